From an optimization exercise on the open Yosys and OpenROAD flow, aimed at small area, a short achievable clock period and few clock cycles; shortcuts taken in it are not production practice. The RTL was checked by simulation tests, not by an equivalence proof against the original design. Order is by start time. A run may have started before the one above it ended, and the first run may already hold edits. The series may have gaps, and a smaller design here may also do less where the tests do not look. No activity file was given, so power comes from the tool's default toggle rates.

$ cat flow/run.sh
#!/bin/bash
# synth_recipe.tcl (not shown) runs the flow's synth.tcl, then flattens the netlist and writes it again
# the make line also repeats each setting of config.mk as NAME=value (left out here)
make -C /OpenROAD-flow-scripts/flow DESIGN_CONFIG=/design/flow/config.mk WORK_HOME=/design/flow/orfs CLKGATE_MAP_FILE= SYNTH_SCRIPT=/design/flow/synth_recipe.tcl finish
$ cat flow/constraint.sdc
create_clock -name core_clock -period 5.0 [get_ports {clk}]
set_input_delay 1.0000 -clock core_clock [delete_from_list [all_inputs] [get_ports {clk}]]
set_output_delay 1.0000 -clock core_clock [all_outputs]
set_load 0.01 [all_outputs]
$ cat flow/design.v
`timescale 1ns/10ps
package rs_pkg;
    localparam int DATA_SYMS = 64;
    localparam int N68       = 68;    
    localparam int N72       = 72;    
    localparam int NSYN      = 4;
    typedef logic [7:0]             symbol_t;
    typedef logic [DATA_SYMS*8-1:0] data_word_t;
    typedef logic [N68*8-1:0]       code68_t;
    typedef logic [N72*8-1:0]       code72_t;
    typedef logic [6:0]             sym_idx_t;
    typedef logic [3:0]             err_count_t;
    typedef enum logic [1:0] {
        ERR_NONE,
        ERR_SINGLE,
        ERR_MULTI
    } err_class_t;
    localparam symbol_t GF_POLY_LOW = 8'h1D;
    localparam symbol_t ALPHA       = 8'h02;
    function automatic symbol_t gf_mul(symbol_t a, symbol_t b);
        symbol_t prod;
        symbol_t x;
        prod = '0;
        x    = a;
        for (int i = 0; i < 8; i++) begin
            if (b[i]) begin
                prod = prod ^ x;
            end
            if (x[7]) begin
                x = symbol_t'(x << 1) ^ GF_POLY_LOW;
            end else begin
                x = symbol_t'(x << 1);
            end
        end
        gf_mul = prod;
    endfunction
endpackage
`timescale 1ns/10ps
module symbol_counter (
    input  logic      clk,
    input  logic      rst_n,
    input  logic      clear,
    input  logic      step,
    output rs_pkg::sym_idx_t idx,
    output logic      last
);
    rs_pkg::sym_idx_t count;
    always_ff @(posedge clk or negedge rst_n) begin
        if (!rst_n) begin
            count <= '0;
        end else if (clear) begin    
            count <= '0;
        end else if (step) begin
            count <= count + 1'b1;
        end
    end
    assign idx  = count;
    assign last = (count == rs_pkg::sym_idx_t'(rs_pkg::N68 - 1));
endmodule
`timescale 1ns/10ps
module syndrome_unit (
    input  logic           clk,
    input  logic           rst_n,
    input  rs_pkg::code68_t received,
    input  logic           clear,
    input  logic           step,
    input  rs_pkg::sym_idx_t idx,
    input  logic           last,
    output rs_pkg::symbol_t s0,
    output rs_pkg::symbol_t s1,
    output rs_pkg::symbol_t s2,
    output rs_pkg::symbol_t s3
);
    rs_pkg::symbol_t acc    [rs_pkg::NSYN];
    rs_pkg::symbol_t scaled [rs_pkg::NSYN];
    rs_pkg::symbol_t sym;
    logic    active;    
    always_comb begin
        if (idx < rs_pkg::N68) begin
            sym = received[8*idx +: 8];
        end else begin
            sym = '0;
        end
    end
    always_comb begin
        for (int j = 0; j < rs_pkg::NSYN; j++) begin
            scaled[j] = acc[j];
            for (int k = 0; k < j; k++) begin
                scaled[j] = rs_pkg::gf_mul(scaled[j], rs_pkg::ALPHA);
            end
        end
    end
    always_ff @(posedge clk or negedge rst_n) begin
        if (!rst_n) begin
            active <= 1'b0;
        end else if (clear) begin
            active <= 1'b1;
        end else if (active && step && last) begin
            active <= 1'b0;    
        end
    end
    always_ff @(posedge clk) begin
        if (clear) begin
            for (int j = 0; j < rs_pkg::NSYN; j++) begin
                acc[j] <= '0;
            end
        end else if (active && step) begin
            for (int j = 0; j < rs_pkg::NSYN; j++) begin
                acc[j] <= scaled[j] ^ sym;
            end
        end
    end
    assign s0 = acc[0];
    assign s1 = acc[1];
    assign s2 = acc[2];
    assign s3 = acc[3];
endmodule
`timescale 1ns/10ps
module error_locator (
    input  logic              clk,
    input  logic              rst_n,
    input  logic              search,
    input  logic              load,
    input  rs_pkg::sym_idx_t  idx,
    input  logic              last,
    input  rs_pkg::symbol_t   s0,
    input  rs_pkg::symbol_t   s1,
    input  rs_pkg::symbol_t   s2,
    input  rs_pkg::symbol_t   s3,
    output rs_pkg::err_class_t err_class,
    output rs_pkg::sym_idx_t  err_pos,
    output rs_pkg::symbol_t   err_value,
    output logic              locate_done
);
    rs_pkg::symbol_t srch;          
    logic    all_zero;
    logic    match;
    logic    consistent;
    logic    first;
    assign all_zero = ((s0 | s1 | s2 | s3) == '0);
    assign match    = (srch == s1);
    assign first    = (idx == '0);
    assign consistent = (s0 != '0) &&
                        (rs_pkg::gf_mul(s0, s2) == rs_pkg::gf_mul(s1, s1)) &&
                        (rs_pkg::gf_mul(s1, s3) == rs_pkg::gf_mul(s2, s2));
    always_ff @(posedge clk) begin
        if (load) begin
            srch      <= s0;
            err_value <= s0;    
        end else if (search) begin
            srch <= rs_pkg::gf_mul(srch, rs_pkg::ALPHA);
        end
    end
    always_ff @(posedge clk or negedge rst_n) begin
        if (!rst_n) begin
            err_class   <= rs_pkg::ERR_NONE;
            err_pos     <= '0;
            locate_done <= 1'b0;
        end else if (load) begin
            err_class   <= rs_pkg::ERR_NONE;
            err_pos     <= '0;
            locate_done <= 1'b0;
        end else if (search) begin
            if (first && all_zero) begin
                err_class   <= rs_pkg::ERR_NONE;
                locate_done <= 1'b1;
            end else if (match && consistent) begin
                err_class   <= rs_pkg::ERR_SINGLE;
                err_pos     <= rs_pkg::sym_idx_t'(rs_pkg::N68 - 1) - idx;    
                locate_done <= 1'b1;
            end else if (match || last) begin
                err_class   <= rs_pkg::ERR_MULTI;
                locate_done <= 1'b1;
            end
        end
    end
endmodule
`timescale 1ns/10ps
module symbol_corrector (
    input  logic               clk,
    input  logic               rst_n,
    input  rs_pkg::code68_t    word68,
    input  rs_pkg::code72_t    word72,
    input  logic               load,
    input  logic               apply,
    input  rs_pkg::sym_idx_t   err_pos,
    input  rs_pkg::symbol_t    err_value,
    output rs_pkg::data_word_t data,
    output logic               corrected
);
    rs_pkg::sym_idx_t   mapped;     
    logic       fixable;
    rs_pkg::data_word_t patched;
    always_comb begin
        if (err_pos < rs_pkg::DATA_SYMS) begin
            mapped = err_pos;
        end else begin
            mapped = err_pos + rs_pkg::sym_idx_t'(rs_pkg::N72 - rs_pkg::N68);    
        end
        fixable = (mapped < rs_pkg::DATA_SYMS);
        patched = word72[rs_pkg::DATA_SYMS*8-1:0];
        if (fixable) begin
            patched[8*mapped[5:0] +: 8] = patched[8*mapped[5:0] +: 8] ^ err_value;
        end
    end
    always_ff @(posedge clk) begin
        if (load) begin
            data <= word68[rs_pkg::DATA_SYMS*8-1:0];
        end else if (apply && fixable) begin
            data <= patched;
        end
    end
    always_ff @(posedge clk or negedge rst_n) begin
        if (!rst_n) begin
            corrected <= 1'b0;
        end else if (load) begin
            corrected <= 1'b0;
        end else if (apply && fixable) begin
            corrected <= 1'b1;
        end
    end
endmodule
`timescale 1ns/10ps
module decode_ctrl (
    input  logic               clk,
    input  logic               rst_n,
    input  logic               start,
    output logic               cnt_clear,
    output logic               cnt_step,
    input  logic               cnt_last,
    output logic               syn_clear,
    output logic               search,
    output logic               loc_load,
    output logic               cor_load,
    output logic               cor_apply,
    input  logic               locate_done,
    input  rs_pkg::err_class_t err_class,
    input  logic               corrected,
    input  rs_pkg::sym_idx_t   err_pos,
    output rs_pkg::err_count_t errors_detected,
    output rs_pkg::sym_idx_t   error_position,
    output logic               decode_success,
    output logic               valid_out
);
    typedef enum logic [2:0] {
        ST_IDLE,
        ST_SYNDROME,
        ST_LOCATE,
        ST_CORRECT,
        ST_DONE
    } state_t;
    state_t state;
    logic   loaded;    
    always_comb begin
        cnt_clear = 1'b0;
        cnt_step  = 1'b0;
        syn_clear = 1'b0;
        search    = 1'b0;
        loc_load  = 1'b0;
        cor_load  = 1'b0;
        cor_apply = 1'b0;
        case (state)
            ST_IDLE: begin
                if (start) begin
                    cnt_clear = 1'b1;
                    syn_clear = 1'b1;
                    cor_load  = 1'b1;
                end
            end
            ST_SYNDROME: cnt_step = 1'b1;
            ST_LOCATE: begin
                if (!loaded) begin
                    loc_load  = 1'b1;
                    cnt_clear = 1'b1;    
                end else if (!locate_done) begin
                    search   = 1'b1;
                    cnt_step = 1'b1;
                end
            end
            ST_CORRECT: cor_apply = (err_class == rs_pkg::ERR_SINGLE);
            default: ;
        endcase
    end
    always_ff @(posedge clk or negedge rst_n) begin
        if (!rst_n) begin
            state           <= ST_IDLE;
            loaded          <= 1'b0;
            errors_detected <= '0;
            error_position  <= '0;
            decode_success  <= 1'b0;
            valid_out       <= 1'b0;
        end else begin
            case (state)
                ST_IDLE: begin
                    if (start) begin
                        state           <= ST_SYNDROME;
                        errors_detected <= '0;
                        error_position  <= '0;
                        decode_success  <= 1'b0;
                    end
                end
                ST_SYNDROME: begin
                    if (cnt_last) begin    
                        state  <= ST_LOCATE;
                        loaded <= 1'b0;
                    end
                end
                ST_LOCATE: begin
                    if (!loaded) begin
                        loaded <= 1'b1;
                    end else if (locate_done) begin
                        state <= ST_CORRECT;
                    end
                end
                ST_CORRECT: begin
                    case (err_class)
                        rs_pkg::ERR_NONE:   errors_detected <= rs_pkg::err_count_t'(0);
                        rs_pkg::ERR_SINGLE: errors_detected <= rs_pkg::err_count_t'(1);
                        default:    errors_detected <= rs_pkg::err_count_t'(2);
                    endcase
                    error_position <= (err_class == rs_pkg::ERR_SINGLE) ? err_pos : '0;
                    state          <= ST_DONE;
                end
                ST_DONE: begin
                    if (!valid_out) begin
                        valid_out      <= 1'b1;
                        decode_success <= corrected || (err_class != rs_pkg::ERR_MULTI);
                    end else if (!start) begin
                        valid_out <= 1'b0;
                        state     <= ST_IDLE;
                    end
                end
                default: state <= ST_IDLE;
            endcase
        end
    end
endmodule
`timescale 1ns/10ps
module crs_decoder (
    input  logic               clk,
    input  logic               rst_n,
    input  logic               start,
    input  logic [575:0]       received_data_72,
    input  logic [543:0]       received_data_68,
    output logic [511:0]       decoded_data,
    output logic [3:0]         errors_detected,
    output logic               errors_corrected,
    output logic [6:0]         error_position,
    output logic               valid_out,
    output logic               decode_success
);
    logic       syn_clear;
    logic       search;
    logic       loc_load;
    logic       cor_load;
    logic       cor_apply;
    logic       locate_done;
    rs_pkg::err_class_t err_class;
    rs_pkg::sym_idx_t   err_pos;
    rs_pkg::symbol_t    err_value;
    logic       cnt_clear;
    logic       cnt_step;
    rs_pkg::sym_idx_t   cnt_idx;
    logic       cnt_last;
    rs_pkg::symbol_t    syn_s0;
    rs_pkg::symbol_t    syn_s1;
    rs_pkg::symbol_t    syn_s2;
    rs_pkg::symbol_t    syn_s3;
    decode_ctrl ctrl_i (
        .clk             (clk),
        .rst_n           (rst_n),
        .start           (start),
        .cnt_clear       (cnt_clear),
        .cnt_step        (cnt_step),
        .cnt_last        (cnt_last),
        .syn_clear       (syn_clear),
        .search          (search),
        .loc_load        (loc_load),
        .cor_load        (cor_load),
        .cor_apply       (cor_apply),
        .locate_done     (locate_done),
        .err_class       (err_class),
        .corrected       (errors_corrected),
        .err_pos         (err_pos),
        .errors_detected (errors_detected),
        .error_position  (error_position),
        .decode_success  (decode_success),
        .valid_out       (valid_out)
    );
    symbol_counter counter_i (
        .clk   (clk),
        .rst_n (rst_n),
        .clear (cnt_clear),
        .step  (cnt_step),
        .idx   (cnt_idx),
        .last  (cnt_last)
    );
    syndrome_unit syndrome_i (
        .clk      (clk),
        .rst_n    (rst_n),
        .received (received_data_68),
        .clear    (syn_clear),
        .step     (cnt_step),
        .idx      (cnt_idx),
        .last     (cnt_last),
        .s0       (syn_s0),
        .s1       (syn_s1),
        .s2       (syn_s2),
        .s3       (syn_s3)
    );
    error_locator locator_i (
        .clk         (clk),
        .rst_n       (rst_n),
        .search      (search),
        .load        (loc_load),
        .idx         (cnt_idx),
        .last        (cnt_last),
        .s0          (syn_s0),
        .s1          (syn_s1),
        .s2          (syn_s2),
        .s3          (syn_s3),
        .err_class   (err_class),
        .err_pos     (err_pos),
        .err_value   (err_value),
        .locate_done (locate_done)
    );
    symbol_corrector corrector_i (
        .clk       (clk),
        .rst_n     (rst_n),
        .word68    (received_data_68),
        .word72    (received_data_72),
        .load      (cor_load),
        .apply     (cor_apply),
        .err_pos   (err_pos),
        .err_value (err_value),
        .data      (decoded_data),
        .corrected (errors_corrected)
    );
endmodule
$ cat flow/config.mk
export PLATFORM = sky130hd
export DESIGN_NAME = crs_decoder
export DESIGN_NICKNAME = crs_decoder
export VERILOG_FILES = /design/flow/design.v
export SDC_FILE = /design/flow/constraint.sdc
export NUM_CORES = 4
export LEC_CHECK = 0
export CAP_MARGIN = 20
export CORE_AREA = 10 10 990 990
export DIE_AREA = 0 0 1000 1000
export SLEW_MARGIN = 20
==> impl_metrics.env, run 1 <==
export IMPL_outcome="complete, no violations"
export IMPL_multi_input_area_mm2=0.02340
export IMPL_worstMarginPinSlew_ps=1243
export IMPL_synth_seq_cells=594
export IMPL_dieWidth_mm=1.000
export IMPL_hp_class="input port to asynchronous set/reset pin"
export IMPL_drv_slew=0
export IMPL_setup_slack_ps=204.6
export IMPL_place_area_mm2=0.07836
export IMPL_gp_congestion=0.9570
export IMPL_total_power_mw=39.14
export IMPL_cp_max_fo=34
export IMPL_grt_use_total_pct=14.67
export IMPL_crit_buf_inv=5
export IMPL_grt_max_degree=156
export IMPL_synth_area_leaders="edfxtp_1, mux4_2, nand2_1"
export IMPL_synthCells=4470
export IMPL_cts_buffers=98
export IMPL_clkLatencyLatePin_ps=910
export IMPL_yosys_warnings=7
export IMPL_setup_tns_final_ps=0
export IMPL_fin_area_mm2=0.08296
export IMPL_worstRegToRegCells=13
export IMPL_place_ws_ps=-382.5
export IMPL_drive_above_1_share_pct=17.24
export IMPL_io_pins=1649
export IMPL_arrival_ps=5580
export IMPL_fillCellCount=111100
export IMPL_grt_pass1_wl_mm=870.3
export IMPL_synthFlopType="edfxtp_1"
export IMPL_wire_per_inst_um=39.17
export IMPL_power_density_mw_per_mm2=471.9
export IMPL_h_tree_depth=3
export IMPL_stdcell_count=19600
export IMPL_cell_internal_pwr_mw=19.97
export IMPL_maxCapViolCount=0
export IMPL_grt_ovfl_total=0
export IMPL_clk_path_buf_depth=4
export IMPL_critPathMaxStageDelay_ps=820
export IMPL_dp_cells=18860
export IMPL_finClkSkew_ps=124.4
export IMPL_crit_required_ps=5790
export IMPL_final_util_pct=8.671
export IMPL_switchingPower_mw=19.18
export IMPL_synth_edf_count=528
export IMPL_ys_seq_area_share_pct=41.14
export IMPL_rsz0062_at_grt="false"
export IMPL_vias=50810
export IMPL_reg2reg_to="corrector_i.data[411]$_DFFE_PP_"
export IMPL_p_seq_share_pct=20.2
export IMPL_ff_latch_area_mm2=0.01737
export IMPL_synth_distinct_cells=69
export IMPL_cpMostUsedCell="buf_12"
export IMPL_worstSetupPathType="register to register"
export IMPL_power_leakage_nw=23.15
export IMPL_root_buffer="clkbuf_16"
export IMPL_antenna_found_initial=629
export IMPL_cp_end_kind="register"
export IMPL_crit_family="multiplexers"
export IMPL_grt_pass1_vias=46310
export IMPL_rows=359
export IMPL_dp_hpwl_mm=700.6
export IMPL_synth_area_mm2=0.04217
export IMPL_ant_nets=0
export IMPL_first_iter_violations=6173
export IMPL_period_minus_slack_ps=4795
export IMPL_fin_hold_ws_ps=258.3
export IMPL_power_share_clock_pct=18.3
export IMPL_cts_tree="built"
export IMPL_postSynth_asyncResetShare_pct=5.724
export IMPL_max_freq_mhz=208.5
export IMPL_regToRegStartpoint="locator_i.err_pos[0]$_DFFE_PN0P_"
export IMPL_coreArea_mm2=0.9568
export IMPL_cts_hold_buffers_added=0
export IMPL_setup_viol=0
export IMPL_dieArea_mm2=1.000
export IMPL_cts_clk_slew_worst_paths_ps=60
export IMPL_first_pass_iters=6
export IMPL_io_buffer_count=1582
export IMPL_combPwrFrac_pct=61.4
export IMPL_routed_wl_mm=767.7
export IMPL_cpMaxStageDelayCell="mux4_2"
export IMPL_die_h_mm=1.000
export IMPL_vias_per_cell=2.592
export IMPL_finalHoldViolCount=0
export IMPL_synthToLayoutAreaGrowth_pct=96.72
export IMPL_switching_share_pct=49.00
export IMPL_finalNetCount=7466
export IMPL_period_share_pct=95.91
export IMPL_clock_sinks=594
export IMPL_initial_core_util_pct=4.408
export IMPL_critPathLaunchType="register"
export IMPL_reg2reg_setup_slack_ps=200
export IMPL_synth_top_cell_area_share_pct=37.60
export IMPL_irDropWorstVdd_uv=396.8
export IMPL_crit_start="locator_i.err_pos[0]$_DFFE_PN0P_"
export IMPL_synth_top_cell_by_area="edfxtp_1"
export IMPL_syn_area_per_cell_um2=9.434
export IMPL_slew_headroom_pct=17.14
export IMPL_crit_chain="buf_12, buf_12, mux4_2, mux4_2, mux2i_1, buf_4, a21oi_1, xnor2_4, buf_12, nand2_1, o21ai_0, o21ai_0, buf_4"
export IMPL_drc=0
==> power groups by stage <==
stage	clock network [mW]	logic [mW]	registers, mW
4_1_cts	7.46	24.3	7.98
5_1_grt	7.55	25.2	8.01
3_3_place_gp	0	24.3	8.05
3_5_place_dp	0	24.1	8.06
6_report	7.17	24.0	7.92
2_1_floorplan	0	11.5	7.54
==> how the worst max path moves through the flow <==
stage                                                  to  slack (ps)  cells after the start
after floorplan             corrector_i.data[0]$_DFFE_PP_        -420                      6
after global placement    corrector_i.data[173]$_DFFE_PP_        -430                     12
after detailed placement  corrector_i.data[173]$_DFFE_PP_        -380                     12
after CTS                 corrector_i.data[505]$_DFFE_PP_          70                     13
after global routing      corrector_i.data[179]$_DFFE_PP_         110                     14
final                     corrector_i.data[411]$_DFFE_PP_         200                     13
==> what timing repair did <==
action | CTS | global route
setup buffers | 0 | 4
resized for setup | 1 | 2
setup endpoints to repair | 1 | 11
==> final cells by class <==
cell class	count	share of cell area, %
Timing Repair Buffer	2162	26.25
Inverter	21	0.09502
Antenna cell	559	1.686
Clock buffer	118	3.108
Clock inverter	55	0.6591
Multi-Input combinational cell	3455	28.20
Sequential cell	594	20.94
Tap cell	12640	19.06
==> layer usage <==
metal / GRT usage, % / vias up / share of wire, %
met5: 0 / - / 0.21
met4: 6.923 / 240 / 5.9
met3: 8.275 / 1302 / 13
met2: 24.69 / 3723 / 47
met1: 14.63 / 25010 / 34
li1: - / 20530 / -
==> placed cells by master, fill, tap and decap left out, types with 19 or more instances in the layout <==
| cell type | Yosys | layout |
|---|---|---|
| xnor2_1 | 181 | 181 |
| mux4_2 | 297 | 297 |
| xor2_1 | 71 | 69 |
| buf_4 | 4 | 455 |
| a21oi_1 | 64 | 64 |
| dfxtp_1 | 32 | 31 |
| o21ai_1 | 161 | 207 |
| dfrtp_1 | 34 | 27 |
| diode_2 | 0 | 559 |
| clkdlybuf4s50_1 | 0 | 1575 |
| xnor3_1 | 22 | 22 |
| buf_12 | 0 | 129 |
| nor2_1 | 136 | 113 |
| edfxtp_1 | 528 | 528 |
| nor2b_1 | 19 | 19 |
| o21ai_0 | 892 | 845 |
| clkbuf_16 | 0 | 99 |
| a211oi_1 | 52 | 52 |
| mux2i_1 | 43 | 41 |
| nand2_1 | 1288 | 1287 |
| nor2_2 | 1 | 23 |
==> synth_stat cells, types with 3 or more instances <==
cell      count
nand2_1    1288
o21ai_0     892
edfxtp_1    528
mux4_2      297
clkbuf_1    296
xnor2_1     181
o21ai_1     161
nor2_1      136
xor2_1       71
a21oi_1      64
buf_2        57
a211oi_1     52
mux2i_1      43
buf_1        42
dfrtp_1      34
dfxtp_1      32
xnor3_1      22
nand3_1      19
nor2b_1      19
nand2b_1     18
and2_1       16
inv_1        15
a22o_1       14
nor3_1       14
ha_1         11
and3_1       10
a22oi_1       9
o22ai_1       9
a31oi_1       8
mux2_2        8
nand4_1       8
nor4_1        8
xnor2_2       8
a21o_1        6
a311oi_1      6
nand4b_1      6
or3_1         6
buf_4         4
clkinv_1      4
o221ai_1      4
xor2_2        4
nor3b_1       3
==> worst reg2reg max path: cells and delay by family, from the launching register on <==
family | cells | cell delay [ps]
mux | 3 | 1860
buf+inv | 5 | 1040
compound gates | 3 | 950
flops | 1 | 530
xor+xnor | 1 | 240
simple gates | 1 | 70
==> state kept, by name, indices dropped and copies added (netlist names), 3 cells and up <==
signal	count
corrector_i.data	512
syndrome_i.acc	32
locator_i.err_value	8
locator_i.srch	8
counter_i.count	7
ctrl_i.error_position	7
locator_i.err_pos	7
ctrl_i.state	3
==> cells by family (layout without fill, tap and decap cells) <==
family	Yosys count	after routing	synth area share (%)
and+or+nand+nor	1563	1563	14.77
AOI/OAI and AO/OA	1241	1241	15.56
DFF	594	594	41.14
buffers and inverters	422	2356	3.997
muxes	348	348	17.10
xor gates and xnor gates	290	290	7.109
adders and majority gates	11	11	0.3264
other	1	561	0.008893
Testbench counts, summed over its fixed seeds: cycles 18,510.
--- run 2: outline of the changes from run 1 ---
flow/design.v: 439 -> 3166 lines; modules unchanged: 0
  syndrome_unit: edited, 57 -> 2546 lines, shown in part
  error_locator: edited, 59 -> 532 lines
  crs_decoder: edited, 101 -> 81 lines
  removed: symbol_counter, symbol_corrector, decode_ctrl
  code outside the modules changed too, not shown
==> module syndrome_unit as of run 2, first 31 of 2546 lines <==
module syndrome_unit (
    input  logic [543:0] received_data_68,
    output logic [31:0]  syn
);
    wire x544 = received_data_68[84] ^ received_data_68[93];
    wire x545 = received_data_68[186] ^ received_data_68[298];
    wire x546 = received_data_68[73] ^ received_data_68[103];
    wire x547 = received_data_68[115] ^ received_data_68[307];
    wire x548 = received_data_68[246] ^ received_data_68[326];
    wire x549 = received_data_68[204] ^ received_data_68[380];
    wire x550 = received_data_68[3] ^ received_data_68[318];
    wire x551 = received_data_68[193] ^ received_data_68[369];
    wire x552 = received_data_68[209] ^ received_data_68[236];
    wire x553 = received_data_68[184] ^ received_data_68[229];
    wire x554 = received_data_68[247] ^ received_data_68[327];
    wire x555 = received_data_68[92] ^ received_data_68[316];
    wire x556 = received_data_68[213] ^ received_data_68[389];
    wire x557 = received_data_68[33] ^ received_data_68[97];
    wire x558 = received_data_68[370] ^ received_data_68[458];
    wire x559 = received_data_68[291] ^ x550;
    wire x560 = received_data_68[99] ^ received_data_68[110];
    wire x561 = received_data_68[227] ^ received_data_68[237];
    wire x562 = received_data_68[378] ^ received_data_68[405];
    wire x563 = received_data_68[119] ^ received_data_68[352];
    wire x564 = received_data_68[49] ^ received_data_68[94];
    wire x565 = received_data_68[78] ^ received_data_68[102];
    wire x566 = received_data_68[40] ^ received_data_68[211];
    wire x567 = received_data_68[201] ^ received_data_68[377];
    wire x568 = received_data_68[13] ^ received_data_68[301];
    wire x569 = received_data_68[362] ^ received_data_68[450];
    wire x570 = received_data_68[177] ^ received_data_68[353];
==> module error_locator as of run 2 <==
module error_locator (
    input  logic [7:0] s0,
    input  logic [7:0] s1,
    output logic [7:0] pos
);
    function automatic logic [7:0] neg_log_s1(logic [7:0] a);
        case (a)
            8'h00: neg_log_s1 = 8'h00;
            8'h01: neg_log_s1 = 8'h00;
            8'h02: neg_log_s1 = 8'hfe;
            8'h03: neg_log_s1 = 8'he6;
            8'h04: neg_log_s1 = 8'hfd;
            8'h05: neg_log_s1 = 8'hcd;
            8'h06: neg_log_s1 = 8'he5;
            8'h07: neg_log_s1 = 8'h39;
            8'h08: neg_log_s1 = 8'hfc;
            8'h09: neg_log_s1 = 8'h20;
            8'h0a: neg_log_s1 = 8'hcc;
            8'h0b: neg_log_s1 = 8'h11;
            8'h0c: neg_log_s1 = 8'he4;
            8'h0d: neg_log_s1 = 8'h97;
            8'h0e: neg_log_s1 = 8'h38;
            8'h0f: neg_log_s1 = 8'hb4;
            8'h10: neg_log_s1 = 8'hfb;
            8'h11: neg_log_s1 = 8'h9b;
            8'h12: neg_log_s1 = 8'h1f;
            8'h13: neg_log_s1 = 8'hf1;
            8'h14: neg_log_s1 = 8'hcb;
            8'h15: neg_log_s1 = 8'h72;
            8'h16: neg_log_s1 = 8'h10;
            8'h17: neg_log_s1 = 8'h7e;
            8'h18: neg_log_s1 = 8'he3;
            8'h19: neg_log_s1 = 8'h3e;
            8'h1a: neg_log_s1 = 8'h96;
            8'h1b: neg_log_s1 = 8'h07;
            8'h1c: neg_log_s1 = 8'h37;
            8'h1d: neg_log_s1 = 8'hf7;
            8'h1e: neg_log_s1 = 8'hb3;
            8'h1f: neg_log_s1 = 8'h8e;
            8'h20: neg_log_s1 = 8'hfa;
            8'h21: neg_log_s1 = 8'h75;
            8'h22: neg_log_s1 = 8'h9a;
            8'h23: neg_log_s1 = 8'hd0;
            8'h24: neg_log_s1 = 8'h1e;
            8'h25: neg_log_s1 = 8'hdb;
            8'h26: neg_log_s1 = 8'hf0;
            8'h27: neg_log_s1 = 8'hde;
            8'h28: neg_log_s1 = 8'hca;
            8'h29: neg_log_s1 = 8'h6c;
            8'h2a: neg_log_s1 = 8'h71;
            8'h2b: neg_log_s1 = 8'h25;
            8'h2c: neg_log_s1 = 8'h0f;
            8'h2d: neg_log_s1 = 8'hed;
            8'h2e: neg_log_s1 = 8'h7d;
            8'h2f: neg_log_s1 = 8'hba;
            8'h30: neg_log_s1 = 8'he2;
            8'h31: neg_log_s1 = 8'h4a;
            8'h32: neg_log_s1 = 8'h3d;
            8'h33: neg_log_s1 = 8'h82;
            8'h34: neg_log_s1 = 8'h95;
            8'h35: neg_log_s1 = 8'hd8;
            8'h36: neg_log_s1 = 8'h06;
            8'h37: neg_log_s1 = 8'h46;
            8'h38: neg_log_s1 = 8'h36;
            8'h39: neg_log_s1 = 8'h65;
            8'h3a: neg_log_s1 = 8'hf6;
            8'h3b: neg_log_s1 = 8'h87;
            8'h3c: neg_log_s1 = 8'hb2;
            8'h3d: neg_log_s1 = 8'h1b;
            8'h3e: neg_log_s1 = 8'h8d;
            8'h3f: neg_log_s1 = 8'h59;
            8'h40: neg_log_s1 = 8'hf9;
            8'h41: neg_log_s1 = 8'h40;
            8'h42: neg_log_s1 = 8'h74;
            8'h43: neg_log_s1 = 8'h9d;
            8'h44: neg_log_s1 = 8'h99;
            8'h45: neg_log_s1 = 8'h22;
            8'h46: neg_log_s1 = 8'hcf;
            8'h47: neg_log_s1 = 8'h02;
            8'h48: neg_log_s1 = 8'h1d;
            8'h49: neg_log_s1 = 8'h67;
            8'h4a: neg_log_s1 = 8'hda;
            8'h4b: neg_log_s1 = 8'h4c;
            8'h4c: neg_log_s1 = 8'hef;
            8'h4d: neg_log_s1 = 8'h6e;
            8'h4e: neg_log_s1 = 8'hdd;
            8'h4f: neg_log_s1 = 8'h77;
            8'h50: neg_log_s1 = 8'hc9;
            8'h51: neg_log_s1 = 8'h2f;
            8'h52: neg_log_s1 = 8'h6b;
            8'h53: neg_log_s1 = 8'h31;
            8'h54: neg_log_s1 = 8'h70;
            8'h55: neg_log_s1 = 8'h69;
            8'h56: neg_log_s1 = 8'h24;
            8'h57: neg_log_s1 = 8'h42;
            8'h58: neg_log_s1 = 8'h0e;
            8'h59: neg_log_s1 = 8'h2d;
            8'h5a: neg_log_s1 = 8'hec;
            8'h5b: neg_log_s1 = 8'ha3;
            8'h5c: neg_log_s1 = 8'h7c;
            8'h5d: neg_log_s1 = 8'hc7;
            8'h5e: neg_log_s1 = 8'hb9;
            8'h5f: neg_log_s1 = 8'hbf;
            8'h60: neg_log_s1 = 8'he1;
            8'h61: neg_log_s1 = 8'hbd;
            8'h62: neg_log_s1 = 8'h49;
            8'h63: neg_log_s1 = 8'h5c;
            8'h64: neg_log_s1 = 8'h3c;
            8'h65: neg_log_s1 = 8'hb7;
            8'h66: neg_log_s1 = 8'h81;
            8'h67: neg_log_s1 = 8'h91;
            8'h68: neg_log_s1 = 8'h94;
            8'h69: neg_log_s1 = 8'hc5;
            8'h6a: neg_log_s1 = 8'hd7;
            8'h6b: neg_log_s1 = 8'hab;
            8'h6c: neg_log_s1 = 8'h05;
            8'h6d: neg_log_s1 = 8'h7a;
            8'h6e: neg_log_s1 = 8'h45;
            8'h6f: neg_log_s1 = 8'hc2;
            8'h70: neg_log_s1 = 8'h35;
            8'h71: neg_log_s1 = 8'ha1;
            8'h72: neg_log_s1 = 8'h64;
            8'h73: neg_log_s1 = 8'h60;
            8'h74: neg_log_s1 = 8'hf5;
            8'h75: neg_log_s1 = 8'hea;
            8'h76: neg_log_s1 = 8'h86;
            8'h77: neg_log_s1 = 8'hd4;
            8'h78: neg_log_s1 = 8'hb1;
            8'h79: neg_log_s1 = 8'h2b;
            8'h7a: neg_log_s1 = 8'h1a;
            8'h7b: neg_log_s1 = 8'h53;
            8'h7c: neg_log_s1 = 8'h8c;
            8'h7d: neg_log_s1 = 8'h0c;
            8'h7e: neg_log_s1 = 8'h58;
            8'h7f: neg_log_s1 = 8'ha8;
            8'h80: neg_log_s1 = 8'hf8;
            8'h81: neg_log_s1 = 8'h8f;
            8'h82: neg_log_s1 = 8'h3f;
            8'h83: neg_log_s1 = 8'h08;
            8'h84: neg_log_s1 = 8'h73;
            8'h85: neg_log_s1 = 8'h7f;
            8'h86: neg_log_s1 = 8'h9c;
            8'h87: neg_log_s1 = 8'hf2;
            8'h88: neg_log_s1 = 8'h98;
            8'h89: neg_log_s1 = 8'hb5;
            8'h8a: neg_log_s1 = 8'h21;
            8'h8b: neg_log_s1 = 8'h12;
            8'h8c: neg_log_s1 = 8'hce;
            8'h8d: neg_log_s1 = 8'h3a;
            8'h8e: neg_log_s1 = 8'h01;
            8'h8f: neg_log_s1 = 8'he7;
            8'h90: neg_log_s1 = 8'h1c;
            8'h91: neg_log_s1 = 8'h5a;
            8'h92: neg_log_s1 = 8'h66;
            8'h93: neg_log_s1 = 8'h88;
            8'h94: neg_log_s1 = 8'hd9;
            8'h95: neg_log_s1 = 8'h47;
            8'h96: neg_log_s1 = 8'h4b;
            8'h97: neg_log_s1 = 8'h83;
            8'h98: neg_log_s1 = 8'hee;
            8'h99: neg_log_s1 = 8'hbb;
            8'h9a: neg_log_s1 = 8'h6d;
            8'h9b: neg_log_s1 = 8'h26;
            8'h9c: neg_log_s1 = 8'hdc;
            8'h9d: neg_log_s1 = 8'hdf;
            8'h9e: neg_log_s1 = 8'h76;
            8'h9f: neg_log_s1 = 8'hd1;
            8'ha0: neg_log_s1 = 8'hc8;
            8'ha1: neg_log_s1 = 8'hc0;
            8'ha2: neg_log_s1 = 8'h2e;
            8'ha3: neg_log_s1 = 8'ha4;
            8'ha4: neg_log_s1 = 8'h6a;
            8'ha5: neg_log_s1 = 8'h43;
            8'ha6: neg_log_s1 = 8'h30;
            8'ha7: neg_log_s1 = 8'h32;
            8'ha8: neg_log_s1 = 8'h6f;
            8'ha9: neg_log_s1 = 8'h78;
            8'haa: neg_log_s1 = 8'h68;
            8'hab: neg_log_s1 = 8'h4d;
            8'hac: neg_log_s1 = 8'h23;
            8'had: neg_log_s1 = 8'h03;
            8'hae: neg_log_s1 = 8'h41;
            8'haf: neg_log_s1 = 8'h9e;
            8'hb0: neg_log_s1 = 8'h0d;
            8'hb1: neg_log_s1 = 8'ha9;
            8'hb2: neg_log_s1 = 8'h2c;
            8'hb3: neg_log_s1 = 8'h54;
            8'hb4: neg_log_s1 = 8'heb;
            8'hb5: neg_log_s1 = 8'hd5;
            8'hb6: neg_log_s1 = 8'ha2;
            8'hb7: neg_log_s1 = 8'h61;
            8'hb8: neg_log_s1 = 8'h7b;
            8'hb9: neg_log_s1 = 8'hc3;
            8'hba: neg_log_s1 = 8'hc6;
            8'hbb: neg_log_s1 = 8'hac;
            8'hbc: neg_log_s1 = 8'hb8;
            8'hbd: neg_log_s1 = 8'h92;
            8'hbe: neg_log_s1 = 8'hbe;
            8'hbf: neg_log_s1 = 8'h5d;
            8'hc0: neg_log_s1 = 8'he0;
            8'hc1: neg_log_s1 = 8'hd2;
            8'hc2: neg_log_s1 = 8'hbc;
            8'hc3: neg_log_s1 = 8'h27;
            8'hc4: neg_log_s1 = 8'h48;
            8'hc5: neg_log_s1 = 8'h84;
            8'hc6: neg_log_s1 = 8'h5b;
            8'hc7: neg_log_s1 = 8'h89;
            8'hc8: neg_log_s1 = 8'h3b;
            8'hc9: neg_log_s1 = 8'he8;
            8'hca: neg_log_s1 = 8'hb6;
            8'hcb: neg_log_s1 = 8'h13;
            8'hcc: neg_log_s1 = 8'h80;
            8'hcd: neg_log_s1 = 8'hf3;
            8'hce: neg_log_s1 = 8'h90;
            8'hcf: neg_log_s1 = 8'h09;
            8'hd0: neg_log_s1 = 8'h93;
            8'hd1: neg_log_s1 = 8'h5e;
            8'hd2: neg_log_s1 = 8'hc4;
            8'hd3: neg_log_s1 = 8'had;
            8'hd4: neg_log_s1 = 8'hd6;
            8'hd5: neg_log_s1 = 8'h62;
            8'hd6: neg_log_s1 = 8'haa;
            8'hd7: neg_log_s1 = 8'h55;
            8'hd8: neg_log_s1 = 8'h04;
            8'hd9: neg_log_s1 = 8'h9f;
            8'hda: neg_log_s1 = 8'h79;
            8'hdb: neg_log_s1 = 8'h4e;
            8'hdc: neg_log_s1 = 8'h44;
            8'hdd: neg_log_s1 = 8'h33;
            8'hde: neg_log_s1 = 8'hc1;
            8'hdf: neg_log_s1 = 8'ha5;
            8'he0: neg_log_s1 = 8'h34;
            8'he1: neg_log_s1 = 8'ha6;
            8'he2: neg_log_s1 = 8'ha0;
            8'he3: neg_log_s1 = 8'h4f;
            8'he4: neg_log_s1 = 8'h63;
            8'he5: neg_log_s1 = 8'h56;
            8'he6: neg_log_s1 = 8'h5f;
            8'he7: neg_log_s1 = 8'hae;
            8'he8: neg_log_s1 = 8'hf4;
            8'he9: neg_log_s1 = 8'h0a;
            8'hea: neg_log_s1 = 8'he9;
            8'heb: neg_log_s1 = 8'h14;
            8'hec: neg_log_s1 = 8'h85;
            8'hed: neg_log_s1 = 8'h8a;
            8'hee: neg_log_s1 = 8'hd3;
            8'hef: neg_log_s1 = 8'h28;
            8'hf0: neg_log_s1 = 8'hb0;
            8'hf1: neg_log_s1 = 8'h51;
            8'hf2: neg_log_s1 = 8'h2a;
            8'hf3: neg_log_s1 = 8'h16;
            8'hf4: neg_log_s1 = 8'h19;
            8'hf5: neg_log_s1 = 8'h18;
            8'hf6: neg_log_s1 = 8'h52;
            8'hf7: neg_log_s1 = 8'h17;
            8'hf8: neg_log_s1 = 8'h8b;
            8'hf9: neg_log_s1 = 8'h29;
            8'hfa: neg_log_s1 = 8'h0b;
            8'hfb: neg_log_s1 = 8'h15;
            8'hfc: neg_log_s1 = 8'h57;
            8'hfd: neg_log_s1 = 8'haf;
            8'hfe: neg_log_s1 = 8'ha7;
            8'hff: neg_log_s1 = 8'h50;
        endcase
    endfunction
    function automatic logic [7:0] log_s0_67(logic [7:0] a);
        case (a)
            8'h00: log_s0_67 = 8'h00;
            8'h01: log_s0_67 = 8'h43;
            8'h02: log_s0_67 = 8'h44;
            8'h03: log_s0_67 = 8'h5c;
            8'h04: log_s0_67 = 8'h45;
            8'h05: log_s0_67 = 8'h75;
            8'h06: log_s0_67 = 8'h5d;
            8'h07: log_s0_67 = 8'h0a;
            8'h08: log_s0_67 = 8'h46;
            8'h09: log_s0_67 = 8'h23;
            8'h0a: log_s0_67 = 8'h76;
            8'h0b: log_s0_67 = 8'h32;
            8'h0c: log_s0_67 = 8'h5e;
            8'h0d: log_s0_67 = 8'hab;
            8'h0e: log_s0_67 = 8'h0b;
            8'h0f: log_s0_67 = 8'h8e;
            8'h10: log_s0_67 = 8'h47;
            8'h11: log_s0_67 = 8'ha7;
            8'h12: log_s0_67 = 8'h24;
            8'h13: log_s0_67 = 8'h51;
            8'h14: log_s0_67 = 8'h77;
            8'h15: log_s0_67 = 8'hd0;
            8'h16: log_s0_67 = 8'h33;
            8'h17: log_s0_67 = 8'hc4;
            8'h18: log_s0_67 = 8'h5f;
            8'h19: log_s0_67 = 8'h05;
            8'h1a: log_s0_67 = 8'hac;
            8'h1b: log_s0_67 = 8'h3c;
            8'h1c: log_s0_67 = 8'h0c;
            8'h1d: log_s0_67 = 8'h4b;
            8'h1e: log_s0_67 = 8'h8f;
            8'h1f: log_s0_67 = 8'hb4;
            8'h20: log_s0_67 = 8'h48;
            8'h21: log_s0_67 = 8'hcd;
            8'h22: log_s0_67 = 8'ha8;
            8'h23: log_s0_67 = 8'h72;
            8'h24: log_s0_67 = 8'h25;
            8'h25: log_s0_67 = 8'h67;
            8'h26: log_s0_67 = 8'h52;
            8'h27: log_s0_67 = 8'h64;
            8'h28: log_s0_67 = 8'h78;
            8'h29: log_s0_67 = 8'hd6;
            8'h2a: log_s0_67 = 8'hd1;
            8'h2b: log_s0_67 = 8'h1e;
            8'h2c: log_s0_67 = 8'h34;
            8'h2d: log_s0_67 = 8'h55;
            8'h2e: log_s0_67 = 8'hc5;
            8'h2f: log_s0_67 = 8'h88;
            8'h30: log_s0_67 = 8'h60;
            8'h31: log_s0_67 = 8'hf8;
            8'h32: log_s0_67 = 8'h06;
            8'h33: log_s0_67 = 8'hc0;
            8'h34: log_s0_67 = 8'had;
            8'h35: log_s0_67 = 8'h6a;
            8'h36: log_s0_67 = 8'h3d;
            8'h37: log_s0_67 = 8'hfc;
            8'h38: log_s0_67 = 8'h0d;
            8'h39: log_s0_67 = 8'hdd;
            8'h3a: log_s0_67 = 8'h4c;
            8'h3b: log_s0_67 = 8'hbb;
            8'h3c: log_s0_67 = 8'h90;
            8'h3d: log_s0_67 = 8'h28;
            8'h3e: log_s0_67 = 8'hb5;
            8'h3f: log_s0_67 = 8'he9;
            8'h40: log_s0_67 = 8'h49;
            8'h41: log_s0_67 = 8'h03;
            8'h42: log_s0_67 = 8'hce;
            8'h43: log_s0_67 = 8'ha5;
            8'h44: log_s0_67 = 8'ha9;
            8'h45: log_s0_67 = 8'h21;
            8'h46: log_s0_67 = 8'h73;
            8'h47: log_s0_67 = 8'h41;
            8'h48: log_s0_67 = 8'h26;
            8'h49: log_s0_67 = 8'hdb;
            8'h4a: log_s0_67 = 8'h68;
            8'h4b: log_s0_67 = 8'hf6;
            8'h4c: log_s0_67 = 8'h53;
            8'h4d: log_s0_67 = 8'hd4;
            8'h4e: log_s0_67 = 8'h65;
            8'h4f: log_s0_67 = 8'hcb;
            8'h50: log_s0_67 = 8'h79;
            8'h51: log_s0_67 = 8'h14;
            8'h52: log_s0_67 = 8'hd7;
            8'h53: log_s0_67 = 8'h12;
            8'h54: log_s0_67 = 8'hd2;
            8'h55: log_s0_67 = 8'hd9;
            8'h56: log_s0_67 = 8'h1f;
            8'h57: log_s0_67 = 8'h01;
            8'h58: log_s0_67 = 8'h35;
            8'h59: log_s0_67 = 8'h16;
            8'h5a: log_s0_67 = 8'h56;
            8'h5b: log_s0_67 = 8'h9f;
            8'h5c: log_s0_67 = 8'hc6;
            8'h5d: log_s0_67 = 8'h7b;
            8'h5e: log_s0_67 = 8'h89;
            8'h5f: log_s0_67 = 8'h83;
            8'h60: log_s0_67 = 8'h61;
            8'h61: log_s0_67 = 8'h85;
            8'h62: log_s0_67 = 8'hf9;
            8'h63: log_s0_67 = 8'he6;
            8'h64: log_s0_67 = 8'h07;
            8'h65: log_s0_67 = 8'h8b;
            8'h66: log_s0_67 = 8'hc1;
            8'h67: log_s0_67 = 8'hb1;
            8'h68: log_s0_67 = 8'hae;
            8'h69: log_s0_67 = 8'h7d;
            8'h6a: log_s0_67 = 8'h6b;
            8'h6b: log_s0_67 = 8'h97;
            8'h6c: log_s0_67 = 8'h3e;
            8'h6d: log_s0_67 = 8'hc8;
            8'h6e: log_s0_67 = 8'hfd;
            8'h6f: log_s0_67 = 8'h80;
            8'h70: log_s0_67 = 8'h0e;
            8'h71: log_s0_67 = 8'ha1;
            8'h72: log_s0_67 = 8'hde;
            8'h73: log_s0_67 = 8'he2;
            8'h74: log_s0_67 = 8'h4d;
            8'h75: log_s0_67 = 8'h58;
            8'h76: log_s0_67 = 8'hbc;
            8'h77: log_s0_67 = 8'h6e;
            8'h78: log_s0_67 = 8'h91;
            8'h79: log_s0_67 = 8'h18;
            8'h7a: log_s0_67 = 8'h29;
            8'h7b: log_s0_67 = 8'hef;
            8'h7c: log_s0_67 = 8'hb6;
            8'h7d: log_s0_67 = 8'h37;
            8'h7e: log_s0_67 = 8'hea;
            8'h7f: log_s0_67 = 8'h9a;
            8'h80: log_s0_67 = 8'h4a;
            8'h81: log_s0_67 = 8'hb3;
            8'h82: log_s0_67 = 8'h04;
            8'h83: log_s0_67 = 8'h3b;
            8'h84: log_s0_67 = 8'hcf;
            8'h85: log_s0_67 = 8'hc3;
            8'h86: log_s0_67 = 8'ha6;
            8'h87: log_s0_67 = 8'h50;
            8'h88: log_s0_67 = 8'haa;
            8'h89: log_s0_67 = 8'h8d;
            8'h8a: log_s0_67 = 8'h22;
            8'h8b: log_s0_67 = 8'h31;
            8'h8c: log_s0_67 = 8'h74;
            8'h8d: log_s0_67 = 8'h09;
            8'h8e: log_s0_67 = 8'h42;
            8'h8f: log_s0_67 = 8'h5b;
            8'h90: log_s0_67 = 8'h27;
            8'h91: log_s0_67 = 8'he8;
            8'h92: log_s0_67 = 8'hdc;
            8'h93: log_s0_67 = 8'hba;
            8'h94: log_s0_67 = 8'h69;
            8'h95: log_s0_67 = 8'hfb;
            8'h96: log_s0_67 = 8'hf7;
            8'h97: log_s0_67 = 8'hbf;
            8'h98: log_s0_67 = 8'h54;
            8'h99: log_s0_67 = 8'h87;
            8'h9a: log_s0_67 = 8'hd5;
            8'h9b: log_s0_67 = 8'h1d;
            8'h9c: log_s0_67 = 8'h66;
            8'h9d: log_s0_67 = 8'h63;
            8'h9e: log_s0_67 = 8'hcc;
            8'h9f: log_s0_67 = 8'h71;
            8'ha0: log_s0_67 = 8'h7a;
            8'ha1: log_s0_67 = 8'h82;
            8'ha2: log_s0_67 = 8'h15;
            8'ha3: log_s0_67 = 8'h9e;
            8'ha4: log_s0_67 = 8'hd8;
            8'ha5: log_s0_67 = 8'h00;
            8'ha6: log_s0_67 = 8'h13;
            8'ha7: log_s0_67 = 8'h11;
            8'ha8: log_s0_67 = 8'hd3;
            8'ha9: log_s0_67 = 8'hca;
            8'haa: log_s0_67 = 8'hda;
            8'hab: log_s0_67 = 8'hf5;
            8'hac: log_s0_67 = 8'h20;
            8'had: log_s0_67 = 8'h40;
            8'hae: log_s0_67 = 8'h02;
            8'haf: log_s0_67 = 8'ha4;
            8'hb0: log_s0_67 = 8'h36;
            8'hb1: log_s0_67 = 8'h99;
            8'hb2: log_s0_67 = 8'h17;
            8'hb3: log_s0_67 = 8'hee;
            8'hb4: log_s0_67 = 8'h57;
            8'hb5: log_s0_67 = 8'h6d;
            8'hb6: log_s0_67 = 8'ha0;
            8'hb7: log_s0_67 = 8'he1;
            8'hb8: log_s0_67 = 8'hc7;
            8'hb9: log_s0_67 = 8'h7f;
            8'hba: log_s0_67 = 8'h7c;
            8'hbb: log_s0_67 = 8'h96;
            8'hbc: log_s0_67 = 8'h8a;
            8'hbd: log_s0_67 = 8'hb0;
            8'hbe: log_s0_67 = 8'h84;
            8'hbf: log_s0_67 = 8'he5;
            8'hc0: log_s0_67 = 8'h62;
            8'hc1: log_s0_67 = 8'h70;
            8'hc2: log_s0_67 = 8'h86;
            8'hc3: log_s0_67 = 8'h1c;
            8'hc4: log_s0_67 = 8'hfa;
            8'hc5: log_s0_67 = 8'hbe;
            8'hc6: log_s0_67 = 8'he7;
            8'hc7: log_s0_67 = 8'hb9;
            8'hc8: log_s0_67 = 8'h08;
            8'hc9: log_s0_67 = 8'h5a;
            8'hca: log_s0_67 = 8'h8c;
            8'hcb: log_s0_67 = 8'h30;
            8'hcc: log_s0_67 = 8'hc2;
            8'hcd: log_s0_67 = 8'h4f;
            8'hce: log_s0_67 = 8'hb2;
            8'hcf: log_s0_67 = 8'h3a;
            8'hd0: log_s0_67 = 8'haf;
            8'hd1: log_s0_67 = 8'he4;
            8'hd2: log_s0_67 = 8'h7e;
            8'hd3: log_s0_67 = 8'h95;
            8'hd4: log_s0_67 = 8'h6c;
            8'hd5: log_s0_67 = 8'he0;
            8'hd6: log_s0_67 = 8'h98;
            8'hd7: log_s0_67 = 8'hed;
            8'hd8: log_s0_67 = 8'h3f;
            8'hd9: log_s0_67 = 8'ha3;
            8'hda: log_s0_67 = 8'hc9;
            8'hdb: log_s0_67 = 8'hf4;
            8'hdc: log_s0_67 = 8'hfe;
            8'hdd: log_s0_67 = 8'h10;
            8'hde: log_s0_67 = 8'h81;
            8'hdf: log_s0_67 = 8'h9d;
            8'he0: log_s0_67 = 8'h0f;
            8'he1: log_s0_67 = 8'h9c;
            8'he2: log_s0_67 = 8'ha2;
            8'he3: log_s0_67 = 8'hf3;
            8'he4: log_s0_67 = 8'hdf;
            8'he5: log_s0_67 = 8'hec;
            8'he6: log_s0_67 = 8'he3;
            8'he7: log_s0_67 = 8'h94;
            8'he8: log_s0_67 = 8'h4e;
            8'he9: log_s0_67 = 8'h39;
            8'hea: log_s0_67 = 8'h59;
            8'heb: log_s0_67 = 8'h2f;
            8'hec: log_s0_67 = 8'hbd;
            8'hed: log_s0_67 = 8'hb8;
            8'hee: log_s0_67 = 8'h6f;
            8'hef: log_s0_67 = 8'h1b;
            8'hf0: log_s0_67 = 8'h92;
            8'hf1: log_s0_67 = 8'hf1;
            8'hf2: log_s0_67 = 8'h19;
            8'hf3: log_s0_67 = 8'h2d;
            8'hf4: log_s0_67 = 8'h2a;
            8'hf5: log_s0_67 = 8'h2b;
            8'hf6: log_s0_67 = 8'hf0;
            8'hf7: log_s0_67 = 8'h2c;
            8'hf8: log_s0_67 = 8'hb7;
            8'hf9: log_s0_67 = 8'h1a;
            8'hfa: log_s0_67 = 8'h38;
            8'hfb: log_s0_67 = 8'h2e;
            8'hfc: log_s0_67 = 8'heb;
            8'hfd: log_s0_67 = 8'h93;
            8'hfe: log_s0_67 = 8'h9b;
            8'hff: log_s0_67 = 8'hf2;
        endcase
    endfunction
    logic [7:0] la, lb;
    logic [8:0] sum;
    assign la  = neg_log_s1(s1);
    assign lb  = log_s0_67(s0);
    assign sum = {1'b0, la} + {1'b0, lb};
    assign pos = (sum >= 9'd255) ? 8'(sum - 9'd255) : sum[7:0];
endmodule
==> module crs_decoder as of run 2 <==
module crs_decoder (
    input  logic               clk,
    input  logic               rst_n,
    input  logic               start,
    input  logic [575:0]       received_data_72,
    input  logic [543:0]       received_data_68,
    output logic [511:0]       decoded_data,
    output logic [3:0]         errors_detected,
    output logic               errors_corrected,
    output logic [6:0]         error_position,
    output logic               valid_out,
    output logic               decode_success
);
    function automatic logic [7:0] mulx(logic [7:0] a);
        mulx = {a[6:0], 1'b0} ^ (a[7] ? 8'h1D : 8'h00);
    endfunction
    function automatic logic [7:0] gf_mul(logic [7:0] a, logic [7:0] b);
        logic [7:0] p, x;
        p = '0; x = a;
        for (int i = 0; i < 8; i++) begin
            if (b[i]) p = p ^ x;
            x = mulx(x);
        end
        gf_mul = p;
    endfunction
    logic [31:0] syn, syn_q;
    logic [7:0]  s0, s1, s2, s3;
    syndrome_unit syndrome_i (.received_data_68(received_data_68), .syn(syn));
    always_ff @(posedge clk) syn_q <= syn;
    assign {s3, s2, s1, s0} = syn_q;
    logic [7:0] pos8;
    error_locator locator_i (.s0(s0), .s1(s1), .pos(pos8));
    logic cons, nonzero;
    assign cons = (s0 != '0) && (gf_mul(s0, s2) == gf_mul(s1, s1)) &&
                  (gf_mul(s1, s3) == gf_mul(s2, s2));
    assign nonzero = ((s0 | s1 | s2 | s3) != '0);
    logic [7:0] pos_q;
    logic       cons_q, nonzero_q, s1nz_q;
    always_ff @(posedge clk) begin
        pos_q     <= pos8;
        cons_q    <= cons;
        nonzero_q <= nonzero;
        s1nz_q    <= (s1 != '0);
    end
    logic single, corr, multi;
    logic [6:0] pos;
    logic [511:0] fixed;
    assign single = cons_q && s1nz_q && (pos_q <= 8'd67);
    assign corr   = cons_q && s1nz_q && (pos_q[7:6] == 2'b00);
    assign multi  = nonzero_q && !single;
    assign pos    = single ? pos_q[6:0] : 7'd0;
    always_comb begin
        for (int p = 0; p < 64; p++)
            fixed[8*p +: 8] = received_data_72[8*p +: 8] ^
                              ((corr && pos_q[5:0] == 6'(p)) ? s0 : 8'h00);
    end
    logic busy1, busy2;    
    always_ff @(posedge clk or negedge rst_n) begin
        if (!rst_n) begin
            busy1     <= 1'b0;
            busy2     <= 1'b0;
            valid_out <= 1'b0;
        end else begin
            busy1     <= start && !busy1 && !busy2 && !valid_out;
            busy2     <= start && busy1;
            valid_out <= start && (busy2 || valid_out);
        end
    end
    logic r_multi, r_single;
    always_ff @(posedge clk) begin
        if (busy2) begin
            decoded_data     <= corr ? fixed : received_data_68[511:0];
            errors_corrected <= corr;
            error_position   <= pos;
            r_single         <= single;
            r_multi          <= multi;
        end
    end
    assign errors_detected = {2'b00, r_multi, r_single};
    assign decode_success  = !r_multi;
endmodule
--- a/flow/config.mk
+++ b/flow/config.mk
@@ -6,6 +6,6 @@
 export NUM_CORES = 4
 export LEC_CHECK = 0
 export CAP_MARGIN = 20
-export CORE_AREA = 10 10 990 990
-export DIE_AREA = 0 0 1000 1000
+export CORE_AREA = 5 5 565 565
+export DIE_AREA = 0 0 570 570
 export SLEW_MARGIN = 20
==> run 2 against run 1 <==
Effect of this change: now fails the layout checks on setup timing; first-iteration DRC count increased by 140%; wire length grew 9.0%; flip-flop and latch count shrank 10; clock skew down 44 ps; non-clock buffer count is 2503 higher; area after synthesis grew 52%; sequential share of layout area is 6.6 points lower; global-route usage increased by 35 points; worst hold slack improved by 130 ps; design area rose by 43%; critical path type is now input port to register.
==> impl_metrics.env, run 2 <==
export IMPL_root_buffer="clkbuf_16"
export IMPL_place_ws_ps=-2313
export IMPL_finalHoldViolCount=0
export IMPL_vias=82700
export IMPL_grt_ovfl_total=0
export IMPL_ys_seq_area_share_pct=26.43
export IMPL_reg2reg_setup_slack_ps=640
export IMPL_rsz0062_at_grt="true"
export IMPL_cts_hold_buffers_added=0
export IMPL_finalNetCount=12480
export IMPL_gp_congestion=1.156
export IMPL_crit_required_ps=5720
export IMPL_worstMarginPinSlew_ps=1311
export IMPL_grt_pass1_wl_mm=992.5
export IMPL_cp_max_fo=5
export IMPL_reg2reg_to="decoded_data[92]$_DFFE_PP_"
export IMPL_setup_tns_final_ps=-975.5
export IMPL_first_pass_iters=8
export IMPL_dieArea_mm2=0.3249
export IMPL_grt_pass1_vias=74940
export IMPL_finClkSkew_ps=80.84
export IMPL_routed_wl_mm=836.6
export IMPL_cpMostUsedCell="buf_12"
export IMPL_drc=0
export IMPL_synth_area_leaders="xnor2_1, edfxtp_1, xor2_1"
export IMPL_drive_above_1_share_pct=33.47
export IMPL_crit_chain="dlygate4sd2_1, xor3_2, buf_12, xnor2_4, buf_12, xor3_1, xor3_1, xnor3_2, xnor2_4, buf_12, inv_8, ha_4, inv_4, mux4_2, mux2_4, nor2_4, a2111oi_4, a2111oi_2"
export IMPL_io_buffer_count=1582
export IMPL_synth_distinct_cells=94
export IMPL_dieWidth_um=570
export IMPL_synth_commonest_cells="xnor2_1, nand2_1, xor2_1"
export IMPL_largest_register_ffs=512
export IMPL_synth_edf_count=522
export IMPL_setup_slack_ps=-137.6
export IMPL_synth_area_mm2=0.06406
export IMPL_final_common_cell="buf_4"
export IMPL_yosys_warnings=2
export IMPL_cts_tree="built"
export IMPL_ant_nets=0
export IMPL_cpMaxStageDelayCell="xnor3_2"
export IMPL_initial_core_util_pct=20.52
export IMPL_grt_use_total_pct=49.32
export IMPL_postSynth_asyncResetShare_pct=0.5137
export IMPL_vias_per_cell=5.241
export IMPL_crit_end="locator_i.la[3]$_DFF_P_"
export IMPL_synth_seq_cells=584
export IMPL_synthToLayoutAreaGrowth_pct=84.66
export IMPL_so_faults="setup timing"
export IMPL_wire_per_inst_um=53.02
export IMPL_crit_start="received_data_68[59]"
export IMPL_drv_slew=0
export IMPL_coreArea_mm2=0.3122
export IMPL_setup_viol=12
export IMPL_synthFlopType="edfxtp_1"
export IMPL_hp_class="input port to asynchronous set/reset pin"
export IMPL_dp_hpwl_mm=739.7
export IMPL_antenna_found_initial=267
export IMPL_io_pins=1649
export IMPL_arrival_ps=5860
export IMPL_first_iter_violations=14670
export IMPL_slew_headroom_pct=12.57
export IMPL_worstSetupPathType="input port to register"
export IMPL_maxCapViolCount=0
export IMPL_regToRegStartpoint="pos_q[2]$_DFF_P_"
export IMPL_period_minus_slack_ps=5138
export IMPL_die_h_um=570
export IMPL_layout_common_cells="buf_4, xnor2_1, clkdlybuf4s50_1"
export IMPL_crit_family="XOR/XNOR gates"
export IMPL_h_tree_depth=3
export IMPL_syn_area_per_cell_um2=9.117
export IMPL_grt_max_degree=201
export IMPL_cp_end_kind="register"
export IMPL_synth_top_cell_by_area="xnor2_1"
export IMPL_synth_most_common_cell="xnor2_1"
export IMPL_rows=205
export IMPL_top_regs="decoded_data (512), syn_q (32)"
export IMPL_stdcell_count=15780
export IMPL_worstRegToRegCells=7
export IMPL_max_freq_mhz=194.6
export IMPL_crit_buf_inv=6
export IMPL_dp_cells=15240
export IMPL_cts_clk_slew_worst_paths_ps=70
export IMPL_critPathLaunchType="input port"
export IMPL_synthCells=7026
export IMPL_synth_top_cell_area_share_pct=25.14
export IMPL_period_share_pct=102.8
export IMPL_outcome="finished with violations"
export IMPL_cts_buffers=84
export IMPL_regMostFlops="decoded_data"
export IMPL_critPathMaxStageDelay_ps=470
export IMPL_clkLatencyLatePin_ps=870
export IMPL_clock_sinks=584
export IMPL_cp_depth=18
export IMPL_clk_path_buf_depth=4
-- run 2: cell types whose count changed after synthesis, moves of 46 or more --
cell and change:
nand2_1 +46, xnor3_1 +191, o21ai_1 -161, a21oi_1 +52, nor2_1 +78, xor2_1 +880
clkbuf_1 +77, mux4_2 -275, xnor2_1 +1658, o21ai_0 -278
-- run 2: what timing repair did --
item | 4_1_cts | 5_1_grt
resized for setup | 668 | 279
gates cloned | 2 | 1
setup buffers | 101 | 30
pin swaps | 168 | 119
endpoints found under the setup margin | 18 | 16
-- run 2: how the worst min path moves through the flow --
stage | depth (start not counted) | end | slack (ps)
global placement | 1 | busy1$_DFF_PN0_ | 410
floorplan | 1 | busy1$_DFF_PN0_ | 400
CTS | 1 | busy2$_DFF_PN0_ | 350
finish | 1 | busy2$_DFF_PN0_ | 390
detailed placement | 1 | busy1$_DFF_PN0_ | 420
global route | 1 | busy2$_DFF_PN0_ | 380
-- run 2: logic make-up after synthesis --
family / Yosys count / synth area share [%]
and+or+nand+nor: 1720 / 10.64
other: 1 / 0.005854
muxes: 63 / 1.475
buffers and inverters: 522 / 3.354
AOI/OAI and AO/OA: 1026 / 9.477
adders and majority gates: 44 / 0.8712
DFF: 584 / 26.43
xor gates and xnor gates: 3066 / 47.75
-- run 2: cell type report --
type / count / area [um2]
clock inverter: 50 / 575.6
sequential: 584 / 16970
timing repair buffer: 4665 / 43830
multi-input combinational: 5921 / 48580
fill: 32160 / 193900
antenna: 268 / 670.6
inverter: 55 / 251.5
clock buffer: 96 / 2242
tap: 4140 / 5180
-- run 2: stage by stage --
stage	util (%)	instance area (um2)	hold slack, ps
after floorplan	-	64320	401.7
after global placement	35.23	110000	412.7
after detailed placement	35.23	110000	417.7
after CTS	37.20	116100	351.2
after global routing	37.82	118100	376.3
final	37.89	118300	385.8
-- run 2: worst reg2reg max path, cell delays in order, from the launching register on --
cell,delay [ps]
dfxtp_1,530
nor2b_1,460
nand3_2,790
nor2_1,1080
nand2_1,150
xor2_1,640
o21ai_0,240
buf_4,250
-- run 2: layer usage --
metal | wire length (um) | GRT usage (%) | share of wire (%) | up-vias
li1 | - | - | - | 32150
met1 | 328100 | 62.01 | 39 | 42070
met2 | 340200 | 70.41 | 41 | 6765
met3 | 92910 | 15.82 | 11 | 1636
met4 | 74780 | 36.04 | 8.9 | 88
met5 | 614 | 0 | 0.073 | -
Testbench counts for the RTL of run 2, summed over its fixed seeds: cycles 768.
Power of run 2 is not shown: default switching activity piles up to over one toggle a cycle in this logic, so the estimate is an artifact.
==> run 3, diff against run 2 <==
--- a/flow/design.v
+++ b/flow/design.v
@@ -2548,538 +2548,6 @@
     assign syn[31] = x3052;
 endmodule
 `timescale 1ns/10ps
-module error_locator (
-    input  logic [7:0] s0,
-    input  logic [7:0] s1,
-    output logic [7:0] pos
-);
-    function automatic logic [7:0] neg_log_s1(logic [7:0] a);
-        case (a)
-            8'h00: neg_log_s1 = 8'h00;
-            8'h01: neg_log_s1 = 8'h00;
-            8'h02: neg_log_s1 = 8'hfe;
-            8'h03: neg_log_s1 = 8'he6;
-            8'h04: neg_log_s1 = 8'hfd;
-            8'h05: neg_log_s1 = 8'hcd;
-            8'h06: neg_log_s1 = 8'he5;
-            8'h07: neg_log_s1 = 8'h39;
-            8'h08: neg_log_s1 = 8'hfc;
-            8'h09: neg_log_s1 = 8'h20;
-            8'h0a: neg_log_s1 = 8'hcc;
-            8'h0b: neg_log_s1 = 8'h11;
-            8'h0c: neg_log_s1 = 8'he4;
-            8'h0d: neg_log_s1 = 8'h97;
-            8'h0e: neg_log_s1 = 8'h38;
-            8'h0f: neg_log_s1 = 8'hb4;
-            8'h10: neg_log_s1 = 8'hfb;
-            8'h11: neg_log_s1 = 8'h9b;
-            8'h12: neg_log_s1 = 8'h1f;
-            8'h13: neg_log_s1 = 8'hf1;
-            8'h14: neg_log_s1 = 8'hcb;
-            8'h15: neg_log_s1 = 8'h72;
-            8'h16: neg_log_s1 = 8'h10;
-            8'h17: neg_log_s1 = 8'h7e;
-            8'h18: neg_log_s1 = 8'he3;
-            8'h19: neg_log_s1 = 8'h3e;
-            8'h1a: neg_log_s1 = 8'h96;
-            8'h1b: neg_log_s1 = 8'h07;
-            8'h1c: neg_log_s1 = 8'h37;
-            8'h1d: neg_log_s1 = 8'hf7;
-            8'h1e: neg_log_s1 = 8'hb3;
-            8'h1f: neg_log_s1 = 8'h8e;
-            8'h20: neg_log_s1 = 8'hfa;
-            8'h21: neg_log_s1 = 8'h75;
-            8'h22: neg_log_s1 = 8'h9a;
-            8'h23: neg_log_s1 = 8'hd0;
-            8'h24: neg_log_s1 = 8'h1e;
-            8'h25: neg_log_s1 = 8'hdb;
-            8'h26: neg_log_s1 = 8'hf0;
-            8'h27: neg_log_s1 = 8'hde;
-            8'h28: neg_log_s1 = 8'hca;
-            8'h29: neg_log_s1 = 8'h6c;
-            8'h2a: neg_log_s1 = 8'h71;
-            8'h2b: neg_log_s1 = 8'h25;
-            8'h2c: neg_log_s1 = 8'h0f;
-            8'h2d: neg_log_s1 = 8'hed;
-            8'h2e: neg_log_s1 = 8'h7d;
-            8'h2f: neg_log_s1 = 8'hba;
-            8'h30: neg_log_s1 = 8'he2;
-            8'h31: neg_log_s1 = 8'h4a;
-            8'h32: neg_log_s1 = 8'h3d;
-            8'h33: neg_log_s1 = 8'h82;
-            8'h34: neg_log_s1 = 8'h95;
-            8'h35: neg_log_s1 = 8'hd8;
-            8'h36: neg_log_s1 = 8'h06;
-            8'h37: neg_log_s1 = 8'h46;
-            8'h38: neg_log_s1 = 8'h36;
-            8'h39: neg_log_s1 = 8'h65;
-            8'h3a: neg_log_s1 = 8'hf6;
-            8'h3b: neg_log_s1 = 8'h87;
-            8'h3c: neg_log_s1 = 8'hb2;
-            8'h3d: neg_log_s1 = 8'h1b;
-            8'h3e: neg_log_s1 = 8'h8d;
-            8'h3f: neg_log_s1 = 8'h59;
-            8'h40: neg_log_s1 = 8'hf9;
-            8'h41: neg_log_s1 = 8'h40;
-            8'h42: neg_log_s1 = 8'h74;
-            8'h43: neg_log_s1 = 8'h9d;
-            8'h44: neg_log_s1 = 8'h99;
-            8'h45: neg_log_s1 = 8'h22;
-            8'h46: neg_log_s1 = 8'hcf;
-            8'h47: neg_log_s1 = 8'h02;
-            8'h48: neg_log_s1 = 8'h1d;
-            8'h49: neg_log_s1 = 8'h67;
-            8'h4a: neg_log_s1 = 8'hda;
-            8'h4b: neg_log_s1 = 8'h4c;
-            8'h4c: neg_log_s1 = 8'hef;
-            8'h4d: neg_log_s1 = 8'h6e;
-            8'h4e: neg_log_s1 = 8'hdd;
-            8'h4f: neg_log_s1 = 8'h77;
-            8'h50: neg_log_s1 = 8'hc9;
-            8'h51: neg_log_s1 = 8'h2f;
-            8'h52: neg_log_s1 = 8'h6b;
-            8'h53: neg_log_s1 = 8'h31;
-            8'h54: neg_log_s1 = 8'h70;
-            8'h55: neg_log_s1 = 8'h69;
-            8'h56: neg_log_s1 = 8'h24;
-            8'h57: neg_log_s1 = 8'h42;
-            8'h58: neg_log_s1 = 8'h0e;
-            8'h59: neg_log_s1 = 8'h2d;
-            8'h5a: neg_log_s1 = 8'hec;
-            8'h5b: neg_log_s1 = 8'ha3;
-            8'h5c: neg_log_s1 = 8'h7c;
-            8'h5d: neg_log_s1 = 8'hc7;
-            8'h5e: neg_log_s1 = 8'hb9;
-            8'h5f: neg_log_s1 = 8'hbf;
-            8'h60: neg_log_s1 = 8'he1;
-            8'h61: neg_log_s1 = 8'hbd;
-            8'h62: neg_log_s1 = 8'h49;
-            8'h63: neg_log_s1 = 8'h5c;
-            8'h64: neg_log_s1 = 8'h3c;
-            8'h65: neg_log_s1 = 8'hb7;
-            8'h66: neg_log_s1 = 8'h81;
-            8'h67: neg_log_s1 = 8'h91;
-            8'h68: neg_log_s1 = 8'h94;
-            8'h69: neg_log_s1 = 8'hc5;
-            8'h6a: neg_log_s1 = 8'hd7;
-            8'h6b: neg_log_s1 = 8'hab;
-            8'h6c: neg_log_s1 = 8'h05;
-            8'h6d: neg_log_s1 = 8'h7a;
-            8'h6e: neg_log_s1 = 8'h45;
-            8'h6f: neg_log_s1 = 8'hc2;
-            8'h70: neg_log_s1 = 8'h35;
-            8'h71: neg_log_s1 = 8'ha1;
-            8'h72: neg_log_s1 = 8'h64;
-            8'h73: neg_log_s1 = 8'h60;
-            8'h74: neg_log_s1 = 8'hf5;
-            8'h75: neg_log_s1 = 8'hea;
-            8'h76: neg_log_s1 = 8'h86;
-            8'h77: neg_log_s1 = 8'hd4;
-            8'h78: neg_log_s1 = 8'hb1;
-            8'h79: neg_log_s1 = 8'h2b;
-            8'h7a: neg_log_s1 = 8'h1a;
-            8'h7b: neg_log_s1 = 8'h53;
-            8'h7c: neg_log_s1 = 8'h8c;
-            8'h7d: neg_log_s1 = 8'h0c;
-            8'h7e: neg_log_s1 = 8'h58;
-            8'h7f: neg_log_s1 = 8'ha8;
-            8'h80: neg_log_s1 = 8'hf8;
-            8'h81: neg_log_s1 = 8'h8f;
-            8'h82: neg_log_s1 = 8'h3f;
-            8'h83: neg_log_s1 = 8'h08;
-            8'h84: neg_log_s1 = 8'h73;
-            8'h85: neg_log_s1 = 8'h7f;
-            8'h86: neg_log_s1 = 8'h9c;
-            8'h87: neg_log_s1 = 8'hf2;
-            8'h88: neg_log_s1 = 8'h98;
-            8'h89: neg_log_s1 = 8'hb5;
-            8'h8a: neg_log_s1 = 8'h21;
-            8'h8b: neg_log_s1 = 8'h12;
-            8'h8c: neg_log_s1 = 8'hce;
-            8'h8d: neg_log_s1 = 8'h3a;
-            8'h8e: neg_log_s1 = 8'h01;
-            8'h8f: neg_log_s1 = 8'he7;
-            8'h90: neg_log_s1 = 8'h1c;
-            8'h91: neg_log_s1 = 8'h5a;
-            8'h92: neg_log_s1 = 8'h66;
-            8'h93: neg_log_s1 = 8'h88;
-            8'h94: neg_log_s1 = 8'hd9;
-            8'h95: neg_log_s1 = 8'h47;
-            8'h96: neg_log_s1 = 8'h4b;
-            8'h97: neg_log_s1 = 8'h83;
-            8'h98: neg_log_s1 = 8'hee;
-            8'h99: neg_log_s1 = 8'hbb;
-            8'h9a: neg_log_s1 = 8'h6d;
-            8'h9b: neg_log_s1 = 8'h26;
-            8'h9c: neg_log_s1 = 8'hdc;
-            8'h9d: neg_log_s1 = 8'hdf;
-            8'h9e: neg_log_s1 = 8'h76;
-            8'h9f: neg_log_s1 = 8'hd1;
-            8'ha0: neg_log_s1 = 8'hc8;
-            8'ha1: neg_log_s1 = 8'hc0;
-            8'ha2: neg_log_s1 = 8'h2e;
-            8'ha3: neg_log_s1 = 8'ha4;
-            8'ha4: neg_log_s1 = 8'h6a;
-            8'ha5: neg_log_s1 = 8'h43;
-            8'ha6: neg_log_s1 = 8'h30;
-            8'ha7: neg_log_s1 = 8'h32;
-            8'ha8: neg_log_s1 = 8'h6f;
-            8'ha9: neg_log_s1 = 8'h78;
-            8'haa: neg_log_s1 = 8'h68;
-            8'hab: neg_log_s1 = 8'h4d;
-            8'hac: neg_log_s1 = 8'h23;
-            8'had: neg_log_s1 = 8'h03;
-            8'hae: neg_log_s1 = 8'h41;
-            8'haf: neg_log_s1 = 8'h9e;
-            8'hb0: neg_log_s1 = 8'h0d;
-            8'hb1: neg_log_s1 = 8'ha9;
-            8'hb2: neg_log_s1 = 8'h2c;
-            8'hb3: neg_log_s1 = 8'h54;
-            8'hb4: neg_log_s1 = 8'heb;
-            8'hb5: neg_log_s1 = 8'hd5;
-            8'hb6: neg_log_s1 = 8'ha2;
-            8'hb7: neg_log_s1 = 8'h61;
-            8'hb8: neg_log_s1 = 8'h7b;
-            8'hb9: neg_log_s1 = 8'hc3;
-            8'hba: neg_log_s1 = 8'hc6;
-            8'hbb: neg_log_s1 = 8'hac;
-            8'hbc: neg_log_s1 = 8'hb8;
-            8'hbd: neg_log_s1 = 8'h92;
-            8'hbe: neg_log_s1 = 8'hbe;
-            8'hbf: neg_log_s1 = 8'h5d;
-            8'hc0: neg_log_s1 = 8'he0;
-            8'hc1: neg_log_s1 = 8'hd2;
-            8'hc2: neg_log_s1 = 8'hbc;
-            8'hc3: neg_log_s1 = 8'h27;
-            8'hc4: neg_log_s1 = 8'h48;
-            8'hc5: neg_log_s1 = 8'h84;
-            8'hc6: neg_log_s1 = 8'h5b;
-            8'hc7: neg_log_s1 = 8'h89;
-            8'hc8: neg_log_s1 = 8'h3b;
-            8'hc9: neg_log_s1 = 8'he8;
-            8'hca: neg_log_s1 = 8'hb6;
-            8'hcb: neg_log_s1 = 8'h13;
-            8'hcc: neg_log_s1 = 8'h80;
-            8'hcd: neg_log_s1 = 8'hf3;
-            8'hce: neg_log_s1 = 8'h90;
-            8'hcf: neg_log_s1 = 8'h09;
-            8'hd0: neg_log_s1 = 8'h93;
-            8'hd1: neg_log_s1 = 8'h5e;
-            8'hd2: neg_log_s1 = 8'hc4;
-            8'hd3: neg_log_s1 = 8'had;
-            8'hd4: neg_log_s1 = 8'hd6;
-            8'hd5: neg_log_s1 = 8'h62;
-            8'hd6: neg_log_s1 = 8'haa;
-            8'hd7: neg_log_s1 = 8'h55;
-            8'hd8: neg_log_s1 = 8'h04;
-            8'hd9: neg_log_s1 = 8'h9f;
-            8'hda: neg_log_s1 = 8'h79;
-            8'hdb: neg_log_s1 = 8'h4e;
-            8'hdc: neg_log_s1 = 8'h44;
-            8'hdd: neg_log_s1 = 8'h33;
-            8'hde: neg_log_s1 = 8'hc1;
-            8'hdf: neg_log_s1 = 8'ha5;
-            8'he0: neg_log_s1 = 8'h34;
-            8'he1: neg_log_s1 = 8'ha6;
-            8'he2: neg_log_s1 = 8'ha0;
-            8'he3: neg_log_s1 = 8'h4f;
-            8'he4: neg_log_s1 = 8'h63;
-            8'he5: neg_log_s1 = 8'h56;
-            8'he6: neg_log_s1 = 8'h5f;
-            8'he7: neg_log_s1 = 8'hae;
-            8'he8: neg_log_s1 = 8'hf4;
-            8'he9: neg_log_s1 = 8'h0a;
-            8'hea: neg_log_s1 = 8'he9;
-            8'heb: neg_log_s1 = 8'h14;
-            8'hec: neg_log_s1 = 8'h85;
-            8'hed: neg_log_s1 = 8'h8a;
-            8'hee: neg_log_s1 = 8'hd3;
-            8'hef: neg_log_s1 = 8'h28;
-            8'hf0: neg_log_s1 = 8'hb0;
-            8'hf1: neg_log_s1 = 8'h51;
-            8'hf2: neg_log_s1 = 8'h2a;
-            8'hf3: neg_log_s1 = 8'h16;
-            8'hf4: neg_log_s1 = 8'h19;
-            8'hf5: neg_log_s1 = 8'h18;
-            8'hf6: neg_log_s1 = 8'h52;
-            8'hf7: neg_log_s1 = 8'h17;
-            8'hf8: neg_log_s1 = 8'h8b;
-            8'hf9: neg_log_s1 = 8'h29;
-            8'hfa: neg_log_s1 = 8'h0b;
-            8'hfb: neg_log_s1 = 8'h15;
-            8'hfc: neg_log_s1 = 8'h57;
-            8'hfd: neg_log_s1 = 8'haf;
-            8'hfe: neg_log_s1 = 8'ha7;
-            8'hff: neg_log_s1 = 8'h50;
-        endcase
-    endfunction
-    function automatic logic [7:0] log_s0_67(logic [7:0] a);
-        case (a)
-            8'h00: log_s0_67 = 8'h00;
-            8'h01: log_s0_67 = 8'h43;
-            8'h02: log_s0_67 = 8'h44;
-            8'h03: log_s0_67 = 8'h5c;
-            8'h04: log_s0_67 = 8'h45;
-            8'h05: log_s0_67 = 8'h75;
-            8'h06: log_s0_67 = 8'h5d;
-            8'h07: log_s0_67 = 8'h0a;
-            8'h08: log_s0_67 = 8'h46;
-            8'h09: log_s0_67 = 8'h23;
-            8'h0a: log_s0_67 = 8'h76;
-            8'h0b: log_s0_67 = 8'h32;
-            8'h0c: log_s0_67 = 8'h5e;
-            8'h0d: log_s0_67 = 8'hab;
-            8'h0e: log_s0_67 = 8'h0b;
-            8'h0f: log_s0_67 = 8'h8e;
-            8'h10: log_s0_67 = 8'h47;
-            8'h11: log_s0_67 = 8'ha7;
-            8'h12: log_s0_67 = 8'h24;
-            8'h13: log_s0_67 = 8'h51;
-            8'h14: log_s0_67 = 8'h77;
-            8'h15: log_s0_67 = 8'hd0;
-            8'h16: log_s0_67 = 8'h33;
-            8'h17: log_s0_67 = 8'hc4;
-            8'h18: log_s0_67 = 8'h5f;
-            8'h19: log_s0_67 = 8'h05;
-            8'h1a: log_s0_67 = 8'hac;
-            8'h1b: log_s0_67 = 8'h3c;
-            8'h1c: log_s0_67 = 8'h0c;
-            8'h1d: log_s0_67 = 8'h4b;
-            8'h1e: log_s0_67 = 8'h8f;
-            8'h1f: log_s0_67 = 8'hb4;
-            8'h20: log_s0_67 = 8'h48;
-            8'h21: log_s0_67 = 8'hcd;
-            8'h22: log_s0_67 = 8'ha8;
-            8'h23: log_s0_67 = 8'h72;
-            8'h24: log_s0_67 = 8'h25;
-            8'h25: log_s0_67 = 8'h67;
-            8'h26: log_s0_67 = 8'h52;
-            8'h27: log_s0_67 = 8'h64;
-            8'h28: log_s0_67 = 8'h78;
-            8'h29: log_s0_67 = 8'hd6;
-            8'h2a: log_s0_67 = 8'hd1;
-            8'h2b: log_s0_67 = 8'h1e;
-            8'h2c: log_s0_67 = 8'h34;
-            8'h2d: log_s0_67 = 8'h55;
-            8'h2e: log_s0_67 = 8'hc5;
-            8'h2f: log_s0_67 = 8'h88;
-            8'h30: log_s0_67 = 8'h60;
-            8'h31: log_s0_67 = 8'hf8;
-            8'h32: log_s0_67 = 8'h06;
-            8'h33: log_s0_67 = 8'hc0;
-            8'h34: log_s0_67 = 8'had;
-            8'h35: log_s0_67 = 8'h6a;
-            8'h36: log_s0_67 = 8'h3d;
-            8'h37: log_s0_67 = 8'hfc;
-            8'h38: log_s0_67 = 8'h0d;
-            8'h39: log_s0_67 = 8'hdd;
-            8'h3a: log_s0_67 = 8'h4c;
-            8'h3b: log_s0_67 = 8'hbb;
-            8'h3c: log_s0_67 = 8'h90;
-            8'h3d: log_s0_67 = 8'h28;
-            8'h3e: log_s0_67 = 8'hb5;
-            8'h3f: log_s0_67 = 8'he9;
-            8'h40: log_s0_67 = 8'h49;
-            8'h41: log_s0_67 = 8'h03;
-            8'h42: log_s0_67 = 8'hce;
-            8'h43: log_s0_67 = 8'ha5;
-            8'h44: log_s0_67 = 8'ha9;
-            8'h45: log_s0_67 = 8'h21;
-            8'h46: log_s0_67 = 8'h73;
-            8'h47: log_s0_67 = 8'h41;
-            8'h48: log_s0_67 = 8'h26;
-            8'h49: log_s0_67 = 8'hdb;
-            8'h4a: log_s0_67 = 8'h68;
-            8'h4b: log_s0_67 = 8'hf6;
-            8'h4c: log_s0_67 = 8'h53;
-            8'h4d: log_s0_67 = 8'hd4;
-            8'h4e: log_s0_67 = 8'h65;
-            8'h4f: log_s0_67 = 8'hcb;
-            8'h50: log_s0_67 = 8'h79;
-            8'h51: log_s0_67 = 8'h14;
-            8'h52: log_s0_67 = 8'hd7;
-            8'h53: log_s0_67 = 8'h12;
-            8'h54: log_s0_67 = 8'hd2;
-            8'h55: log_s0_67 = 8'hd9;
-            8'h56: log_s0_67 = 8'h1f;
-            8'h57: log_s0_67 = 8'h01;
-            8'h58: log_s0_67 = 8'h35;
-            8'h59: log_s0_67 = 8'h16;
-            8'h5a: log_s0_67 = 8'h56;
-            8'h5b: log_s0_67 = 8'h9f;
-            8'h5c: log_s0_67 = 8'hc6;
-            8'h5d: log_s0_67 = 8'h7b;
-            8'h5e: log_s0_67 = 8'h89;
-            8'h5f: log_s0_67 = 8'h83;
-            8'h60: log_s0_67 = 8'h61;
-            8'h61: log_s0_67 = 8'h85;
-            8'h62: log_s0_67 = 8'hf9;
-            8'h63: log_s0_67 = 8'he6;
-            8'h64: log_s0_67 = 8'h07;
-            8'h65: log_s0_67 = 8'h8b;
-            8'h66: log_s0_67 = 8'hc1;
-            8'h67: log_s0_67 = 8'hb1;
-            8'h68: log_s0_67 = 8'hae;
-            8'h69: log_s0_67 = 8'h7d;
-            8'h6a: log_s0_67 = 8'h6b;
-            8'h6b: log_s0_67 = 8'h97;
-            8'h6c: log_s0_67 = 8'h3e;
-            8'h6d: log_s0_67 = 8'hc8;
-            8'h6e: log_s0_67 = 8'hfd;
-            8'h6f: log_s0_67 = 8'h80;
-            8'h70: log_s0_67 = 8'h0e;
-            8'h71: log_s0_67 = 8'ha1;
-            8'h72: log_s0_67 = 8'hde;
-            8'h73: log_s0_67 = 8'he2;
-            8'h74: log_s0_67 = 8'h4d;
-            8'h75: log_s0_67 = 8'h58;
-            8'h76: log_s0_67 = 8'hbc;
-            8'h77: log_s0_67 = 8'h6e;
-            8'h78: log_s0_67 = 8'h91;
-            8'h79: log_s0_67 = 8'h18;
-            8'h7a: log_s0_67 = 8'h29;
-            8'h7b: log_s0_67 = 8'hef;
-            8'h7c: log_s0_67 = 8'hb6;
-            8'h7d: log_s0_67 = 8'h37;
-            8'h7e: log_s0_67 = 8'hea;
-            8'h7f: log_s0_67 = 8'h9a;
-            8'h80: log_s0_67 = 8'h4a;
-            8'h81: log_s0_67 = 8'hb3;
-            8'h82: log_s0_67 = 8'h04;
-            8'h83: log_s0_67 = 8'h3b;
-            8'h84: log_s0_67 = 8'hcf;
-            8'h85: log_s0_67 = 8'hc3;
-            8'h86: log_s0_67 = 8'ha6;
-            8'h87: log_s0_67 = 8'h50;
-            8'h88: log_s0_67 = 8'haa;
-            8'h89: log_s0_67 = 8'h8d;
-            8'h8a: log_s0_67 = 8'h22;
-            8'h8b: log_s0_67 = 8'h31;
-            8'h8c: log_s0_67 = 8'h74;
-            8'h8d: log_s0_67 = 8'h09;
-            8'h8e: log_s0_67 = 8'h42;
-            8'h8f: log_s0_67 = 8'h5b;
-            8'h90: log_s0_67 = 8'h27;
-            8'h91: log_s0_67 = 8'he8;
-            8'h92: log_s0_67 = 8'hdc;
-            8'h93: log_s0_67 = 8'hba;
-            8'h94: log_s0_67 = 8'h69;
-            8'h95: log_s0_67 = 8'hfb;
-            8'h96: log_s0_67 = 8'hf7;
-            8'h97: log_s0_67 = 8'hbf;
-            8'h98: log_s0_67 = 8'h54;
-            8'h99: log_s0_67 = 8'h87;
-            8'h9a: log_s0_67 = 8'hd5;
-            8'h9b: log_s0_67 = 8'h1d;
-            8'h9c: log_s0_67 = 8'h66;
-            8'h9d: log_s0_67 = 8'h63;
-            8'h9e: log_s0_67 = 8'hcc;
-            8'h9f: log_s0_67 = 8'h71;
-            8'ha0: log_s0_67 = 8'h7a;
-            8'ha1: log_s0_67 = 8'h82;
-            8'ha2: log_s0_67 = 8'h15;
-            8'ha3: log_s0_67 = 8'h9e;
-            8'ha4: log_s0_67 = 8'hd8;
-            8'ha5: log_s0_67 = 8'h00;
-            8'ha6: log_s0_67 = 8'h13;
-            8'ha7: log_s0_67 = 8'h11;
-            8'ha8: log_s0_67 = 8'hd3;
-            8'ha9: log_s0_67 = 8'hca;
-            8'haa: log_s0_67 = 8'hda;
-            8'hab: log_s0_67 = 8'hf5;
-            8'hac: log_s0_67 = 8'h20;
-            8'had: log_s0_67 = 8'h40;
-            8'hae: log_s0_67 = 8'h02;
-            8'haf: log_s0_67 = 8'ha4;
-            8'hb0: log_s0_67 = 8'h36;
-            8'hb1: log_s0_67 = 8'h99;
-            8'hb2: log_s0_67 = 8'h17;
-            8'hb3: log_s0_67 = 8'hee;
-            8'hb4: log_s0_67 = 8'h57;
-            8'hb5: log_s0_67 = 8'h6d;
-            8'hb6: log_s0_67 = 8'ha0;
-            8'hb7: log_s0_67 = 8'he1;
-            8'hb8: log_s0_67 = 8'hc7;
-            8'hb9: log_s0_67 = 8'h7f;
-            8'hba: log_s0_67 = 8'h7c;
-            8'hbb: log_s0_67 = 8'h96;
-            8'hbc: log_s0_67 = 8'h8a;
-            8'hbd: log_s0_67 = 8'hb0;
-            8'hbe: log_s0_67 = 8'h84;
-            8'hbf: log_s0_67 = 8'he5;
-            8'hc0: log_s0_67 = 8'h62;
-            8'hc1: log_s0_67 = 8'h70;
-            8'hc2: log_s0_67 = 8'h86;
-            8'hc3: log_s0_67 = 8'h1c;
-            8'hc4: log_s0_67 = 8'hfa;
-            8'hc5: log_s0_67 = 8'hbe;
-            8'hc6: log_s0_67 = 8'he7;
-            8'hc7: log_s0_67 = 8'hb9;
-            8'hc8: log_s0_67 = 8'h08;
-            8'hc9: log_s0_67 = 8'h5a;
-            8'hca: log_s0_67 = 8'h8c;
-            8'hcb: log_s0_67 = 8'h30;
-            8'hcc: log_s0_67 = 8'hc2;
-            8'hcd: log_s0_67 = 8'h4f;
-            8'hce: log_s0_67 = 8'hb2;
-            8'hcf: log_s0_67 = 8'h3a;
-            8'hd0: log_s0_67 = 8'haf;
-            8'hd1: log_s0_67 = 8'he4;
-            8'hd2: log_s0_67 = 8'h7e;
-            8'hd3: log_s0_67 = 8'h95;
-            8'hd4: log_s0_67 = 8'h6c;
-            8'hd5: log_s0_67 = 8'he0;
-            8'hd6: log_s0_67 = 8'h98;
-            8'hd7: log_s0_67 = 8'hed;
-            8'hd8: log_s0_67 = 8'h3f;
-            8'hd9: log_s0_67 = 8'ha3;
-            8'hda: log_s0_67 = 8'hc9;
-            8'hdb: log_s0_67 = 8'hf4;
-            8'hdc: log_s0_67 = 8'hfe;
-            8'hdd: log_s0_67 = 8'h10;
-            8'hde: log_s0_67 = 8'h81;
-            8'hdf: log_s0_67 = 8'h9d;
-            8'he0: log_s0_67 = 8'h0f;
-            8'he1: log_s0_67 = 8'h9c;
-            8'he2: log_s0_67 = 8'ha2;
-            8'he3: log_s0_67 = 8'hf3;
-            8'he4: log_s0_67 = 8'hdf;
-            8'he5: log_s0_67 = 8'hec;
-            8'he6: log_s0_67 = 8'he3;
-            8'he7: log_s0_67 = 8'h94;
-            8'he8: log_s0_67 = 8'h4e;
-            8'he9: log_s0_67 = 8'h39;
-            8'hea: log_s0_67 = 8'h59;
-            8'heb: log_s0_67 = 8'h2f;
-            8'hec: log_s0_67 = 8'hbd;
-            8'hed: log_s0_67 = 8'hb8;
-            8'hee: log_s0_67 = 8'h6f;
-            8'hef: log_s0_67 = 8'h1b;
-            8'hf0: log_s0_67 = 8'h92;
-            8'hf1: log_s0_67 = 8'hf1;
-            8'hf2: log_s0_67 = 8'h19;
-            8'hf3: log_s0_67 = 8'h2d;
-            8'hf4: log_s0_67 = 8'h2a;
-            8'hf5: log_s0_67 = 8'h2b;
-            8'hf6: log_s0_67 = 8'hf0;
-            8'hf7: log_s0_67 = 8'h2c;
-            8'hf8: log_s0_67 = 8'hb7;
-            8'hf9: log_s0_67 = 8'h1a;
-            8'hfa: log_s0_67 = 8'h38;
-            8'hfb: log_s0_67 = 8'h2e;
-            8'hfc: log_s0_67 = 8'heb;
-            8'hfd: log_s0_67 = 8'h93;
-            8'hfe: log_s0_67 = 8'h9b;
-            8'hff: log_s0_67 = 8'hf2;
-        endcase
-    endfunction
-    logic [7:0] la, lb;
-    logic [8:0] sum;
-    assign la  = neg_log_s1(s1);
-    assign lb  = log_s0_67(s0);
-    assign sum = {1'b0, la} + {1'b0, lb};
-    assign pos = (sum >= 9'd255) ? 8'(sum - 9'd255) : sum[7:0];
-endmodule
 `timescale 1ns/10ps
 `timescale 1ns/10ps
 `timescale 1ns/10ps
@@ -3113,31 +2581,43 @@
     syndrome_unit syndrome_i (.received_data_68(received_data_68), .syn(syn));
     always_ff @(posedge clk) syn_q <= syn;
     assign {s3, s2, s1, s0} = syn_q;
-    logic [7:0] pos8;
-    error_locator locator_i (.s0(s0), .s1(s1), .pos(pos8));
-    logic cons, nonzero;
-    assign cons = (s0 != '0) && (gf_mul(s0, s2) == gf_mul(s1, s1)) &&
-                  (gf_mul(s1, s3) == gf_mul(s2, s2));
-    assign nonzero = ((s0 | s1 | s2 | s3) != '0);
-    logic [7:0] pos_q;
-    logic       cons_q, nonzero_q, s1nz_q;
+    logic [67:0] eq;
+    logic [7:0]  t;
+    always_comb begin
+        t = s0;
+        for (int k = 0; k < 68; k++) begin
+            eq[k] = (t == s1);
+            t = mulx(t);
+        end
+    end
+    logic [7:0] dif02, dif13;
+    assign dif02 = gf_mul(s0, s2) ^ gf_mul(s1, s1);
+    assign dif13 = gf_mul(s1, s3) ^ gf_mul(s2, s2);
+    logic [67:0] eq_q;
+    logic [7:0]  dif02_q, dif13_q;
+    logic        s0nz_q, nonzero_q;
     always_ff @(posedge clk) begin
-        pos_q     <= pos8;
-        cons_q    <= cons;
-        nonzero_q <= nonzero;
-        s1nz_q    <= (s1 != '0);
+        eq_q      <= eq;
+        dif02_q   <= dif02;
+        dif13_q   <= dif13;
+        s0nz_q    <= (s0 != '0);
+        nonzero_q <= ((s0 | s1 | s2 | s3) != '0);
     end
-    logic single, corr, multi;
+    logic cons, single, corr, multi;
     logic [6:0] pos;
     logic [511:0] fixed;
-    assign single = cons_q && s1nz_q && (pos_q <= 8'd67);
-    assign corr   = cons_q && s1nz_q && (pos_q[7:6] == 2'b00);
+    assign cons   = s0nz_q && (dif02_q == '0) && (dif13_q == '0);
+    assign single = cons && (eq_q != '0);
+    assign corr   = cons && (eq_q[67:4] != '0);    
     assign multi  = nonzero_q && !single;
-    assign pos    = single ? pos_q[6:0] : 7'd0;
     always_comb begin
+        pos = '0;
+        for (int k = 0; k < 68; k++)
+            if (eq_q[k]) pos = pos | 7'(67 - k);
+        if (!cons) pos = '0;
         for (int p = 0; p < 64; p++)
             fixed[8*p +: 8] = received_data_72[8*p +: 8] ^
-                              ((corr && pos_q[5:0] == 6'(p)) ? s0 : 8'h00);
+                              ((eq_q[67 - p] && cons) ? s0 : 8'h00);
     end
     logic busy1, busy2;    
     always_ff @(posedge clk or negedge rst_n) begin
==> flow/flow/run.sh (new file) <==
#!/bin/bash
# The standard layout (standard.sh), with two changes: plain buffers instead
# of delay buffers on the ports, and pins allowed on every second routing track so
# that the die can be smaller. make's full output goes to make_finish.log; each
# ORFS step keeps its own log under orfs/logs/.
set -euo pipefail
export BUFFER_PORTS_ARGS="-buffer_cell sky130_fd_sc_hd__buf_2"
export PLACE_PINS_ARGS="-min_distance 2 -min_distance_in_tracks"
bash standard.sh finish > make_finish.log 2>&1
==> flow/standard.sh (new file) <==
#!/bin/bash
# synth_recipe.tcl (not shown) runs the flow's synth.tcl, then flattens the netlist and writes it again
# the make line also repeats each setting of config.mk as NAME=value (left out here)
make -C /OpenROAD-flow-scripts/flow DESIGN_CONFIG=/design/flow/config.mk WORK_HOME=/design/flow/orfs CLKGATE_MAP_FILE= SYNTH_SCRIPT=/design/flow/synth_recipe.tcl "${@:-finish}"
--- a/flow/config.mk
+++ b/flow/config.mk
@@ -6,6 +6,7 @@
 export NUM_CORES = 4
 export LEC_CHECK = 0
 export CAP_MARGIN = 20
-export CORE_AREA = 5 5 565 565
-export DIE_AREA = 0 0 570 570
+export CORE_AREA = 5 5 475 475
+export DIE_AREA = 0 0 480 480
+export SETUP_SLACK_MARGIN = 1.3
 export SLEW_MARGIN = 20
removed: flow/run.sh
==> run 3 against run 2 <==
Effect of this change: the run now finishes clean; area after synthesis increased by 4.9%; wire length down 8.5%; count of clock-buffer cells in the layout down 7; die area fell by 29%; first-iteration DRC count increased by 13%; maximum frequency rose by 27%; flip-flop and latch count is 59 higher; worst hold slack gained 57 ps; via count shrank 3.5%.
==> impl_metrics.env, run 3 <==
export IMPL_synthFlopType="edfxtp_1"
export IMPL_period_share_pct=80.93
export IMPL_outcome="complete, no violations"
export IMPL_finalHoldViolCount=0
export IMPL_critPathLaunchType="register"
export IMPL_synth_area_mm2=0.06721
export IMPL_grt_use_total_pct=63.56
export IMPL_vias_per_cell=6.267
export IMPL_postSynth_asyncResetShare_pct=0.4666
export IMPL_clk_path_buf_depth=3
export IMPL_power_leakage_nw=37.26
export IMPL_synth_area_leaders="xnor2_1, edfxtp_1, xor2_1"
export IMPL_cts_buffers=80
export IMPL_dp_cells=12070
export IMPL_die_h_um=480
export IMPL_synth_top_cell_by_area="xnor2_1"
export IMPL_worstMarginPinSlew_ps=1375
export IMPL_worstSetupPathType="register to register"
export IMPL_gp_congestion=1.290
export IMPL_synth_top_cell_area_share_pct=26.18
export IMPL_grt_max_degree=90
export IMPL_finalNetCount=10330
export IMPL_dieArea_mm2=0.2304
export IMPL_routed_wl_mm=765.1
export IMPL_root_buffer="clkbuf_16"
export IMPL_place_area_mm2=0.08621
export IMPL_drive_above_1_share_pct=32.24
export IMPL_grt_pass1_wl_mm=902.0
export IMPL_cp_end_kind="register"
export IMPL_synthToLayoutAreaGrowth_pct=35.25
export IMPL_synth_commonest_cells="xnor2_1, xor2_1, nand2_1"
export IMPL_drc=0
export IMPL_maxCapViolCount=0
export IMPL_crit_required_ps=5470
export IMPL_regMostFlops="decoded_data"
export IMPL_setup_viol=0
export IMPL_max_freq_mhz=247.1
export IMPL_clkLatencyLatePin_ps=810
export IMPL_cp_max_fo=18
export IMPL_cts_clk_slew_worst_paths_ps=70
export IMPL_setup_tns_final_ps=0
export IMPL_dp_hpwl_mm=647.3
export IMPL_irDropWorstVdd_uv=789.5
export IMPL_initial_core_util_pct=30.59
export IMPL_synth_seq_cells=643
export IMPL_power_density_mw_per_mm2=956.3
export IMPL_wire_per_inst_um=60.07
export IMPL_stdcell_count=12740
export IMPL_largest_register_ffs=512
export IMPL_antenna_found_initial=251
export IMPL_ant_nets=0
export IMPL_cts_tree="built"
export IMPL_top_regs="decoded_data (512), eq_q (68), syn_q (32)"
export IMPL_hp_class="input port to register"
export IMPL_io_pins=1649
export IMPL_setup_slack_ps=953.6
export IMPL_arrival_ps=4520
export IMPL_synth_distinct_cells=63
export IMPL_h_tree_depth=3
export IMPL_rsz0062_at_grt="false"
export IMPL_drv_slew=0
export IMPL_finClkSkew_ps=58.38
export IMPL_grt_pass1_vias=67730
export IMPL_final_common_cell="xnor2_1"
export IMPL_fin_area_mm2=0.09091
export IMPL_rows=172
export IMPL_synthCells=6927
export IMPL_place_ws_ps=216.7
export IMPL_yosys_warnings=1
export IMPL_io_buffer_count=1582
export IMPL_synth_most_common_cell="xnor2_1"
export IMPL_coreArea_mm2=0.2197
export IMPL_synth_edf_count=522
export IMPL_final_util_pct=41.37
export IMPL_grt_ovfl_total=0
export IMPL_clock_sinks=643
export IMPL_postCtsSetupBuffers=0
export IMPL_layout_common_cells="xnor2_1, buf_2, buf_4"
export IMPL_ys_seq_area_share_pct=26.95
export IMPL_first_pass_iters=14
export IMPL_dieWidth_um=480
export IMPL_syn_area_per_cell_um2=9.703
export IMPL_vias=79820
export IMPL_period_minus_slack_ps=4046
export IMPL_first_iter_violations=16570
export IMPL_slew_headroom_pct=8.271
run 3: cell count changes after synthesis, moves of 55 or more:
| cell | change |
|---|---|
| dfxtp_1 | +59 |
| nor4_1 | +59 |
| xnor2_1 | +170 |
| a21oi_1 | +445 |
| xor2_1 | +55 |
| nand2_1 | -615 |
| nor2_1 | +386 |
| xnor3_1 | +177 |
| o21ai_0 | -584 |
run 3: area by class of cell:
cell class | instances | area, um2
Sequential cell | 643 | 18150
Fill cell | 21840 | 128800
Clock buffer | 89 | 2067
Timing Repair Buffer | 2673 | 16660
Multi-Input combinational cell | 5776 | 48280
Tap cell | 2958 | 3701
Antenna cell | 512 | 1281
Clock inverter | 61 | 673.1
Inverter | 25 | 93.84
run 3: where the power goes:
group | leakage (nW) | switching [mW] | total [mW] | internal (mW)
Clock | 1.32 | 2.96 | 6.45 | 3.49
Sequential | 5.82 | 1.21 | 8.02 | 6.81
Combinational | 30.1 | 42.3 | 72.5 | 30.2
Total | 37.3 | 46.5 | 86.9 | 40.5
run 3: stage by stage:
step | hold slack, ps | power, mW
global route | 443.1 | 86.39
floorplan | 403.2 | 47.95
finish | 443.1 | 86.93
global placement | 413.5 | 74.97
CTS | 427.6 | 81.86
detailed placement | 441.6 | 75.01
run 3: timing repair:
item	CTS	global route
resized for setup	26	56
hold endpoints to repair	3	0
pin swaps	0	2
setup endpoints to repair	81	103
hold buffers	1	0
run 3: worst max-delay path: stages, from the launching register on:
cell and delay (ps):
dfxtp_1 790, buf_4 440, inv_1 150, nor4_2 460
buf_4 400, nand2_1 150, xor2_2 1070, a21oi_1 200
run 3: worst paths after layout:
check / from / to / slack [ps] / cells after the start
worst max-delay path: syn_q[5]$_DFF_P_ / decoded_data[173]$_DFFE_PP_ / 950 / 7
worst min-delay path: start / valid_out$_DFF_PN0_ / 440 / 2
worst max register to register: syn_q[5]$_DFF_P_ / decoded_data[173]$_DFFE_PP_ / 950 / 7
worst min register to register: busy1$_DFF_PN0_ / busy1$_DFF_PN0_ / 450 / 1
max in group asynchronous: rst_n / busy2$_DFF_PN0_ / 4340 / 2
min in group asynchronous: rst_n / valid_out$_DFF_PN0_ / 530 / 2
run 3: cell families (layout without fill, tap and decap cells):
group	Yosys count	after routing	synth area share, %
other	1	514	0.005579
adders and majority gates	12	12	0.2234
DFF	643	643	26.95
muxes	10	10	0.1489
and+or+nand+nor	1636	1636	10.17
AOI/OAI and AO/OA	645	645	5.037
xor gates and xnor gates	3471	3471	54.56
buffers and inverters	509	2848	2.908
run 3: routing by layer:
layer  track usage [%]  vias up  routed length (um)
li1                  -    27750                   -
met1             65.85    39130              254300
met2             77.96     9857              270300
met3             51.94     3022              149600
met4             56.16       72               88770
met5             16.32        -                2163
Testbench counts for the RTL of run 3, summed over its fixed seeds: cycles 768.
==> run 4: too many edits to list; what changed since run 3 <==
flow/design.v: 2646 -> 2651 lines; modules unchanged: 0
  syndrome_unit: edited, 2546 -> 2547 lines, shown in part
  crs_decoder: edited, 93 -> 97 lines
==> module syndrome_unit as of run 4, first 31 of 2547 lines <==
module syndrome_unit (
    input  logic [543:0] received_data_68,
    output logic [31:0]  syn_a,
    output logic [31:0]  syn_b
);
    wire x544 = received_data_68[84] ^ received_data_68[93];
    wire x545 = received_data_68[186] ^ received_data_68[298];
    wire x546 = received_data_68[73] ^ received_data_68[103];
    wire x547 = received_data_68[115] ^ received_data_68[307];
    wire x548 = received_data_68[246] ^ received_data_68[326];
    wire x549 = received_data_68[204] ^ received_data_68[380];
    wire x550 = received_data_68[3] ^ received_data_68[318];
    wire x551 = received_data_68[193] ^ received_data_68[369];
    wire x552 = received_data_68[209] ^ received_data_68[236];
    wire x553 = received_data_68[184] ^ received_data_68[229];
    wire x554 = received_data_68[247] ^ received_data_68[327];
    wire x555 = received_data_68[92] ^ received_data_68[316];
    wire x556 = received_data_68[213] ^ received_data_68[389];
    wire x557 = received_data_68[33] ^ received_data_68[97];
    wire x558 = received_data_68[370] ^ received_data_68[458];
    wire x559 = received_data_68[291] ^ x550;
    wire x560 = received_data_68[99] ^ received_data_68[110];
    wire x561 = received_data_68[227] ^ received_data_68[237];
    wire x562 = received_data_68[378] ^ received_data_68[405];
    wire x563 = received_data_68[119] ^ received_data_68[352];
    wire x564 = received_data_68[49] ^ received_data_68[94];
    wire x565 = received_data_68[78] ^ received_data_68[102];
    wire x566 = received_data_68[40] ^ received_data_68[211];
    wire x567 = received_data_68[201] ^ received_data_68[377];
    wire x568 = received_data_68[13] ^ received_data_68[301];
    wire x569 = received_data_68[362] ^ received_data_68[450];
==> module crs_decoder, changes in run 4 <==
@@ -23,11 +23,15 @@
         end
         gf_mul = p;
     endfunction
-    logic [31:0] syn, syn_q;
+    logic [31:0] syn_a, syn_b, syn_a_q, syn_b_q;
     logic [7:0]  s0, s1, s2, s3;
-    syndrome_unit syndrome_i (.received_data_68(received_data_68), .syn(syn));
-    always_ff @(posedge clk) syn_q <= syn;
-    assign {s3, s2, s1, s0} = syn_q;
+    syndrome_unit syndrome_i (.received_data_68(received_data_68),
+                              .syn_a(syn_a), .syn_b(syn_b));
+    always_ff @(posedge clk) begin
+        syn_a_q <= syn_a;
+        syn_b_q <= syn_b;
+    end
+    assign {s3, s2, s1, s0} = syn_a_q ^ syn_b_q;
     logic [67:0] eq;
     logic [7:0]  t;
     always_comb begin
--- a/flow/config.mk
+++ b/flow/config.mk
@@ -6,7 +6,7 @@
 export NUM_CORES = 4
 export LEC_CHECK = 0
 export CAP_MARGIN = 20
-export CORE_AREA = 5 5 475 475
-export DIE_AREA = 0 0 480 480
+export CORE_AREA = 5 5 535 535
+export DIE_AREA = 0 0 540 540
 export SETUP_SLACK_MARGIN = 1.3
 export SLEW_MARGIN = 20
==> run 4 against run 3 <==
Effect of this change: still clean; die area rose by 27%; final cell count grew 6.7%; first-iteration DRC count decreased by 17%.
==> impl_metrics.env, run 4 <==
export IMPL_critPathMaxStageDelay_ps=870
export IMPL_worstMarginPinSlew_ps=1307
export IMPL_crit_buf_inv=6
export IMPL_cp_max_fo=4
export IMPL_grt_pass1_vias=65380
export IMPL_crit_chain="buf_2, buf_4, xnor2_1, buf_4, xor2_1, buf_4, xnor2_1, buf_4, xnor2_1, xnor2_1, buf_4, xnor2_1, xnor2_1, xnor3_1"
export IMPL_setup_tns_final_ps=0
export IMPL_io_pins=1649
export IMPL_h_tree_depth=3
export IMPL_antenna_found_initial=209
export IMPL_drive_above_1_share_pct=31.29
export IMPL_synthToLayoutAreaGrowth_pct=36.44
export IMPL_largest_register_ffs=512
export IMPL_ys_seq_area_share_pct=28.25
export IMPL_crit_family="XOR/XNOR gates"
export IMPL_layout_common_cells="xnor2_1, buf_2, nand2_1"
export IMPL_postSynth_asyncResetShare_pct=0.4444
export IMPL_synth_area_leaders="xnor2_1, edfxtp_1, xor2_1"
export IMPL_worstSetupPathType="input port to register"
export IMPL_outcome="complete, no violations"
export IMPL_period_share_pct=77.02
export IMPL_grt_pass1_wl_mm=872.2
export IMPL_cts_tree="built"
export IMPL_regMostFlops="decoded_data"
export IMPL_root_buffer="clkbuf_16"
export IMPL_vias=74020
export IMPL_synth_edf_count=522
export IMPL_crit_start="received_data_68[223]"
export IMPL_finClkSkew_ps=72.08
export IMPL_routed_wl_mm=736.7
export IMPL_grt_use_total_pct=48.10
export IMPL_regToRegStartpoint="eq_q[15]$_DFF_P_"
export IMPL_synth_distinct_cells=69
export IMPL_cts_clk_slew_worst_paths_ps=60
export IMPL_dieWidth_um=540
export IMPL_vias_per_cell=5.448
export IMPL_crit_end="syn_b_q[18]$_DFF_P_"
export IMPL_worstRegToRegCells=10
export IMPL_synth_top_cell_area_share_pct=34.40
export IMPL_finalHoldViolCount=0
export IMPL_io_buffer_count=1582
export IMPL_cpMostUsedCell="xnor2_1"
export IMPL_synth_top_cell_by_area="xnor2_1"
export IMPL_finalNetCount=10790
export IMPL_synthFlopType="edfxtp_1"
export IMPL_wire_per_inst_um=54.22
export IMPL_synth_seq_cells=675
export IMPL_rows=194
export IMPL_drc=0
export IMPL_max_freq_mhz=259.7
export IMPL_initial_core_util_pct=23.74
export IMPL_crit_required_ps=5740
export IMPL_cpMaxStageDelayCell="xnor2_1"
export IMPL_cp_end_kind="register"
export IMPL_grt_max_degree=115
export IMPL_reg2reg_to="decoded_data[499]$_DFFE_PP_"
export IMPL_dp_hpwl_mm=646.5
export IMPL_setup_viol=0
export IMPL_first_pass_iters=8
export IMPL_first_iter_violations=13810
export IMPL_die_h_um=540
export IMPL_arrival_ps=4590
export IMPL_ant_nets=0
export IMPL_reg2reg_setup_slack_ps=1250
export IMPL_synth_most_common_cell="xnor2_1"
export IMPL_slew_headroom_pct=12.26
export IMPL_maxCapViolCount=0
export IMPL_hp_class="input port to register"
export IMPL_critPathLaunchType="input port"
export IMPL_clock_sinks=675
export IMPL_clk_path_buf_depth=4
export IMPL_top_regs="decoded_data (512), eq_q (68)"
export IMPL_dieArea_mm2=0.2916
export IMPL_cts_buffers=94
export IMPL_synth_area_mm2=0.06638
export IMPL_synth_commonest_cells="xnor2_1, nand2_1, xor2_1"
export IMPL_drv_slew=0
export IMPL_gp_congestion=1.158
export IMPL_syn_area_per_cell_um2=9.130
export IMPL_rsz0062_at_grt="false"
export IMPL_yosys_warnings=1
export IMPL_period_minus_slack_ps=3851
export IMPL_coreArea_mm2=0.2796
export IMPL_final_common_cell="xnor2_1"
export IMPL_cp_depth=14
export IMPL_clkLatencyLatePin_ps=890
export IMPL_grt_ovfl_total=0
export IMPL_synthCells=7271
==> run 4: cell count changes after synthesis, moves of 29 or more <==
cell and delta:
xor2_1 +35, xnor2_1 +598, nand2_1 +386, o21ai_0 +518, xor3_1 -37, a21oi_1 -506
nor2_1 -398, dfxtp_1 +32, buf_1 -29, xnor3_1 -303
==> run 4: logic make-up (layout without fill, tap and decap cells) <==
group	Yosys count	in the layout	share of synthesized area, %
AO/OA/AOI/OAI	680	680	5.451
XOR/XNOR	3794	3794	52.93
adder cells (fa/ha/maj)	12	12	0.2262
buffers and inverters	461	2909	2.676
flip-flops	675	675	28.25
multiplexers	8	8	0.1225
other	1	146	0.005649
AND/OR/NAND/NOR	1640	1640	10.34
==> run 4: layer usage <==
layer | track usage (%) | part of all wire (%)
met1 | 61.32 | 39
met2 | 67.24 | 40
met3 | 14.06 | 11
met4 | 38.32 | 10
met5 | 0.03247 | 0.055
==> run 4: area by class of cell <==
type	count	area [um2]
diodes	144	360.3
clock buffers	115	2461
clock inverters	51	553.0
fillers	30100	189100
inverters	19	87.58
multi-input cells	6136	46750
flip-flops and latches	675	18770
well taps	3724	4659
repair buffers	2724	16930
==> run 4: worst min-delay path by stage <==
stage,startpoint,to,slack (ps),cells past startpoint
finish,start,valid_out$_DFF_PN0_,390,2
global route,start,busy2$_DFF_PN0_,390,2
CTS,start,valid_out$_DFF_PN0_,350,2
detailed placement,busy1$_DFF_PN0_,busy1$_DFF_PN0_,420,1
global placement,busy1$_DFF_PN0_,busy1$_DFF_PN0_,410,1
floorplan,busy1$_DFF_PN0_,busy1$_DFF_PN0_,400,1
==> run 4: what timing repair did <==
item                       CTS  global route
pin swaps                    2             1
setup buffers                6             0
gates resized for setup     18            17
hold endpoints to repair     3             0
setup endpoints to repair  412            22
hold buffers                 1             0
==> run 4: stage by stage <==
stage          hold WS [ps]  cells  utilization [%]  setup WS (ps)  cell area (um2)
5_1_grt               390.2  13510            32.32           1302            90380
6_report              387.7  13590            32.39           1149            90570
2_1_floorplan         403.2   7272                -          727.1            66390
3_3_place_gp          413.2  13270            31.05          150.6            86830
4_1_cts               352.7  13440            32.22           1305            90110
3_5_place_dp          421.9  13270            31.08          461.6            86900
Testbench counts for the RTL of run 4, summed over its fixed seeds: cycles 768.
Power of run 4 is not shown: the default activity estimate is doubtful for this run.

## afterwards: timing with drivers on the ports
The results above use ideal ports. As a check the final layouts listed here were re-extracted and re-timed, cells and wires unchanged. Step 1 sets driving cells, clkbuf_16 on the clock port and buf_2 on the other inputs (assumed; they add their load-dependent delay and slew). Step 2, shift: input delay + t, output delay - t, t = (earliest + latest rising clock arrival at the registers) / 2. This alone moves slack from input paths to output paths. Three values: no drivers, after step 1, after step 2; two values: the first two.
run | t, ns | setup slack, ns | pins driven straight from the clock port
run 1 | 0.975 | 0.205 / 0.205 / -0.520 | 1
run 2 | 0.899 | -0.138 / -0.142 / -1.041 | 1
run 3 | 0.893 | 0.954 / 0.954 / 0.227 | 1
run 4 | 0.958 | 1.149 / 1.229 / 0.271 | 1
Met with ideal ports but missed after step 2: setup timing in run 1. The setup slack of run 2, which loses most, moves by -0.004 ns with the drivers and by -0.903 ns with both steps.
